Source: an optimization exercise on an open RTL-to-GDS flow (aim: small area and a short achievable clock period). Production flows keep margins and buffers that such runs may drop.
Function was checked by simulation only, so behaviour that the tests miss may differ from the original.
Runs are listed by start time; runs that overlapped did not see each other's results, and the first one shown may already differ from the original design.
The series may have gaps, and a smaller design here may also do less where the tests do not look.
Power is estimated from default activity; no workload was simulated.

$ cat design/flow/config.mk
export PLATFORM = sky130hd
export DESIGN_NAME = decodeStage
export DESIGN_NICKNAME = decodeStage
export VERILOG_FILES = /design/flow/design.v
export SDC_FILE = /design/flow/constraint.sdc
export NUM_CORES = 4
export LEC_CHECK = 0
export CAP_MARGIN = 20
export CORE_MARGIN = 2
export CORE_UTILIZATION = 30
export SLEW_MARGIN = 20
$ cat design/flow/constraint.sdc
create_clock -name core_clock -period 3.0 [get_ports {Clk}]
set_input_delay 0.6000 -clock core_clock [delete_from_list [all_inputs] [get_ports {Clk}]]
set_output_delay 0.6000 -clock core_clock [all_outputs]
set_load 0.01 [all_outputs]
$ cat design/flow/design.v
`timescale 1ns/10ps
package decodePkg;
  localparam int dataWidth = 32;
  localparam int regAddrWidth = 4;
  localparam int regCount = 2 ** regAddrWidth;
  localparam int offsetWidth = 12;  
  typedef enum logic [3:0] {
    opAdd   = 4'b0000,
    opAdc   = 4'b0001,
    opSub   = 4'b0010,
    opSbc   = 4'b0011,
    opRsb   = 4'b0100,
    opRsc   = 4'b0101,
    opAnd   = 4'b0110,
    opOrr   = 4'b0111,
    opEor   = 4'b1000,
    opPassA = 4'b1001,  
    opMov   = 4'b1010,
    opMvn   = 4'b1011,
    opBic   = 4'b1100
  } aluOpT;
  localparam logic [3:0] dpAnd = 4'b0000;
  localparam logic [3:0] dpEor = 4'b0001;
  localparam logic [3:0] dpSub = 4'b0010;
  localparam logic [3:0] dpRsb = 4'b0011;
  localparam logic [3:0] dpAdd = 4'b0100;
  localparam logic [3:0] dpAdc = 4'b0101;
  localparam logic [3:0] dpSbc = 4'b0110;
  localparam logic [3:0] dpRsc = 4'b0111;
  localparam logic [3:0] dpOrr = 4'b1100;
  localparam logic [3:0] dpMov = 4'b1101;
  localparam logic [3:0] dpBic = 4'b1110;
  localparam logic [3:0] dpMvn = 4'b1111;
  typedef enum logic [1:0] {
    amRotImm   = 2'b00,
    amReg      = 2'b01,
    amImm12    = 2'b10,
    amShiftReg = 2'b11
  } addrModeT;
  typedef enum logic [1:0] {
    fwdNone = 2'b00,  
    fwdWb   = 2'b01,
    fwdEx   = 2'b10,
    fwdMem  = 2'b11
  } fwdSelT;
  typedef enum logic [2:0] {
    clsDpShift = 3'b000,
    clsDpImm   = 3'b001,
    clsLsImm   = 3'b010,
    clsLsReg   = 3'b011
  } instrClassT;
  typedef struct packed {
    logic [3:0] cond;
    instrClassT instrClass;
    logic [3:0] opcode;
    logic sBit;
    logic [regAddrWidth-1:0] rn;
    logic [regAddrWidth-1:0] rd;
    logic [offsetWidth-1:0] operand2;
  } dataProcT;
  typedef struct packed {
    logic [3:0] cond;
    instrClassT instrClass;
    logic pBit;
    logic uBit;  
    logic bBit;  
    logic wBit;
    logic lBit;  
    logic [regAddrWidth-1:0] rn;
    logic [regAddrWidth-1:0] rd;
    logic [offsetWidth-1:0] offset12;
  } loadStoreT;
  typedef union packed {
    dataProcT dataProc;
    loadStoreT loadStore;
  } instrWordT;
endpackage
`timescale 1ns/10ps
module controlDecoder (
  input logic [decodePkg::dataWidth-1:0] instr,
  output logic [3:0] aluOp,
  output logic [1:0] addrMode,
  output logic setFlags,
  output logic loadInstr,
  output logic rfEnable,
  output logic memSize,  
  output logic memWrite,
  output logic memEnable
);
  decodePkg::instrWordT instrWord;
  decodePkg::aluOpT dpAluOp;
  logic dpDefined;
  assign instrWord = instr;
  always_comb begin
    dpDefined = 1'b1;
    case (instrWord.dataProc.opcode)
      decodePkg::dpAnd: dpAluOp = decodePkg::opAnd;
      decodePkg::dpEor: dpAluOp = decodePkg::opEor;
      decodePkg::dpSub: dpAluOp = decodePkg::opSub;
      decodePkg::dpRsb: dpAluOp = decodePkg::opRsb;
      decodePkg::dpAdd: dpAluOp = decodePkg::opAdd;
      decodePkg::dpAdc: dpAluOp = decodePkg::opAdc;
      decodePkg::dpSbc: dpAluOp = decodePkg::opSbc;
      decodePkg::dpRsc: dpAluOp = decodePkg::opRsc;
      decodePkg::dpOrr: dpAluOp = decodePkg::opOrr;
      decodePkg::dpMov: dpAluOp = decodePkg::opMov;
      decodePkg::dpBic: dpAluOp = decodePkg::opBic;
      decodePkg::dpMvn: dpAluOp = decodePkg::opMvn;
      default: begin
        dpAluOp = decodePkg::opPassA;
        dpDefined = 1'b0;  
      end
    endcase
  end
  always_comb begin
    aluOp = decodePkg::opPassA;
    addrMode = decodePkg::amReg;
    setFlags = 1'b0;
    loadInstr = 1'b0;
    rfEnable = 1'b0;
    memSize = 1'b0;
    memWrite = 1'b0;
    memEnable = 1'b0;
    case (instrWord.dataProc.instrClass)
      decodePkg::clsDpShift, decodePkg::clsDpImm: begin
        if (dpDefined) begin
          aluOp = dpAluOp;
          addrMode = (instrWord.dataProc.instrClass == decodePkg::clsDpImm) ? decodePkg::amRotImm : decodePkg::amShiftReg;
          setFlags = instrWord.dataProc.sBit;
          rfEnable = 1'b1;
        end
      end
      decodePkg::clsLsImm, decodePkg::clsLsReg: begin
        aluOp = instrWord.loadStore.uBit ? decodePkg::opAdd : decodePkg::opSub;
        addrMode = (instrWord.loadStore.instrClass == decodePkg::clsLsImm) ? decodePkg::amImm12 : decodePkg::amShiftReg;
        loadInstr = instrWord.loadStore.lBit;
        memWrite = ~instrWord.loadStore.lBit;
        memSize = instrWord.loadStore.bBit;
        memEnable = 1'b1;
        rfEnable = 1'b1;
      end
      default: begin
        aluOp = decodePkg::opPassA;
      end
    endcase
  end
endmodule
`timescale 1ns/10ps
module hazardUnit (
  input logic [decodePkg::dataWidth-1:0] instr,
  input logic instrValid,
  input logic [decodePkg::regAddrWidth-1:0] exRd,
  input logic exRfEnable,
  input logic exLoad,
  input logic [decodePkg::regAddrWidth-1:0] memRd,
  input logic memRfEnable,
  input logic [decodePkg::regAddrWidth-1:0] wbRd,
  input logic wbWrite,
  output logic [1:0] fwdSelA,
  output logic [1:0] fwdSelB,
  output logic stall
);
  decodePkg::instrWordT instrWord;
  logic [decodePkg::regAddrWidth-1:0] srcA;
  logic [decodePkg::regAddrWidth-1:0] srcB;
  function automatic logic [1:0] pickSource(input logic [decodePkg::regAddrWidth-1:0] src);
    logic [1:0] sel;
    if (exRfEnable && (exRd == src)) begin
      sel = decodePkg::fwdEx;
    end else if (memRfEnable && (memRd == src)) begin
      sel = decodePkg::fwdMem;
    end else if (wbWrite && (wbRd == src)) begin
      sel = decodePkg::fwdWb;
    end else begin
      sel = decodePkg::fwdNone;
    end
    pickSource = sel;
  endfunction
  assign instrWord = instr;
  assign srcA = instrWord.dataProc.rn;
  assign srcB = instrWord.dataProc.rd;  
  always_comb begin
    fwdSelA = pickSource(srcA);
    fwdSelB = pickSource(srcB);
  end
  assign stall = instrValid && exLoad && ((exRd == srcA) || (exRd == srcB));
endmodule
`timescale 1ns/10ps
module registerFile (
  input logic Clk,
  input logic [decodePkg::regAddrWidth-1:0] rdAddrA,
  input logic [decodePkg::regAddrWidth-1:0] rdAddrB,
  input logic [decodePkg::regAddrWidth-1:0] rdAddrD,
  input logic [decodePkg::regAddrWidth-1:0] wrAddr,
  input logic wrEnable,
  input logic [decodePkg::dataWidth-1:0] wrData,
  output logic [decodePkg::dataWidth-1:0] rdDataA,
  output logic [decodePkg::dataWidth-1:0] rdDataB,
  output logic [decodePkg::dataWidth-1:0] rdDataD
);
  logic [decodePkg::dataWidth-1:0] regs [decodePkg::regCount];
  logic [decodePkg::regCount-1:0] wrSel;
  always_comb begin
    wrSel = '0;
    if (wrEnable) begin
      wrSel[wrAddr] = 1'b1;
    end
  end
  for (genvar i = 0; i < decodePkg::regCount; i++) begin : genRegs
    always_ff @(posedge Clk) begin
      if (wrSel[i]) begin
        regs[i] <= wrData;
      end
    end
  end
  assign rdDataA = regs[rdAddrA];
  assign rdDataB = regs[rdAddrB];
  assign rdDataD = regs[rdAddrD];
endmodule
`timescale 1ns/10ps
module issueRegister (
  input logic Clk,
  input logic reset,
  input logic [3:0] ctrlAluOp,
  input logic [1:0] ctrlAddrMode,
  input logic ctrlSetFlags,
  input logic ctrlLoadInstr,
  input logic ctrlRfEnable,
  input logic ctrlMemSize,
  input logic ctrlMemWrite,
  input logic ctrlMemEnable,
  input logic [decodePkg::dataWidth-1:0] instr,
  input logic instrValid,
  input logic stall,
  input logic [1:0] fwdSelA,
  input logic [1:0] fwdSelB,
  input logic [decodePkg::dataWidth-1:0] rawA,
  input logic [decodePkg::dataWidth-1:0] rawB,
  input logic [decodePkg::dataWidth-1:0] rawD,
  input logic [decodePkg::dataWidth-1:0] exResult,
  input logic [decodePkg::dataWidth-1:0] memResult,
  input logic [decodePkg::dataWidth-1:0] wbData,
  output logic issueValid,
  output logic [3:0] issueAluOp,
  output logic [1:0] issueAddrMode,
  output logic issueSetFlags,
  output logic issueLoad,
  output logic issueRfEnable,
  output logic issueMemSize,
  output logic issueMemWrite,
  output logic issueMemEnable,
  output logic [decodePkg::dataWidth-1:0] issueOpA,
  output logic [decodePkg::dataWidth-1:0] issueOpB,
  output logic [decodePkg::dataWidth-1:0] issueOpD,
  output logic [decodePkg::regAddrWidth-1:0] issueRd,
  output logic [decodePkg::offsetWidth-1:0] issueImm12
);
  decodePkg::instrWordT instrWord;
  logic issueNow;
  function automatic logic [decodePkg::dataWidth-1:0] selectOperand(input logic [1:0] sel,
                                                                    input logic [decodePkg::dataWidth-1:0] raw);
    logic [decodePkg::dataWidth-1:0] value;
    case (sel)
      decodePkg::fwdEx: value = exResult;
      decodePkg::fwdMem: value = memResult;
      decodePkg::fwdWb: value = wbData;  
      default: value = raw;
    endcase
    selectOperand = value;
  endfunction
  assign instrWord = instr;
  assign issueNow = instrValid && !stall;
  always_ff @(posedge Clk) begin
    if (reset || !issueNow) begin
      issueValid <= 1'b0;
      issueAluOp <= decodePkg::opPassA;
      issueAddrMode <= decodePkg::amReg;
      issueSetFlags <= 1'b0;
      issueLoad <= 1'b0;
      issueRfEnable <= 1'b0;
      issueMemSize <= 1'b0;
      issueMemWrite <= 1'b0;
      issueMemEnable <= 1'b0;
    end else begin
      issueValid <= 1'b1;
      issueAluOp <= ctrlAluOp;
      issueAddrMode <= ctrlAddrMode;
      issueSetFlags <= ctrlSetFlags;
      issueLoad <= ctrlLoadInstr;
      issueRfEnable <= ctrlRfEnable;
      issueMemSize <= ctrlMemSize;
      issueMemWrite <= ctrlMemWrite;
      issueMemEnable <= ctrlMemEnable;
    end
  end
  always_ff @(posedge Clk) begin
    issueOpA <= selectOperand(fwdSelA, rawA);
    issueOpB <= rawB;
    issueOpD <= selectOperand(fwdSelB, rawD);
    issueRd <= instrWord.dataProc.rd;
    issueImm12 <= instrWord.dataProc.operand2;
  end
endmodule
`timescale 1ns/10ps
module decodeStage (
  input logic Clk,
  input logic reset,
  input logic [31:0] instr,
  input logic instrValid,
  input logic [3:0] exRd,
  input logic exRfEnable,
  input logic exLoad,
  input logic [31:0] exResult,
  input logic [3:0] memRd,
  input logic memRfEnable,
  input logic [31:0] memResult,
  input logic [3:0] wbRd,
  input logic wbWrite,
  input logic [31:0] wbData,
  output logic stall,
  output logic issueValid,
  output logic [3:0] issueAluOp,
  output logic [1:0] issueAddrMode,
  output logic issueSetFlags,
  output logic issueLoad,
  output logic issueRfEnable,
  output logic issueMemSize,
  output logic issueMemWrite,
  output logic issueMemEnable,
  output logic [31:0] issueOpA,
  output logic [31:0] issueOpB,
  output logic [31:0] issueOpD,
  output logic [3:0] issueRd,
  output logic [11:0] issueImm12
);
  decodePkg::instrWordT instrWord;
  logic [1:0] fwdSelA;
  logic [1:0] fwdSelB;
  logic [31:0] rawA;
  logic [31:0] rawB;
  logic [31:0] rawD;
  logic [3:0] ctrlAluOp;
  logic [1:0] ctrlAddrMode;
  logic ctrlSetFlags;
  logic ctrlLoadInstr;
  logic ctrlRfEnable;
  logic ctrlMemSize;
  logic ctrlMemWrite;
  logic ctrlMemEnable;
  assign instrWord = instr;
  controlDecoder u_controlDecoder (
    .instr     (instr),
    .aluOp     (ctrlAluOp),
    .addrMode  (ctrlAddrMode),
    .setFlags  (ctrlSetFlags),
    .loadInstr (ctrlLoadInstr),
    .rfEnable  (ctrlRfEnable),
    .memSize   (ctrlMemSize),
    .memWrite  (ctrlMemWrite),
    .memEnable (ctrlMemEnable)
  );
  hazardUnit u_hazardUnit (
    .instr       (instr),
    .instrValid  (instrValid),
    .exRd        (exRd),
    .exRfEnable  (exRfEnable),
    .exLoad      (exLoad),
    .memRd       (memRd),
    .memRfEnable (memRfEnable),
    .wbRd        (wbRd),
    .wbWrite     (wbWrite),
    .fwdSelA     (fwdSelA),
    .fwdSelB     (fwdSelB),
    .stall       (stall)
  );
  registerFile u_registerFile (
    .Clk      (Clk),
    .rdAddrA  (instrWord.dataProc.rn),
    .rdAddrB  (instrWord.dataProc.operand2[3:0]),  
    .rdAddrD  (instrWord.dataProc.rd),
    .wrAddr   (wbRd),
    .wrEnable (wbWrite),
    .wrData   (wbData),
    .rdDataA  (rawA),
    .rdDataB  (rawB),
    .rdDataD  (rawD)
  );
  issueRegister u_issueRegister (
    .Clk            (Clk),
    .reset          (reset),
    .ctrlAluOp      (ctrlAluOp),
    .ctrlAddrMode   (ctrlAddrMode),
    .ctrlSetFlags   (ctrlSetFlags),
    .ctrlLoadInstr  (ctrlLoadInstr),
    .ctrlRfEnable   (ctrlRfEnable),
    .ctrlMemSize    (ctrlMemSize),
    .ctrlMemWrite   (ctrlMemWrite),
    .ctrlMemEnable  (ctrlMemEnable),
    .instr          (instr),
    .instrValid     (instrValid),
    .stall          (stall),
    .fwdSelA        (fwdSelA),
    .fwdSelB        (fwdSelB),
    .rawA           (rawA),
    .rawB           (rawB),
    .rawD           (rawD),
    .exResult       (exResult),
    .memResult      (memResult),
    .wbData         (wbData),
    .issueValid     (issueValid),
    .issueAluOp     (issueAluOp),
    .issueAddrMode  (issueAddrMode),
    .issueSetFlags  (issueSetFlags),
    .issueLoad      (issueLoad),
    .issueRfEnable  (issueRfEnable),
    .issueMemSize   (issueMemSize),
    .issueMemWrite  (issueMemWrite),
    .issueMemEnable (issueMemEnable),
    .issueOpA       (issueOpA),
    .issueOpB       (issueOpB),
    .issueOpD       (issueOpD),
    .issueRd        (issueRd),
    .issueImm12     (issueImm12)
  );
endmodule
$ cat design/flow/run.sh
#!/bin/bash
# synth_recipe.tcl (not shown) runs the flow's synth.tcl, then flattens the netlist and writes it again
# the make line also repeats each setting of config.mk as NAME=value (left out here)
make -C /OpenROAD-flow-scripts/flow DESIGN_CONFIG=/design/flow/config.mk WORK_HOME=/design/flow/orfs CLKGATE_MAP_FILE= SYNTH_SCRIPT=/design/flow/synth_recipe.tcl finish
==> results.py, run 1 <==
metrics = {
    "worst_setup_path": {
        "cp-start-kind": "input pin",
        "rr_worst_depth": 6,
        "max_stage_delay_ps": 510,
        "rrSetupSlack_ps": 770,
        "reg2reg_from": "u_registerFile.regs[10][25]$_DFFE_PP_",
        "cp_slowest_cell": "clkdlybuf4s50_1",
        "arrival_ps": 2290,
        "required_ps": 2400,
        "crit_fanout": 2,
        "worstSetupPathType": "in2out",
        "rr_endpoint": "u_issueRegister.issueOpA[25]$_DFF_P_",
        "end_kind": "primary output",
        "path_cells": "clkdlybuf4s50_1, xor2_1, nor4_4, o21ai_4, nor2_1, clkdlybuf4s15_2",
    },
    "timing": {
        "rsz0062_at_grt": "false",
        "finalCritPeriodShare_pct": 96.4,
        "final-setup-viol-count": 0,
        "whs_ps": 166,
        "finalSetupTns_ps": 0,
        "fin_skew_ps": 42.8,
        "fin_crit_ps": 2890,
        "fmax_ghz": 0.346,
        "final-hold-violation-count": 0,
        "worst_pin_slew_ps": 1120,
        "final-max-slew-violation-count": 0,
        "max_slew_margin_pct": 25.3,
    },
    "power": {
        "combPwrFrac_pct": 19.1,
        "pwr-share-clk_pct": 40.3,
        "pwr_density_cell_mw_per_mm2": 566,
        "sw_frac_of_total_pct": 29.5,
        "seqPwrFrac_pct": 40.6,
        "max-vdd-ir-drop_mv": 0.373,
        "leakagePower_nw": 15.5,
        "finalPower_mw": 25.2,
        "p_int_mw": 17.7,
        "net-switching-power_mw": 7.44,
    },
    "route": {
        "drt-met1-wl_um": 83600,
        "vias_per_cell": 6.91,
        "ant_nets": 0,
        "dr.pass1.iters": 10,
        "wirelength_um": 223000,
        "met2_length_um": 90100,
        "routedWlPerCell_um": 44.5,
        "vias": 34500,
        "drc_errors": 0,
        "route.met3.wl_um": 32000,
        "route.top_layer_used": "met5",
        "dr.first_iter.drc_count": 6951,
    },
    "yosys": {
        "async_flop_share_pct": 0,
        "yosysUniqueCellTypes": 86,
        "synthFlopType": "edfxtp_1",
        "synth_seq_cells": 637,
        "synth_cells": 2870,
        "synth_fp_nets": 3026,
        "ys_warn_count": 5,
        "avgSynthCellArea_um2": 11.4,
        "syn-cell-area_mm2": 0.0327,
        "synth_seq_area_share_pct": 54.6,
        "synth-edff-count": 512,
    },
    "finish": {
        "stdcell_area_mm2": 0.0445,
        "final_cell_mix": "512 x edfxtp_1, 448 x buf_4, 252 x clkdlybuf4s50_1, 214 x a22oi_1, 165 x nand2_1",
        "nNetsFinal": 3667,
        "fillers": 10300,
        "drive_above_1_share_pct": 23.9,
        "mostFrequentLayoutCell": "edfxtp_1",
        "syn_to_final_growth_pct": 35.9,
        "fin_cells": 5002,
    },
    "global_route": {
        "track_usage_pct": 38.6,
        "overflow": 0,
        "antenna_found_initial": 25,
        "grt_pass1_vias": 32100,
        "grt_max_degree": 55,
        "grt_pass1_wl_um": 293000,
    },
    "floorplanning": {
        "dieArea_mm2": 0.112,
        "pin_count": 273,
        "die_width_um": 334,
        "die_h_um": 334,
        "start_util_pct": 30.1,
        "core-area_mm2": 0.109,
        "rows": 121,
    },
    "hold_path": {
        "holdCritPathClass": "in2reg",
        "min-delay-start": "instr[3]",
        "holdPathStages": 1,
        "hold_end": "u_issueRegister.issueImm12[3]$_DFF_P_",
    },
    "flow_run": {
        "cap_violations": 0,
    },
    "placed_design": {
        "dpl.hpwl_um": 163000,
        "dpl_cell_area_mm2": 0.0417,
        "numPortBuffers": 268,
        "place.gp.congestion": 1.08,
        "dp.cells": 4846,
    },
    "clock_network": {
        "cts.htree.levels": 3,
        "cts_buffer_depth": 3,
        "cts.sinks": 637,
        "path_clk_slew_ps": 60,
        "cts-root-buf": "clkbuf_16",
        "cts_tree": "done",
        "cts_buffers": 77,
        "clkLatencyLatePin_ps": 690,
    },
    "run_status": {
        "status": "timing/DRC/antenna clean",
    },
}
## flip-flops by register name, summed over array words and instances, names as in the netlist
| name | flops |
|---|---|
| u_registerFile.regs | 512 |
| u_issueRegister.issueOpA | 32 |
| u_issueRegister.issueOpB | 32 |
| u_issueRegister.issueOpD | 32 |
| u_issueRegister.issueImm12 | 12 |
| u_issueRegister.issueAluOp | 4 |
| u_issueRegister.issueRd | 4 |
| u_issueRegister.issueAddrMode | 2 |
| u_issueRegister.issueLoad | 1 |
| u_issueRegister.issueMemEnable | 1 |
| u_issueRegister.issueMemSize | 1 |
| u_issueRegister.issueMemWrite | 1 |
| u_issueRegister.issueRfEnable | 1 |
| u_issueRegister.issueSetFlags | 1 |
| u_issueRegister.issueValid | 1 |
## power by group through the flow
stage | sequential [mW] | clock (mW) | combinational [mW]
after floorplan | 10.4 | 0 | 1.51
after detailed placement | 10.4 | 0 | 4.56
after global placement | 10.4 | 0 | 4.57
after CTS | 10.2 | 10.2 | 4.58
after global routing | 10.2 | 10.6 | 4.82
final | 10.2 | 10.2 | 4.80
## cells in the mapped netlist, drive strengths merged (5+ instances only)
cell type / n / area share [%]
ha: 9 / 0.34
a211oi: 15 / 0.34
o21a: 7 / 0.16
nand4: 13 / 0.25
o22ai: 58 / 1.1
dfxtp: 125 / 7.6
nor3b: 6 / 0.17
o2bb2ai: 10 / 0.27
a21boi: 5 / 0.11
nand3: 123 / 1.9
o211ai: 8 / 0.18
xor2: 17 / 0.46
o22a: 12 / 0.32
a22oi: 214 / 4.9
xnor2: 5 / 0.13
o21ai: 150 / 2.3
nand2b: 30 / 0.57
a221o: 8 / 0.24
a22o: 76 / 2.0
edfxtp: 512 / 47
o32ai: 31 / 0.83
mux4: 6 / 0.41
nand2: 168 / 1.9
a211o: 5 / 0.13
o2111ai: 6 / 0.16
a32o: 14 / 0.43
buf: 154 / 2.8
a31oi: 46 / 0.88
a221oi: 78 / 2.1
clkbuf: 109 / 1.3
a2bb2oi: 5 / 0.13
and3: 18 / 0.34
a222oi: 30 / 0.92
nor2: 159 / 1.8
o221ai: 37 / 0.99
nor3: 48 / 0.75
and2: 23 / 0.44
inv: 26 / 0.30
mux2: 73 / 2.5
mux2i: 93 / 2.8
a32oi: 121 / 3.3
nor2b: 35 / 0.67
a21oi: 121 / 1.9
## worst max path at each step
stage	to	slack, ps	start
global placement	stall	-950	exRd[1]
global route	stall	80	exRd[2]
floorplan	u_registerFile.regs[13][0]$_DFFE_PP_	-490	wbRd[0]
detailed placement	stall	-490	exRd[1]
CTS	stall	100	exRd[1]
finish	stall	110	exRd[2]
## stage by stage
stage	utilization [%]	setup slack, ps
6_report	41.0	108
5_1_grt	40.9	76.2
4_1_cts	40.9	102
3_5_place_dp	38.4	-494
3_3_place_gp	38.4	-953
2_1_floorplan	-	-494
## layer usage
layer / track usage, % / vias to the layer above
li1: - / 13000
met1: 49.1 / 17100
met2: 54.8 / 3544
met3: 14.6 / 894
met4: 24.3 / 18
met5: 0 / -
## critical path, delay by kind of cell
family | cells | cell delay, ps
compound gates | 1 | 470
xor+xnor | 1 | 250
buf+inv | 2 | 760
simple gates | 2 | 180
## logic make-up (layout without fill, tap and decap cells)
family | count (synthesis) | after routing | synth area share [%]
buffers and inverters | 290 | 995 | 4.34
muxes | 172 | 172 | 5.77
AOI/OAI and AO/OA | 1085 | 1085 | 24.4
adders and majority gates | 9 | 9 | 0.344
xor gates and xnor gates | 22 | 22 | 0.589
and+or+nand+nor | 655 | 655 | 9.89
DFF | 637 | 637 | 54.6
other | 0 | 13 | 0
## what timing repair did
| action | in CTS | in global routing |
|---|---|---|
| hold buffers | 0 | 0 |
| resized for setup | 11 | 0 |
| setup buffers | 1 | 0 |
| endpoints found under the setup margin | 1 | 0 |
## layout make-up
class	count	area [µm²]	area share [%]
sequential	637	17900	40.2
tap	1414	1770	3.98
multi-input combinational	1943	13700	30.8
clock inverter	44	463	1.04
inverter	27	101	0.228
timing repair buffer	825	8280	18.6
antenna	13	32.5	0.0732
clock buffer	99	2230	5.01
==> run 2: changes to the inputs <==
==> design/flow/design.v (replaced) <==
`timescale 1ns/10ps
package decodePkg;
  localparam int dataWidth = 32;
  localparam int regAddrWidth = 4;
  localparam int regCount = 2 ** regAddrWidth;
  localparam int offsetWidth = 12;  
  typedef enum logic [3:0] {
    opAdd   = 4'b0000,
    opAdc   = 4'b0001,
    opSub   = 4'b0010,
    opSbc   = 4'b0011,
    opRsb   = 4'b0100,
    opRsc   = 4'b0101,
    opAnd   = 4'b0110,
    opOrr   = 4'b0111,
    opEor   = 4'b1000,
    opPassA = 4'b1001,  
    opMov   = 4'b1010,
    opMvn   = 4'b1011,
    opBic   = 4'b1100
  } aluOpT;
  localparam logic [3:0] dpAnd = 4'b0000;
  localparam logic [3:0] dpEor = 4'b0001;
  localparam logic [3:0] dpSub = 4'b0010;
  localparam logic [3:0] dpRsb = 4'b0011;
  localparam logic [3:0] dpAdd = 4'b0100;
  localparam logic [3:0] dpAdc = 4'b0101;
  localparam logic [3:0] dpSbc = 4'b0110;
  localparam logic [3:0] dpRsc = 4'b0111;
  localparam logic [3:0] dpOrr = 4'b1100;
  localparam logic [3:0] dpMov = 4'b1101;
  localparam logic [3:0] dpBic = 4'b1110;
  localparam logic [3:0] dpMvn = 4'b1111;
  typedef enum logic [1:0] {
    amRotImm   = 2'b00,
    amReg      = 2'b01,
    amImm12    = 2'b10,
    amShiftReg = 2'b11
  } addrModeT;
  typedef enum logic [1:0] {
    fwdNone = 2'b00,  
    fwdWb   = 2'b01,
    fwdEx   = 2'b10,
    fwdMem  = 2'b11
  } fwdSelT;
  typedef enum logic [2:0] {
    clsDpShift = 3'b000,
    clsDpImm   = 3'b001,
    clsLsImm   = 3'b010,
    clsLsReg   = 3'b011
  } instrClassT;
  typedef struct packed {
    logic [3:0] cond;
    instrClassT instrClass;
    logic [3:0] opcode;
    logic sBit;
    logic [regAddrWidth-1:0] rn;
    logic [regAddrWidth-1:0] rd;
    logic [offsetWidth-1:0] operand2;
  } dataProcT;
  typedef struct packed {
    logic [3:0] cond;
    instrClassT instrClass;
    logic pBit;
    logic uBit;  
    logic bBit;  
    logic wBit;
    logic lBit;  
    logic [regAddrWidth-1:0] rn;
    logic [regAddrWidth-1:0] rd;
    logic [offsetWidth-1:0] offset12;
  } loadStoreT;
  typedef union packed {
    dataProcT dataProc;
    loadStoreT loadStore;
  } instrWordT;
endpackage
`timescale 1ns/10ps
module controlDecoder (
  input logic [decodePkg::dataWidth-1:0] instr,
  output logic [3:0] aluOp,
  output logic [1:0] addrMode,
  output logic setFlags,
  output logic loadInstr,
  output logic rfEnable,
  output logic memSize,  
  output logic memWrite,
  output logic memEnable
);
  decodePkg::instrWordT instrWord;
  decodePkg::aluOpT dpAluOp;
  logic dpDefined;
  assign instrWord = instr;
  always_comb begin
    dpDefined = 1'b1;
    case (instrWord.dataProc.opcode)
      decodePkg::dpAnd: dpAluOp = decodePkg::opAnd;
      decodePkg::dpEor: dpAluOp = decodePkg::opEor;
      decodePkg::dpSub: dpAluOp = decodePkg::opSub;
      decodePkg::dpRsb: dpAluOp = decodePkg::opRsb;
      decodePkg::dpAdd: dpAluOp = decodePkg::opAdd;
      decodePkg::dpAdc: dpAluOp = decodePkg::opAdc;
      decodePkg::dpSbc: dpAluOp = decodePkg::opSbc;
      decodePkg::dpRsc: dpAluOp = decodePkg::opRsc;
      decodePkg::dpOrr: dpAluOp = decodePkg::opOrr;
      decodePkg::dpMov: dpAluOp = decodePkg::opMov;
      decodePkg::dpBic: dpAluOp = decodePkg::opBic;
      decodePkg::dpMvn: dpAluOp = decodePkg::opMvn;
      default: begin
        dpAluOp = decodePkg::opPassA;
        dpDefined = 1'b0;  
      end
    endcase
  end
  always_comb begin
    aluOp = decodePkg::opPassA;
    addrMode = decodePkg::amReg;
    setFlags = 1'b0;
    loadInstr = 1'b0;
    rfEnable = 1'b0;
    memSize = 1'b0;
    memWrite = 1'b0;
    memEnable = 1'b0;
    case (instrWord.dataProc.instrClass)
      decodePkg::clsDpShift, decodePkg::clsDpImm: begin
        if (dpDefined) begin
          aluOp = dpAluOp;
          addrMode = (instrWord.dataProc.instrClass == decodePkg::clsDpImm) ? decodePkg::amRotImm : decodePkg::amShiftReg;
          setFlags = instrWord.dataProc.sBit;
          rfEnable = 1'b1;
        end
      end
      decodePkg::clsLsImm, decodePkg::clsLsReg: begin
        aluOp = instrWord.loadStore.uBit ? decodePkg::opAdd : decodePkg::opSub;
        addrMode = (instrWord.loadStore.instrClass == decodePkg::clsLsImm) ? decodePkg::amImm12 : decodePkg::amShiftReg;
        loadInstr = instrWord.loadStore.lBit;
        memWrite = ~instrWord.loadStore.lBit;
        memSize = instrWord.loadStore.bBit;
        memEnable = 1'b1;
        rfEnable = 1'b1;
      end
      default: begin
        aluOp = decodePkg::opPassA;
      end
    endcase
  end
endmodule
`timescale 1ns/10ps
module hazardUnit (
  input logic [3:0] rn,
  input logic [3:0] rd,
  input logic [3:0] rm,
  input logic instrValid,
  input logic [3:0] exRd,
  input logic exRfEnable,
  input logic exLoad,
  input logic [3:0] memRd,
  input logic memRfEnable,
  input logic [3:0] wbRd,
  input logic wbWrite,
  output logic [15:0] decA,  
  output logic [15:0] decB,
  output logic [15:0] decD,
  output logic [2:0] fwdA,  
  output logic [2:0] fwdD,
  output logic fwdAnyA,
  output logic fwdAnyD,
  output logic stall,
  output logic stallInt  
);
  logic exEnN, memEnN, wbEnN, loadIssueN;
  logic neExN, neExD;  
  regDecode u_decA (.r(rn), .dec(decA));
  regDecode u_decB (.r(rm), .dec(decB));
  regDecode u_decD (.r(rd), .dec(decD));
  invg u_exEn (.a(exRfEnable), .y(exEnN));
  invg u_memEn (.a(memRfEnable), .y(memEnN));
  invg u_wbEn (.a(wbWrite), .y(wbEnN));
  fwdSelect u_fwdA (.src(rn), .exRd(exRd), .memRd(memRd), .wbRd(wbRd), .exEnN(exEnN),
                    .memEnN(memEnN), .wbEnN(wbEnN), .neEx(neExN), .sel(fwdA), .any(fwdAnyA));
  fwdSelect u_fwdD (.src(rd), .exRd(exRd), .memRd(memRd), .wbRd(wbRd), .exEnN(exEnN),
                    .memEnN(memEnN), .wbEnN(wbEnN), .neEx(neExD), .sel(fwdD), .any(fwdAnyD));
  logic [3:0] eqStallN, eqStallD;
  logic neStallN, neStallD;
  for (genvar j = 0; j < 4; j++) begin : genStallCmp
    xnor2g u_xn (.a(exRd[j]), .b(rn[j]), .y(eqStallN[j]));
    xnor2g u_xd (.a(exRd[j]), .b(rd[j]), .y(eqStallD[j]));
  end
  nand4g u_neStallN (.a(eqStallN), .y(neStallN));
  nand4g u_neStallD (.a(eqStallD), .y(neStallD));
  nand2g u_loadIssue (.a(instrValid), .b(exLoad), .y(loadIssueN));
  a21oig u_stall (.a1(neStallN), .a2(neStallD), .b1(loadIssueN), .y(stall));
  a21oig u_stallInt (.a1(neExN), .a2(neExD), .b1(loadIssueN), .y(stallInt));
endmodule
module fwdSelect (
  input logic [3:0] src,
  input logic [3:0] exRd,
  input logic [3:0] memRd,
  input logic [3:0] wbRd,
  input logic exEnN,
  input logic memEnN,
  input logic wbEnN,
  output logic neEx,  
  output logic [2:0] sel,  
  output logic any
);
  logic [3:0] eqEx, eqMem, eqWb;
  logic neMem, neWb, hitEx, hitMem, hitWb;
  for (genvar j = 0; j < 4; j++) begin : genCmp
    xnor2g u_ex (.a(exRd[j]), .b(src[j]), .y(eqEx[j]));
    xnor2g u_mem (.a(memRd[j]), .b(src[j]), .y(eqMem[j]));
    xnor2g u_wb (.a(wbRd[j]), .b(src[j]), .y(eqWb[j]));
  end
  nand4g u_neEx (.a(eqEx), .y(neEx));
  nand4g u_neMem (.a(eqMem), .y(neMem));
  nand4g u_neWb (.a(eqWb), .y(neWb));
  nor2g u_hitEx (.a(neEx), .b(exEnN), .y(hitEx));
  nor2g u_hitMem (.a(neMem), .b(memEnN), .y(hitMem));
  nor2g u_hitWb (.a(neWb), .b(wbEnN), .y(hitWb));
  assign sel[2] = hitEx;
  nor3g u_selMem (.a(neMem), .b(memEnN), .c(hitEx), .y(sel[1]));
  nor4g u_selWb (.a(neWb), .b(wbEnN), .c(hitEx), .d(hitMem), .y(sel[0]));
  or3g u_any (.a(hitEx), .b(hitMem), .c(hitWb), .y(any));
endmodule
module regDecode (
  input logic [3:0] r,
  output logic [15:0] dec
);
  logic [3:0] loN, hiN;  
  predecode2 u_lo (.a(r[1:0]), .yN(loN));
  predecode2 u_hi (.a(r[3:2]), .yN(hiN));
  for (genvar i = 0; i < 16; i++) begin : genDec
    nor2g u_dec (.a(loN[i%4]), .b(hiN[i/4]), .y(dec[i]));
  end
endmodule
module predecode2 (
  input logic [1:0] a,
  output logic [3:0] yN
);
  for (genvar k = 0; k < 4; k++) begin : genK
    assign yN[k] = ~(a == k);
  end
endmodule
module xnor2g (
  input logic a,
  input logic b,
  output logic y
);
  assign y = ~(a ^ b);
endmodule
module nand4g (
  input logic [3:0] a,
  output logic y
);
  assign y = ~&a;
endmodule
module invg (
  input logic a,
  output logic y
);
  assign y = ~a;
endmodule
module nor2g (
  input logic a,
  input logic b,
  output logic y
);
  assign y = ~(a | b);
endmodule
module nor3g (
  input logic a,
  input logic b,
  input logic c,
  output logic y
);
  assign y = ~(a | b | c);
endmodule
module nor4g (
  input logic a,
  input logic b,
  input logic c,
  input logic d,
  output logic y
);
  assign y = ~(a | b | c | d);
endmodule
module or3g (
  input logic a,
  input logic b,
  input logic c,
  output logic y
);
  assign y = a | b | c;
endmodule
module a21oig (
  input logic a1,
  input logic a2,
  input logic b1,
  output logic y
);
  assign y = ~((a1 & a2) | b1);
endmodule
`timescale 1ns/10ps
module registerFile (
  input logic [511:0] regBits,  
  input logic [15:0] decA,
  input logic [15:0] decB,
  input logic [15:0] decD,
  input logic [2:0] fwdA,  
  input logic [2:0] fwdD,
  input logic fwdAnyA,
  input logic fwdAnyD,
  input logic [31:0] wrData,
  input logic [31:0] exResult,
  input logic [31:0] memResult,
  output logic [31:0] rdDataA,
  output logic [31:0] rdDataB,
  output logic [31:0] rdDataD
);
  for (genvar b = 0; b < 32; b++) begin : genBits
    logic [15:0] col;
    logic [2:0] fwdData;
    logic [5:0] gA, gD, gB;
    logic allA, allD, fwdNA, fwdND, wbNA, wbND;
    for (genvar i = 0; i < 16; i++) begin : genCol
      assign col[i] = regBits[32*i+b];
    end
    assign fwdData = {exResult[b], memResult[b], wrData[b]};
    for (genvar k = 0; k < 5; k++) begin : genGroups
      aoi222 u_a (.a(decA[3*k+2:3*k]), .b(col[3*k+2:3*k]), .y(gA[k]));
      aoi222 u_d (.a(decD[3*k+2:3*k]), .b(col[3*k+2:3*k]), .y(gD[k]));
      aoi222 u_b (.a(decB[3*k+2:3*k]), .b(col[3*k+2:3*k]), .y(gB[k]));
    end
    nand2g u_a5 (.a(decA[15]), .b(col[15]), .y(gA[5]));
    nand2g u_d5 (.a(decD[15]), .b(col[15]), .y(gD[5]));
    nand2g u_b5 (.a(decB[15]), .b(col[15]), .y(gB[5]));
    allHigh6 u_allA (.g(gA), .y(allA));
    allHigh6 u_allD (.g(gD), .y(allD));
    anyLow6 u_ob (.g(gB), .y(rdDataB[b]));
    aoi22 u_fa (.a(fwdA[2:1]), .b(fwdData[2:1]), .y(fwdNA));
    aoi22 u_fd (.a(fwdD[2:1]), .b(fwdData[2:1]), .y(fwdND));
    nand2g u_wa (.a(fwdA[0]), .b(fwdData[0]), .y(wbNA));
    nand2g u_wd (.a(fwdD[0]), .b(fwdData[0]), .y(wbND));
    o211aig u_oa (.a1(allA), .a2(fwdAnyA), .b1(fwdNA), .c1(wbNA), .y(rdDataA[b]));
    o211aig u_od (.a1(allD), .a2(fwdAnyD), .b1(fwdND), .c1(wbND), .y(rdDataD[b]));
  end
endmodule
module aoi222 (
  input logic [2:0] a,
  input logic [2:0] b,
  output logic y
);
  assign y = ~|(a & b);
endmodule
module nand2g (
  input logic a,
  input logic b,
  output logic y
);
  assign y = ~(a & b);
endmodule
module anyLow6 (
  input logic [5:0] g,
  output logic y
);
  assign y = ~&g;
endmodule
module allHigh6 (
  input logic [5:0] g,
  output logic y
);
  assign y = &g;
endmodule
module aoi22 (
  input logic [1:0] a,
  input logic [1:0] b,
  output logic y
);
  assign y = ~|(a & b);
endmodule
module o211aig (
  input logic a1,
  input logic a2,
  input logic b1,
  input logic c1,
  output logic y
);
  assign y = ~((a1 | a2) & b1 & c1);
endmodule
`timescale 1ns/10ps
module issueRegister (
  input logic reset,
  input logic [3:0] ctrlAluOp,
  input logic [1:0] ctrlAddrMode,
  input logic ctrlSetFlags,
  input logic ctrlLoadInstr,
  input logic ctrlRfEnable,
  input logic ctrlMemSize,
  input logic ctrlMemWrite,
  input logic ctrlMemEnable,
  input logic instrValid,
  input logic stall,
  output logic nextValid,
  output logic [3:0] nextAluOp,
  output logic [1:0] nextAddrMode,
  output logic nextSetFlags,
  output logic nextLoad,
  output logic nextRfEnable,
  output logic nextMemSize,
  output logic nextMemWrite,
  output logic nextMemEnable
);
  always_comb begin
    if (reset || !instrValid || stall) begin
      nextValid = 1'b0;
      nextAluOp = decodePkg::opPassA;
      nextAddrMode = decodePkg::amReg;
      nextSetFlags = 1'b0;
      nextLoad = 1'b0;
      nextRfEnable = 1'b0;
      nextMemSize = 1'b0;
      nextMemWrite = 1'b0;
      nextMemEnable = 1'b0;
    end else begin
      nextValid = 1'b1;
      nextAluOp = ctrlAluOp;
      nextAddrMode = ctrlAddrMode;
      nextSetFlags = ctrlSetFlags;
      nextLoad = ctrlLoadInstr;
      nextRfEnable = ctrlRfEnable;
      nextMemSize = ctrlMemSize;
      nextMemWrite = ctrlMemWrite;
      nextMemEnable = ctrlMemEnable;
    end
  end
endmodule
`timescale 1ns/10ps
module decodeStage (
  input logic Clk,
  input logic reset,
  input logic [31:0] instr,
  input logic instrValid,
  input logic [3:0] exRd,
  input logic exRfEnable,
  input logic exLoad,
  input logic [31:0] exResult,
  input logic [3:0] memRd,
  input logic memRfEnable,
  input logic [31:0] memResult,
  input logic [3:0] wbRd,
  input logic wbWrite,
  input logic [31:0] wbData,
  output logic stall,
  output logic issueValid,
  output logic [3:0] issueAluOp,
  output logic [1:0] issueAddrMode,
  output logic issueSetFlags,
  output logic issueLoad,
  output logic issueRfEnable,
  output logic issueMemSize,
  output logic issueMemWrite,
  output logic issueMemEnable,
  output logic [31:0] issueOpA,
  output logic [31:0] issueOpB,
  output logic [31:0] issueOpD,
  output logic [3:0] issueRd,
  output logic [11:0] issueImm12
);
  logic [31:0] regs [16];  
  logic [511:0] regBits;
  logic [15:0] decA;
  logic [15:0] decB;
  logic [15:0] decD;
  logic [2:0] fwdA;
  logic [2:0] fwdD;
  logic fwdAnyA;
  logic fwdAnyD;
  logic [31:0] opA;
  logic [31:0] opB;
  logic [31:0] opD;
  logic [3:0] ctrlAluOp;
  logic [1:0] ctrlAddrMode;
  logic ctrlSetFlags;
  logic ctrlLoadInstr;
  logic ctrlRfEnable;
  logic ctrlMemSize;
  logic ctrlMemWrite;
  logic ctrlMemEnable;
  logic stallInt;
  logic nextValid;
  logic [3:0] nextAluOp;
  logic [1:0] nextAddrMode;
  logic nextSetFlags;
  logic nextLoad;
  logic nextRfEnable;
  logic nextMemSize;
  logic nextMemWrite;
  logic nextMemEnable;
  controlDecoder u_controlDecoder (
    .instr     (instr),
    .aluOp     (ctrlAluOp),
    .addrMode  (ctrlAddrMode),
    .setFlags  (ctrlSetFlags),
    .loadInstr (ctrlLoadInstr),
    .rfEnable  (ctrlRfEnable),
    .memSize   (ctrlMemSize),
    .memWrite  (ctrlMemWrite),
    .memEnable (ctrlMemEnable)
  );
  hazardUnit u_hazardUnit (
    .rn          (instr[19:16]),
    .rd          (instr[15:12]),
    .rm          (instr[3:0]),
    .instrValid  (instrValid),
    .exRd        (exRd),
    .exRfEnable  (exRfEnable),
    .exLoad      (exLoad),
    .memRd       (memRd),
    .memRfEnable (memRfEnable),
    .wbRd        (wbRd),
    .wbWrite     (wbWrite),
    .decA        (decA),
    .decB        (decB),
    .decD        (decD),
    .fwdA        (fwdA),
    .fwdD        (fwdD),
    .fwdAnyA     (fwdAnyA),
    .fwdAnyD     (fwdAnyD),
    .stall       (stall),
    .stallInt    (stallInt)
  );
  for (genvar i = 0; i < 16; i++) begin : genRegs
    always_ff @(posedge Clk) begin
      if (wbWrite && (wbRd == i)) begin
        regs[i] <= wbData;
      end
    end
    assign regBits[32*i +: 32] = regs[i];
  end
  registerFile u_registerFile (
    .regBits   (regBits),
    .decA      (decA),
    .decB      (decB),
    .decD      (decD),
    .fwdA      (fwdA),
    .fwdD      (fwdD),
    .fwdAnyA   (fwdAnyA),
    .fwdAnyD   (fwdAnyD),
    .wrData    (wbData),
    .exResult  (exResult),
    .memResult (memResult),
    .rdDataA   (opA),
    .rdDataB   (opB),
    .rdDataD   (opD)
  );
  issueRegister u_issueRegister (
    .reset         (reset),
    .ctrlAluOp     (ctrlAluOp),
    .ctrlAddrMode  (ctrlAddrMode),
    .ctrlSetFlags  (ctrlSetFlags),
    .ctrlLoadInstr (ctrlLoadInstr),
    .ctrlRfEnable  (ctrlRfEnable),
    .ctrlMemSize   (ctrlMemSize),
    .ctrlMemWrite  (ctrlMemWrite),
    .ctrlMemEnable (ctrlMemEnable),
    .instrValid    (instrValid),
    .stall         (stallInt),
    .nextValid     (nextValid),
    .nextAluOp     (nextAluOp),
    .nextAddrMode  (nextAddrMode),
    .nextSetFlags  (nextSetFlags),
    .nextLoad      (nextLoad),
    .nextRfEnable  (nextRfEnable),
    .nextMemSize   (nextMemSize),
    .nextMemWrite  (nextMemWrite),
    .nextMemEnable (nextMemEnable)
  );
  always_ff @(posedge Clk) begin
    issueValid <= nextValid;
    issueAluOp <= nextAluOp;
    issueAddrMode <= nextAddrMode;
    issueSetFlags <= nextSetFlags;
    issueLoad <= nextLoad;
    issueRfEnable <= nextRfEnable;
    issueMemSize <= nextMemSize;
    issueMemWrite <= nextMemWrite;
    issueMemEnable <= nextMemEnable;
    issueOpA <= opA;
    issueOpB <= opB;
    issueOpD <= opD;
    issueRd <= instr[15:12];
    issueImm12 <= instr[11:0];
  end
endmodule
==> design/flow/flow/run.sh (new file) <==
#!/bin/bash
# Standard layout with two changes: port buffers are buf_2, and the upsized fixed-drive
# gates that synthesis leaves are swapped back to size 1 before floorplanning.
set -euo pipefail
export BUFFER_PORTS_ARGS="-buffer_cell sky130_fd_sc_hd__buf_2"
bash standard.sh synth > synth.log 2>&1
DS_ODB=$PWD/orfs/results/sky130hd/decodeStage/base/1_synth.odb openroad -no_init -exit flow/downsize.tcl > downsize.log 2>&1
bash standard.sh > standard.log 2>&1
==> design/flow/flow/downsize.tcl (new file) <==
# Swap the fixed-drive gates that synthesis upsized back to their smallest size; the layout's
# timing repair sizes the ones on critical paths up again.
set odb_file $::env(DS_ODB)
read_db $odb_file
set db [ord::get_db]
set swaps {
  sky130_fd_sc_hd__a22oi_2 sky130_fd_sc_hd__a22oi_1
  sky130_fd_sc_hd__o211ai_2 sky130_fd_sc_hd__o211ai_1
}
set n 0
foreach inst [[ord::get_db_block] getInsts] {
  set name [[$inst getMaster] getName]
  foreach {from to} $swaps {
    if {$name eq $from} {
      $inst swapMaster [$db findMaster $to]
      incr n
    }
  }
}
puts "downsized $n instances"
write_db $odb_file
==> design/flow/standard.sh (new file) <==
#!/bin/bash
# synth_recipe.tcl (not shown) runs the flow's synth.tcl, then flattens the netlist and writes it again
# the make line also repeats each setting of config.mk as NAME=value (left out here)
make -C /OpenROAD-flow-scripts/flow DESIGN_CONFIG=/design/flow/config.mk WORK_HOME=/design/flow/orfs CLKGATE_MAP_FILE= SYNTH_SCRIPT=/design/flow/synth_recipe.tcl "${@:-finish}"
--- a/design/flow/config.mk
+++ b/design/flow/config.mk
@@ -7,5 +7,11 @@
 export LEC_CHECK = 0
 export CAP_MARGIN = 20
 export CORE_MARGIN = 2
-export CORE_UTILIZATION = 30
+export CORE_UTILIZATION = 45
+export CTS_BUF_LIST = sky130_fd_sc_hd__clkbuf_16
+export CTS_CLUSTER_DIAMETER = 80
+export CTS_CLUSTER_SIZE = 24
+export PLACE_DENSITY = 0.6
+export SETUP_SLACK_MARGIN = 1.2
 export SLEW_MARGIN = 20
+export SYNTH_HIERARCHICAL = 1
removed: design/flow/run.sh
==> run 2 against run 1 <==
  * Still clean
  * Cell count shrank 36%
  * Combinational power is 49% lower
  * Hold slack worse by 61 ps
  * First-iteration DRC count is 4.7% lower
  * Cell area decreased by 22%
  * Synthesized area down 18%
  * Register-to-register slack better by 580 ps
  * Global-route usage down 3.3 points
  * Via count decreased by 29%
  * Core utilization is 17 points higher
  * Largest cell class unchanged
==> results.py, run 2 <==
metrics = {
    "floorplanning": {
        "die_h_um": 249,
        "die_width_um": 249,
        "dieArea_mm2": 0.0619,
        "pin_count": 273,
        "start_util_pct": 45.6,
        "core-area_mm2": 0.0591,
        "rows": 89,
    },
    "finish": {
        "stdcell_area_mm2": 0.0345,
        "syn_to_final_growth_pct": 27.9,
        "largest_reg_flops": 512,
        "final_cell_mix": "512 x edfxtp_1, 480 x a222oi_1, 257 x buf_2, 228 x nand2_1, 125 x dfxtp_1",
        "drive_above_1_share_pct": 28.3,
        "mostFrequentLayoutCell": "edfxtp_1",
        "regMostFlops": "regs",
        "nNetsFinal": 2560,
    },
    "power": {
        "finalPower_mw": 17.8,
        "max-vdd-ir-drop_mv": 0.403,
        "pwr_density_cell_mw_per_mm2": 515,
        "leakagePower_nw": 11.5,
    },
    "route": {
        "wirelength_um": 117000,
        "dr.first_iter.drc_count": 6622,
        "routedWlPerCell_um": 36.7,
        "dr.pass1.iters": 13,
        "ant_nets": 0,
        "drc_errors": 0,
        "vias": 24600,
        "vias_per_cell": 7.69,
    },
    "global_route": {
        "grt_use_met1_pct": 46.1,
        "track_usage_pct": 35.3,
        "gr-usage-met3_pct": 9.34,
        "overflow": 0,
        "grt_pass1_wl_um": 160000,
        "grt_busiest_layer": "met2",
        "antenna_found_initial": 4,
        "met2_usage_pct": 54.6,
        "grt_pass1_vias": 23500,
        "grt_max_degree": 33,
    },
    "timing": {
        "worst_pin_slew_ps": 722,
        "finalSetupTns_ps": 0,
        "fmax_ghz": 0.499,
        "rsz0062_at_grt": "true",
        "whs_ps": 105,
        "final-setup-viol-count": 0,
        "final-hold-violation-count": 0,
        "fin_skew_ps": 17.2,
        "finalCritPeriodShare_pct": 66.8,
        "final-max-slew-violation-count": 0,
        "max_slew_margin_pct": 51.7,
        "fin_crit_ps": 2000,
    },
    "clock_network": {
        "cts-root-buf": "clkbuf_16",
        "path_clk_slew_ps": 90,
        "ctsHoldBuffers": 0,
        "cts.sinks": 637,
        "cts.htree.levels": 2,
        "cts_buffers": 35,
        "cts_tree": "done",
        "cts_buffer_depth": 3,
        "clkLatencyLatePin_ps": 600,
    },
    "flow_run": {
        "cap_violations": 0,
    },
    "hold_path": {
        "min-delay-start": "instr[4]",
        "holdCritPathClass": "in2reg",
    },
    "worst_setup_path": {
        "cp_top_family": "buffers and inverters",
        "cp-startpoint": "instr[12]",
        "crit_fanout": 5,
        "rrSetupSlack_ps": 1350,
        "cp_slowest_cell": "a21oi_2",
        "required_ps": 2400,
        "worstSetupPathType": "in2out",
        "path_cells": "buf_8, buf_6, xnor2_2, nand4_1, a21oi_2, buf_2",
        "max_stage_delay_ps": 150,
        "arrival_ps": 1400,
        "reg2reg_from": "regs[9][13]$_DFFE_PP_",
        "critPathBufInv": 3,
        "cp-start-kind": "input pin",
        "end_kind": "primary output",
    },
    "placed_design": {
        "dpl.hpwl_um": 62900,
        "dpl_cell_area_mm2": 0.0312,
        "place.gp.congestion": 0.887,
        "numPortBuffers": 268,
    },
    "yosys": {
        "synth_cells": 1878,
        "avgSynthCellArea_um2": 14.4,
        "ys_warn_count": 10,
        "synth_fp_nets": 2030,
        "syn-cell-area_mm2": 0.0270,
    },
    "run_status": {
        "status": "timing/DRC/antenna clean",
    },
}
-- run 2: cell count changes in the layout (fill, tap and decap cells not counted), moves of 93 or more --
| cell | delta |
|---|---|
| a21oi_1 | -117 |
| a222oi_1 | +450 |
| a22oi_1 | -156 |
| a32oi_1 | -119 |
| buf_2 | +252 |
| buf_4 | -354 |
| clkdlybuf4s50_1 | -252 |
| mux2i_1 | -93 |
| o21ai_0 | -148 |
-- run 2: layout make-up --
class	instances	area [µm²]
clock buffer	36	901
multi-input combinational	1234	9940
inverter	7	26.3
sequential	637	17900
tap	773	967
clock inverter	21	146
antenna	2	5.00
timing repair buffer	493	4630
fill	4578	24600
-- run 2: through the flow --
step                      setup slack (ps)  instances  util (%)
after floorplan                        673       1878         -
after global placement                 176       3011      52.6
after detailed placement               162       3015      52.8
after CTS                             1050       3165      57.0
after global routing                   938       3202      58.3
final                                  996       3203      58.3
-- run 2: worst register-to-register path: stages, from the launching register on --
cell and delay [ps]:
edfxtp_1 440, a222oi_1 410, nand4_1 350, nor2_1 230, o211ai_1 100
-- run 2: power by group --
part | leakage (nW) | internal, mW | switching [mW]
Clock | 0.532 | 2.25 | 2.97
Sequential | 5.67 | 9.91 | 0.157
Combinational | 5.28 | 0.967 | 1.50
Total | 11.5 | 13.1 | 4.62
-- run 2: repair_timing --
item / 4_1_cts / 5_1_grt
cloned: 9 / 6
resized for setup: 81 / 61
pin swaps: 40 / 73
setup buffers: 84 / 30
setup endpoints to repair: 97 / 94
-- run 2: path summary, 6_finish.rpt --
kind / endpoint / depth (start not counted)
min reg2reg: issueOpB[8]$_DFF_P_ / 2
max reg2reg: issueOpD[13]$_DFF_P_ / 4
min: issueImm12[4]$_DFF_P_ / 1
max: stall / 6
-- run 2: metal layers --
layer / vias up / part of all wire [%] / wire length, µm
met5: - / 0.014 / 16
met4: 2 / 5.2 / 6110
met3: 419 / 16 / 18700
met2: 2493 / 45 / 52300
met1: 11900 / 34 / 40300
li1: 9767 / - / -
==> run 3: changes to the inputs <==
==> design/flow/flow/run.sh (replaced) <==
#!/bin/bash
# Standard layout with two changes: port buffers are buf_2, and the upsized fixed-drive
# gates that synthesis leaves are swapped back to size 1 before floorplanning (high-fanout
# gates start at size 2).
set -euo pipefail
export BUFFER_PORTS_ARGS="-buffer_cell sky130_fd_sc_hd__buf_2"
bash standard.sh synth > synth.log 2>&1
DS_ODB=$PWD/orfs/results/sky130hd/decodeStage/base/1_synth.odb openroad -no_init -exit flow/downsize.tcl > downsize.log 2>&1
bash standard.sh > standard.log 2>&1
--- a/design/flow/flow/downsize.tcl
+++ b/design/flow/flow/downsize.tcl
@@ -1,5 +1,5 @@
 # Swap the fixed-drive gates that synthesis upsized back to their smallest size; the layout's
-# timing repair sizes the ones on critical paths up again.
+# timing repair sizes the ones on critical paths up again. Then start high-fanout gates at size 2.
 set odb_file $::env(DS_ODB)
 read_db $odb_file
 set db [ord::get_db]
@@ -18,4 +18,23 @@
   }
 }
 puts "downsized $n instances"
+
+# Gates of size 1 that drive four or more loads (the read-address predecodes and decodes)
+# start at size 2
+set m 0
+foreach inst [[ord::get_db_block] getInsts] {
+  set name [[$inst getMaster] getName]
+  if {[string match *df* $name] || ![regexp {^(.*)_1$} $name -> base]} continue
+  set bigger [$db findMaster ${base}_2]
+  if {$bigger eq "NULL"} continue
+  foreach it [$inst getITerms] {
+    if {![$it isOutputSignal] || [$it getNet] eq "NULL"} continue
+    if {[llength [[$it getNet] getITerms]] >= 5} {
+      $inst swapMaster $bigger
+      incr m
+      break
+    }
+  }
+}
+puts "upsized $m instances"
 write_db $odb_file
==> design/flow/config.mk (replaced) <==
export PLATFORM = sky130hd
export DESIGN_NAME = decodeStage
export DESIGN_NICKNAME = decodeStage
export VERILOG_FILES = /design/flow/design.v
export SDC_FILE = /design/flow/constraint.sdc
export NUM_CORES = 4
export LEC_CHECK = 0
export CAP_MARGIN = 20
export CORE_MARGIN = 2
export CORE_UTILIZATION = 45
export CTS_BUF_LIST = sky130_fd_sc_hd__clkbuf_8
export CTS_CLUSTER_DIAMETER = 60
export CTS_CLUSTER_SIZE = 16
export PLACE_DENSITY = 0.6
export SETUP_SLACK_MARGIN = 1.1
export SLEW_MARGIN = 20
export SYNTH_HIERARCHICAL = 1
==> run 3 against run 2 <==
  * Die area rose by 0.74%
  * Largest power group unchanged
  * First-iteration DRC count fell by 8.0%
  * Global-route usage is 1.5 points lower
  * Flip-flop and latch count did not move
  * Total power is 4.2% lower
  * Critical path type unchanged
  * Worst setup slack improved by 110 ps
  * Cell count shrank 1.8%
==> results.py, run 3 <==
metrics = {
    "run_status": {
        "status": "timing/DRC/antenna clean",
    },
    "clock_network": {
        "clkLatencyLatePin_ps": 700,
        "cts.sinks": 637,
        "cts_buffers": 51,
        "cts-root-buf": "clkbuf_8",
        "cts.htree.levels": 2,
        "cts_tree": "done",
        "cts_buffer_depth": 3,
        "path_clk_slew_ps": 90,
    },
    "finish": {
        "nNetsFinal": 2472,
        "final_cell_mix": "512 x edfxtp_1, 480 x a222oi_1, 256 x buf_2, 227 x nand2_1, 123 x dfxtp_1",
        "mostFrequentLayoutCell": "edfxtp_1",
        "syn_to_final_growth_pct": 19.5,
        "fin_cells": 3145,
        "drive_above_1_share_pct": 24.8,
        "largest_reg_flops": 512,
        "regMostFlops": "regs",
        "fillers": 4873,
    },
    "floorplanning": {
        "start_util_pct": 45.3,
        "rows": 90,
        "die_width_um": 250,
        "die_h_um": 250,
        "dieArea_mm2": 0.0623,
        "core-area_mm2": 0.0600,
        "pin_count": 273,
    },
    "route": {
        "vias_per_cell": 7.60,
        "routedWlPerCell_um": 35.1,
        "dr.first_iter.drc_count": 6089,
        "ant_nets": 0,
        "dr.pass1.iters": 14,
        "vias": 23900,
        "wirelength_um": 110000,
        "drc_errors": 0,
    },
    "worst_setup_path": {
        "critPathBufInv": 2,
        "arrival_ps": 1300,
        "required_ps": 2400,
        "worstSetupPathType": "in2out",
        "max_stage_delay_ps": 170,
        "cp_top_family": "buffers and inverters",
        "cp_slowest_cell": "a21oi_2",
        "end_kind": "primary output",
        "cp-start-kind": "input pin",
        "crit_fanout": 4,
        "path_cells": "buf_6, xnor2_2, nand4_1, a21oi_2, buf_2",
    },
    "global_route": {
        "met2_usage_pct": 52.6,
        "overflow": 0,
        "gr-usage-met3_pct": 8.41,
        "grt_max_degree": 33,
        "grt_busiest_layer": "met2",
        "grt_pass1_vias": 22900,
        "track_usage_pct": 33.8,
        "grt_pass1_wl_um": 154000,
        "grt_use_met1_pct": 44.7,
        "antenna_found_initial": 6,
    },
    "timing": {
        "fmax_ghz": 0.527,
        "max_slew_margin_pct": 51.4,
        "final-max-slew-violation-count": 0,
        "fin_skew_ps": 21.7,
        "finalSetupTns_ps": 0,
        "rsz0062_at_grt": "true",
        "final-setup-viol-count": 0,
        "final-hold-violation-count": 0,
        "worst_pin_slew_ps": 729,
        "fin_crit_ps": 1900,
        "finalCritPeriodShare_pct": 63.3,
    },
    "yosys": {
        "synth_cells": 1878,
        "avgSynthCellArea_um2": 14.5,
        "syn-cell-area_mm2": 0.0272,
        "ys_warn_count": 10,
        "synth_fp_nets": 2030,
    },
    "placed_design": {
        "place.gp.congestion": 0.904,
        "numPortBuffers": 268,
        "dpl.hpwl_um": 64300,
        "dp.cells": 3033,
    },
    "flow_run": {
        "cap_violations": 0,
    },
    "power": {
        "leakagePower_nw": 10.7,
        "max-vdd-ir-drop_mv": 0.278,
        "pwr_density_cell_mw_per_mm2": 524,
    },
    "hold_path": {
        "holdCritPathClass": "in2reg",
    },
}
-- run 3: where the power goes --
group          total (mW)  switching (mW)  leakage, nW  internal, mW
registers            10.1           0.163         5.68          9.92
logic                2.16            1.36         4.46         0.795
clock network        4.77            3.02        0.571          1.75
total                17.0            4.54         10.7          12.5
-- run 3: through the flow --
step           worst slack (ps)  hold WS [ps]  area (µm²)  util, %  power [mW]
6_report                   1100          62.8       32500     54.1        17.0
5_1_grt                    1060          46.5       32500     54.1        17.5
2_1_floorplan               673           494       27500        -        11.2
3_3_place_gp                128           524       31200     51.9        12.3
3_5_place_dp               84.7           522       31200     51.9        12.3
4_1_cts                    1100          32.4       32400     54.0        17.0
-- run 3: routing by layer --
layer  wire length, µm  vias up
met1             39400    11700
met5                29        -
met3             16600      389
met2             49300     2250
li1                  -     9583
met4              5070        6
-- run 3: worst reg2reg max path, stage by stage (launching register included) --
cell,delay (ps)
edfxtp_1,430
a222oi_1,430
nand4_1,200
nor2_1,350
o211ai_1,130
-- run 3: area by class of cell --
type                    instances  area [µm²]  area share, %
flip-flops and latches        637       17900           55.1
multi-input cells            1225        9610           29.6
repair buffers                398        3000           9.23
well taps                     782         978           3.01
clock buffers                  55         757           2.33
clock inverters                38         204          0.628
inverters                       7        26.3         0.0809
diodes                          3        7.51         0.0231
-- run 3: final timing paths --
check	end	depth (start not counted)	slack (ps)	startpoint
worst max register to register	issueOpA[28]$_DFF_P_	4	1330	regs[6][28]$_DFFE_PP_
worst min-delay path	issueImm12[3]$_DFF_P_	1	60	instr[3]
worst max-delay path	stall	5	1100	exRd[1]
worst min register to register	issueOpB[10]$_DFF_P_	2	550	regs[4][10]$_DFFE_PP_
-- run 3: what timing repair did --
action,CTS,global route
setup buffers,4,4
hold buffers,8,0
resized for setup,38,7
setup endpoints to repair,53,68
pin swaps,10,6
endpoints found under the hold margin,8,0
==> run 4: changes to the inputs <==
==> design/flow/flow/run.sh (replaced) <==
#!/bin/bash
# Standard layout with two changes: port buffers are buf_1, and the upsized fixed-drive
# gates that synthesis leaves are swapped back to size 1 before floorplanning (high-fanout
# gates start at size 2).
set -euo pipefail
export BUFFER_PORTS_ARGS="-buffer_cell sky130_fd_sc_hd__buf_1"
bash standard.sh synth > synth.log 2>&1
DS_ODB=$PWD/orfs/results/sky130hd/decodeStage/base/1_synth.odb openroad -no_init -exit flow/downsize.tcl > downsize.log 2>&1
bash standard.sh > standard.log 2>&1
==> run 4 against run 3 <==
  * Hold slack gained 68 ps
  * Global-route usage up 1.9 points
  * Combinational power up 2%
  * Largest cell class unchanged
  * Largest power group unchanged
  * Maximum frequency down 5.8%
  * Count of clock-buffer cells in the layout rose by 1
  * Highest routed layer is now met4
  * Total power increased by 1.3%
==> results.py, run 4 <==
metrics = {
    "yosys": {
        "avgSynthCellArea_um2": 14.5,
        "synth_cells": 1878,
        "syn-cell-area_mm2": 0.0272,
        "ys_warn_count": 10,
        "synth_fp_nets": 2030,
    },
    "worst_setup_path": {
        "required_ps": 2400,
        "cp-start-kind": "input pin",
        "worstSetupPathType": "in2out",
        "arrival_ps": 1420,
        "crit_fanout": 4,
        "end_kind": "primary output",
    },
    "placed_design": {
        "place.gp.congestion": 0.946,
        "dpl.hpwl_um": 68700,
        "numPortBuffers": 268,
        "dpl_cell_area_mm2": 0.0309,
    },
    "route": {
        "dr.pass1.iters": 15,
        "met2_length_um": 51800,
        "routedWlPerCell_um": 35.8,
        "drt-met1-wl_um": 40800,
        "wirelength_um": 116000,
        "ant_nets": 0,
        "vias_per_cell": 7.57,
        "route.met3.wl_um": 17600,
        "route.top_layer_used": "met4",
        "drc_errors": 0,
        "vias": 24500,
        "dr.first_iter.drc_count": 6725,
    },
    "timing": {
        "fin_skew_ps": 26.1,
        "finalCritPeriodShare_pct": 67.2,
        "worst_pin_slew_ps": 874,
        "rsz0062_at_grt": "true",
        "final-hold-violation-count": 0,
        "finalSetupTns_ps": 0,
        "max_slew_margin_pct": 41.7,
        "final-setup-viol-count": 0,
        "fin_crit_ps": 2020,
        "fmax_ghz": 0.496,
        "final-max-slew-violation-count": 0,
    },
    "finish": {
        "stdcell_area_mm2": 0.0330,
        "final_cell_mix": "512 x edfxtp_1, 480 x a222oi_1, 251 x buf_1, 227 x nand2_1, 149 x buf_4",
        "largest_reg_flops": 512,
        "fillers": 4935,
        "drive_above_1_share_pct": 17.6,
        "syn_to_final_growth_pct": 21.3,
        "mostFrequentLayoutCell": "edfxtp_1",
        "nNetsFinal": 2561,
        "regMostFlops": "regs",
    },
    "clock_network": {
        "path_clk_slew_ps": 90,
        "cts.sinks": 637,
        "cts_buffers": 51,
        "cts_buffer_depth": 3,
        "cts.htree.levels": 2,
        "cts_tree": "done",
        "clkLatencyLatePin_ps": 710,
        "cts-root-buf": "clkbuf_8",
    },
    "power": {
        "max-vdd-ir-drop_mv": 0.301,
        "pwr_density_cell_mw_per_mm2": 523,
        "leakagePower_nw": 10.4,
    },
    "global_route": {
        "grt_pass1_wl_um": 162000,
        "antenna_found_initial": 4,
        "grt_pass1_vias": 23600,
        "overflow": 0,
        "grt_max_degree": 33,
        "track_usage_pct": 35.7,
    },
    "floorplanning": {
        "rows": 90,
        "die_h_um": 250,
        "start_util_pct": 45.3,
        "die_width_um": 250,
        "dieArea_mm2": 0.0623,
        "core-area_mm2": 0.0600,
        "pin_count": 273,
    },
    "run_status": {
        "status": "timing/DRC/antenna clean",
    },
    "flow_run": {
        "cap_violations": 0,
    },
    "hold_path": {
        "holdCritPathClass": "in2reg",
    },
}
-- run 4: worst max-delay path, stage by stage --
cell and delay (ps):
buf_6 110, buf_6 110, xnor2_2 150, nand4_1 150
a21oi_2 150, buf_2 140
-- run 4: through the flow --
stage,setup slack (ps),power [mW],util [%],std cells,hold slack (ps)
floorplan,673,11.2,-,1878,494
detailed placement,71.3,12.3,51.5,3059,531
global placement,117,12.2,51.5,3059,527
finish,985,17.2,54.9,3231,130
global route,949,17.7,54.9,3231,141
CTS,1000,17.1,54.5,3211,98.0
-- run 4: what timing repair did --
item	CTS	global route
setup buffers	43	18
gates cloned	9	1
pin swaps	27	22
resized for setup	73	20
endpoints found under the setup margin	88	66
endpoints found under the hold margin	8	0
hold buffers	8	0
-- run 4: per-layer routing --
layer  GRT usage, %  vias up
met2           55.3     2367
li1               -     9781
met4           16.6        0
met1           47.9    11900
met5              0        -
met3           8.25      380
-- run 4: final timing paths --
path                              start                     to  slack [ps]  cells past startpoint
setup / recovery              instr[19]                  stall         980                      6
hold / removal                 instr[2]  issueImm12[2]$_DFF_P_         130                      1
setup reg to reg   regs[9][3]$_DFFE_PP_    issueOpD[3]$_DFF_P_        1400                      4
hold reg to reg   regs[1][22]$_DFFE_PP_   issueOpB[22]$_DFF_P_         550                      2
-- run 4: power by group --
group	leakage, nW	total, mW	switching (mW)	internal (mW)
sequential	5.67	10.1	0.167	9.92
combinational	4.16	2.21	1.43	0.772
clock	0.583	4.94	3.08	1.86
-- run 4: final cells by class --
class	instances	area (µm²)	share of cell area [%]
Inverter	7	26.3	0.0797
Sequential cell	637	17900	54.3
Clock buffer	56	771	2.34
Timing Repair Buffer	477	3240	9.84
Clock inverter	36	226	0.687
Antenna cell	1	2.50	0.00759
Tap cell	782	978	2.97
Multi-Input combinational cell	1235	9820	29.8
==> run 5: changes to the inputs <==
==> design/flow/flow/run.sh (replaced) <==
#!/bin/bash
# Standard layout with two changes: port buffers are buf_2, and the upsized fixed-drive
# gates that synthesis leaves are swapped back to size 1 before floorplanning (high-fanout
# gates start at size 2).
set -euo pipefail
export BUFFER_PORTS_ARGS="-buffer_cell sky130_fd_sc_hd__buf_2"
bash standard.sh synth > synth.log 2>&1
DS_ODB=$PWD/orfs/results/sky130hd/decodeStage/base/1_synth.odb openroad -no_init -exit flow/downsize.tcl > downsize.log 2>&1
bash standard.sh > standard.log 2>&1
--- a/design/flow/config.mk
+++ b/design/flow/config.mk
@@ -7,11 +7,11 @@
 export LEC_CHECK = 0
 export CAP_MARGIN = 20
 export CORE_MARGIN = 2
-export CORE_UTILIZATION = 45
+export CORE_UTILIZATION = 50
 export CTS_BUF_LIST = sky130_fd_sc_hd__clkbuf_8
 export CTS_CLUSTER_DIAMETER = 60
 export CTS_CLUSTER_SIZE = 16
-export PLACE_DENSITY = 0.6
+export PLACE_DENSITY = 0.65
 export SETUP_SLACK_MARGIN = 1.1
 export SLEW_MARGIN = 20
 export SYNTH_HIERARCHICAL = 1
==> run 5 against run 4 <==
  * Flip-flop and latch count is the same
  * Register-to-register slack lost 160 ps
  * Sequential share of layout area grew 0.68 points
  * Still clean on timing, DRC and antenna
  * Non-clock buffer count shrank 55
  * Synthesized cell count is the same
  * Cell count shrank 4.3%
  * Routed wire length shrank 6.8%
  * Hold slack lost 73 ps
  * Maximum frequency shrank 2.1%
  * Die area shrank 9.8%
==> results.py, run 5 <==
metrics = {
    "run_status": {
        "status": "timing/DRC/antenna clean",
    },
    "route": {
        "routedWlPerCell_um": 34.9,
        "dr.first_iter.drc_count": 6626,
        "vias": 24100,
        "ant_nets": 0,
        "dr.pass1.iters": 17,
        "wirelength_um": 108000,
        "vias_per_cell": 7.79,
        "drc_errors": 0,
    },
    "timing": {
        "fin_crit_ps": 2060,
        "final-setup-viol-count": 0,
        "fmax_ghz": 0.486,
        "final-hold-violation-count": 0,
        "max_slew_margin_pct": 39.4,
        "worst_pin_slew_ps": 909,
        "finalSetupTns_ps": 0,
        "final-max-slew-violation-count": 0,
        "finalCritPeriodShare_pct": 68.7,
        "rsz0062_at_grt": "true",
        "layout_setup_ws_ps": 940,
        "fin_skew_ps": 24.4,
    },
    "clock_network": {
        "path_clk_slew_ps": 90,
        "cts_buffer_depth": 3,
        "cts.sinks": 637,
        "clkLatencyLatePin_ps": 720,
        "cts-root-buf": "clkbuf_8",
        "cts_buffers": 52,
        "cts.htree.levels": 2,
        "cts_tree": "done",
    },
    "finish": {
        "syn_to_final_growth_pct": 19.8,
        "largest_reg_flops": 512,
        "regMostFlops": "regs",
        "nNetsFinal": 2501,
        "drive_above_1_share_pct": 25.9,
        "mostFrequentLayoutCell": "edfxtp_1",
        "stdcell_area_mm2": 0.0325,
        "fin_cells": 3091,
        "final_cell_mix": "512 x edfxtp_1, 480 x a222oi_1, 260 x buf_2, 227 x nand2_1, 125 x dfxtp_1",
    },
    "placed_design": {
        "dpl.hpwl_um": 64300,
        "numPortBuffers": 268,
        "place.gp.congestion": 0.918,
        "place_ws_ps": -76.4,
        "dp.cells": 2959,
        "dpl_cell_area_mm2": 0.0310,
    },
    "worst_setup_path": {
        "cp_top_family": "buffers and inverters",
        "worstSetupPathType": "in2out",
        "cp-start-kind": "input pin",
        "max_stage_delay_ps": 200,
        "path_cells": "buf_2, xnor2_1, nand4_1, a21oi_2, buf_2",
        "cp_slowest_cell": "a21oi_2",
        "crit_fanout": 4,
        "crit_top_cell": "buf_2",
        "rrSetupSlack_ps": 1240,
        "critPathBufInv": 2,
        "required_ps": 2400,
        "end_kind": "primary output",
        "arrival_ps": 1460,
    },
    "yosys": {
        "synth_fp_nets": 2030,
        "ys_warn_count": 10,
        "avgSynthCellArea_um2": 14.5,
        "synth_cells": 1878,
        "syn-cell-area_mm2": 0.0272,
    },
    "floorplanning": {
        "die_width_um": 237,
        "pin_count": 273,
        "die_h_um": 237,
        "core-area_mm2": 0.0538,
        "dieArea_mm2": 0.0562,
        "rows": 85,
        "start_util_pct": 50.5,
    },
    "global_route": {
        "antenna_found_initial": 3,
        "track_usage_pct": 36.5,
        "grt_max_degree": 33,
        "grt_pass1_wl_um": 150000,
        "overflow": 0,
        "grt_pass1_vias": 23200,
    },
    "power": {
        "pwr-share-clk_pct": 28.6,
        "max-vdd-ir-drop_mv": 0.345,
        "p_int_mw": 12.5,
        "seqPwrFrac_pct": 58.7,
        "finalPower_mw": 17.1,
        "leakagePower_nw": 10.8,
        "pwr_density_cell_mw_per_mm2": 527,
        "sw_frac_of_total_pct": 27.0,
        "combPwrFrac_pct": 12.7,
        "net-switching-power_mw": 4.63,
    },
    "flow_run": {
        "cap_violations": 0,
    },
    "hold_path": {
        "holdCritPathClass": "in2reg",
    },
}
## run 5: cell types whose count changed in the layout (fill, tap and decap cells not counted), moves of 5 or more
cell,delta
buf_4,-47
buf_2,+254
nor2_2,-6
clkinv_2,+5
buf_1,-251
buf_12,-11
## run 5: what timing repair did
action / 4_1_cts / 5_1_grt
setup buffers: 13 / 7
hold buffers: 8 / 0
cloned: 0 / 4
resized for setup: 45 / 20
pin swaps: 13 / 18
endpoints found under the setup margin: 50 / 78
hold endpoints to repair: 8 / 0
## run 5: cell type report
type | count | area [µm²]
clock buffers | 56 | 771
flip-flops and latches | 637 | 17900
fillers | 4160 | 21300
repair buffers | 422 | 3010
well taps | 696 | 871
clock inverters | 40 | 230
inverters | 7 | 26.3
multi-input cells | 1229 | 9740
diodes | 4 | 10.0
## run 5: final timing paths
kind | start | endpoint | cells past startpoint
worst max-delay path | exRd[2] | stall | 5
worst min-delay path | instr[0] | issueImm12[0]$_DFF_P_ | 1
worst max register to register | regs[9][30]$_DFFE_PP_ | issueOpD[30]$_DFF_P_ | 4
worst min register to register | regs[4][7]$_DFFE_PP_ | issueOpB[7]$_DFF_P_ | 2
## run 5: power by group through the flow
stage / clock (mW) / sequential [mW] / combinational [mW]
4_1_cts: 4.91 / 10.1 / 2.09
6_report: 4.90 / 10.1 / 2.18
3_3_place_gp: 0 / 10.2 / 1.99
2_1_floorplan: 0 / 10.4 / 0.862
5_1_grt: 5.23 / 10.1 / 2.26
3_5_place_dp: 0 / 10.3 / 2.03
## run 5: routing by layer
metal  share of wire, %  GRT usage [%]
met1                 34           46.5
met2                 45           57.8
met3                 16           9.86
met4                5.3           18.6
met5                  0              0
## run 5: metrics by stage
| stage | hold slack (ps) | utilization (%) |
|---|---|---|
| after floorplan | 494 | - |
| after global routing | 66.9 | 60.5 |
| after detailed placement | 526 | 57.5 |
| after global placement | 528 | 57.5 |
| after CTS | 30.5 | 60.1 |
| final | 57.4 | 60.5 |
==> run 6: changes to the inputs <==
--- a/design/flow/config.mk
+++ b/design/flow/config.mk
@@ -7,11 +7,11 @@
 export LEC_CHECK = 0
 export CAP_MARGIN = 20
 export CORE_MARGIN = 2
-export CORE_UTILIZATION = 50
+export CORE_UTILIZATION = 45
 export CTS_BUF_LIST = sky130_fd_sc_hd__clkbuf_8
 export CTS_CLUSTER_DIAMETER = 60
 export CTS_CLUSTER_SIZE = 16
-export PLACE_DENSITY = 0.65
-export SETUP_SLACK_MARGIN = 1.1
+export PLACE_DENSITY = 0.6
+export SETUP_SLACK_MARGIN = 1.2
 export SLEW_MARGIN = 20
 export SYNTH_HIERARCHICAL = 1
==> run 6 against run 5 <==
  * Core utilization fell by 4.8 points
  * Maximum frequency is 5.2% higher
  * Cell count is 3.5% higher
  * Largest cell class unchanged
  * Highest routed layer is now met5
==> results.py, run 6 <==
metrics = {
    "run_status": {
        "status": "timing/DRC/antenna clean",
    },
    "flow_run": {
        "cap_violations": 0,
    },
    "placed_design": {
        "place_ws_ps": -18.7,
        "place.gp.congestion": 0.888,
        "numPortBuffers": 268,
        "dpl.hpwl_um": 64900,
    },
    "clock_network": {
        "cts-root-buf": "clkbuf_8",
        "path_clk_slew_ps": 100,
        "cts.sinks": 637,
        "cts_tree": "done",
        "cts_buffers": 51,
        "clkLatencyLatePin_ps": 730,
        "cts.htree.levels": 2,
        "cts_buffer_depth": 3,
    },
    "timing": {
        "max_slew_margin_pct": 29.5,
        "fin_crit_ps": 1960,
        "worst_pin_slew_ps": 1060,
        "layout_setup_ws_ps": 1040,
        "final-max-slew-violation-count": 0,
        "finalCritPeriodShare_pct": 65.3,
        "rsz0062_at_grt": "true",
        "final-setup-viol-count": 0,
        "fin_skew_ps": 29.1,
        "final-hold-violation-count": 0,
        "fmax_ghz": 0.511,
    },
    "global_route": {
        "overflow": 0,
        "grt_pass1_vias": 23500,
        "antenna_found_initial": 4,
        "grt_pass1_wl_um": 159000,
        "grt_max_degree": 33,
        "track_usage_pct": 35.1,
    },
    "power": {
        "finalPower_mw": 17.5,
        "leakagePower_nw": 11.1,
        "pwr_density_cell_mw_per_mm2": 525,
        "max-vdd-ir-drop_mv": 0.321,
    },
    "worst_setup_path": {
        "cp_top_family": "buffers and inverters",
        "required_ps": 2400,
        "worstSetupPathType": "in2out",
        "crit_fanout": 2,
        "end_kind": "primary output",
        "max_stage_delay_ps": 140,
        "path_cells": "buf_8, buf_6, xnor2_2, nand4_1, a21oi_2, buf_2",
        "arrival_ps": 1360,
        "cp_slowest_cell": "xnor2_2",
        "cp-start-kind": "input pin",
        "critPathBufInv": 3,
    },
    "finish": {
        "nNetsFinal": 2523,
        "regMostFlops": "regs",
        "drive_above_1_share_pct": 28.3,
        "mostFrequentLayoutCell": "edfxtp_1",
        "final_cell_mix": "512 x edfxtp_1, 480 x a222oi_1, 227 x nand2_1, 218 x buf_2, 107 x buf_4",
        "largest_reg_flops": 512,
        "syn_to_final_growth_pct": 23.1,
    },
    "floorplanning": {
        "pin_count": 273,
        "core-area_mm2": 0.0600,
        "die_h_um": 250,
        "rows": 90,
        "dieArea_mm2": 0.0623,
        "start_util_pct": 45.3,
        "die_width_um": 250,
    },
    "route": {
        "drc_errors": 0,
        "dr.first_iter.drc_count": 6592,
        "ant_nets": 0,
        "vias_per_cell": 7.61,
        "dr.pass1.iters": 17,
        "vias": 24400,
        "wirelength_um": 115000,
        "routedWlPerCell_um": 36.0,
    },
    "yosys": {
        "syn-cell-area_mm2": 0.0272,
        "avgSynthCellArea_um2": 14.5,
        "ys_warn_count": 10,
        "synth_fp_nets": 2030,
        "synth_cells": 1878,
    },
    "hold_path": {
        "holdCritPathClass": "in2reg",
    },
}
## run 6: area by class of cell
cell class	count	area, µm²
Antenna cell	3	7.51
Clock buffer	53	729
Clock inverter	43	323
Fill cell	4809	26600
Inverter	7	26.3
Multi-Input combinational cell	1229	9760
Sequential cell	637	17900
Tap cell	782	978
Timing Repair Buffer	445	3660
## run 6: path summary, 6_finish.rpt
check	from	end	slack [ps]	cells past startpoint
max reg2reg	regs[6][21]$_DFFE_PP_	issueOpA[21]$_DFF_P_	1390	4
min reg2reg	regs[4][0]$_DFFE_PP_	issueOpB[0]$_DFF_P_	560	2
min	instr[13]	issueRd[1]$_DFF_P_	60	1
max	instr[17]	stall	1040	6
## run 6: report_power, final
| group | switching [mW] | internal (mW) | total, mW |
|---|---|---|---|
| Clock | 3.07 | 2.01 | 5.08 |
| Combinational | 1.43 | 0.930 | 2.36 |
| Sequential | 0.177 | 9.93 | 10.1 |
| Total | 4.67 | 12.9 | 17.5 |
## run 6: per-layer routing
metal | global-route usage [%] | share of wire, % | vias up
li1 | - | - | 9683
met1 | 44.7 | 34 | 11800
met2 | 55.0 | 45 | 2419
met3 | 10.1 | 15 | 448
met4 | 17.3 | 5.1 | 2
met5 | 0 | 0.010 | -
## run 6: repair_timing
action                                  CTS  global route
hold buffers                              8             0
gates cloned                              6             3
endpoints found under the setup margin   99           131
setup buffers                            26            21
gates resized for setup                  88            98
pin swaps                                27            31
endpoints found under the hold margin     8             0
## run 6: per-stage QoR
step	TNS (ps)	instance area [µm²]	instances	util [%]	hold WS [ps]
detailed placement	-45.3	31000	3036	51.6	536
global placement	0	31000	3036	51.6	523
CTS	0	32800	3172	54.6	17.4
finish	0	33400	3199	55.7	56.4
global route	0	33400	3198	55.7	29.4
floorplan	0	27500	1878	-	494

-- what the ideal ports hide --
In the flow no input, the clock included, has a driving cell. The finished layouts below were timed again as built, in two steps. Step 1: set_driving_cell puts a clkbuf_16 on Clk and a buf_2 on each other input, an assumption about the parent block. Step 2, shift: input delay + t, output delay - t, t = (earliest + latest rising clock arrival at the registers) / 2. This alone moves slack from input paths to output paths. Slacks: no drivers / after step 1 / after step 2; pairs: no drivers / after step 1.
| run | t (ns) | slack for setup (ns) | latest minus earliest clock arrival (ns) |
|---|---|---|---|
| run 1 | 0.741 | 0.108 / 0.073 / -0.240 | 0.046 / 0.046 |
| run 2 | 0.640 | 0.996 / 0.947 / 0.352 | 0.032 / 0.032 |
| run 3 | 0.754 | 1.102 / 1.061 / 0.426 | 0.044 / 0.045 |
| run 4 | 0.754 | 0.985 / 0.946 / 0.319 | 0.044 / 0.043 |
| run 5 | 0.767 | 0.940 / 0.900 / 0.253 | 0.035 / 0.034 |
| run 6 | 0.770 | 1.042 / 1.000 / 0.379 | 0.042 / 0.043 |
With both steps, setup timing fails in run 1, where it was met with ideal ports. For run 5, which loses most, drivers alone change the setup slack by -0.040 ns; drivers and shift together by -0.687 ns.
